Context: an optimization exercise on an open-source flow, tuned for small area and a short achievable clock period. The choices shown serve that exercise and are no tape-out recipe. In this exercise RTL edits were held to simulation tests only and were not proved equivalent to the original. Order is by start time. A run may have started before the one above it ended, and the first run may already hold edits. Not every run is shown, and edits may drop behaviour that the tests do not exercise. Power figures rest on the tool's default switching activity, not on a simulated workload.

$ cat flow/run.sh
#!/bin/bash
# synth_recipe.tcl (not shown) runs the flow's synth.tcl, then flattens the netlist and writes it again
# the make line also repeats each setting of config.mk as NAME=value (left out here)
make -C /OpenROAD-flow-scripts/flow DESIGN_CONFIG=/design/flow/config.mk WORK_HOME=/design/flow/orfs CLKGATE_MAP_FILE= SYNTH_SCRIPT=/design/flow/synth_recipe.tcl finish
$ cat flow/config.mk
export PLATFORM = sky130hd
export DESIGN_NAME = reg_bank_32x32
export DESIGN_NICKNAME = reg_bank_32x32
export VERILOG_FILES = /design/flow/design.v
export SDC_FILE = /design/flow/constraint.sdc
export NUM_CORES = 4
export LEC_CHECK = 0
export CAP_MARGIN = 20
export CORE_MARGIN = 2
export CORE_UTILIZATION = 40
export SLEW_MARGIN = 20
$ cat flow/design.v
package regfile_pkg;
  localparam int unsigned DATA_W     = 32;
  localparam int unsigned ADDR_W     = 5;
  localparam int unsigned NUM_REGS   = 2 ** ADDR_W;
  localparam int unsigned WR_COUNT_W = 16;
  typedef logic [ADDR_W-1:0] reg_addr_t;
  typedef logic [DATA_W-1:0] reg_data_t;
  function automatic logic [WR_COUNT_W-1:0] sat_inc(input logic [WR_COUNT_W-1:0] val);
    logic [WR_COUNT_W-1:0] res;
    res = (&val) ? val : val + 1'b1;
    sat_inc = res;
  endfunction
endpackage
import regfile_pkg::*;
module reg_read_port
#(
  parameter int unsigned ZERO_REG = 1,
  parameter bit          BYPASS   = 1'b0
) (
  input  logic                               i_rst,
  input  logic [NUM_REGS*DATA_W-1:0]            i_regs,
  input  regfile_pkg::reg_addr_t                          i_rd_addr,
  input  logic                               i_wr_en,
  input  regfile_pkg::reg_addr_t                          i_wr_addr,
  input  regfile_pkg::reg_data_t                          i_wr_data,
  output regfile_pkg::reg_data_t                          o_rd_data
);
  regfile_pkg::reg_data_t w_mux_word;
  logic      w_is_zero_reg;
  logic      w_fwd_hit;
  assign w_mux_word    = i_regs[i_rd_addr*DATA_W +: DATA_W];
  assign w_is_zero_reg = (ZERO_REG != 0) && (i_rd_addr == '0);
  assign w_fwd_hit     = BYPASS && i_wr_en && (i_wr_addr == i_rd_addr) && !w_is_zero_reg;
  always_comb begin
    o_rd_data = w_mux_word;
    if (w_is_zero_reg) begin
      o_rd_data = '0;
    end
    if (w_fwd_hit) begin
      o_rd_data = i_wr_data;
    end
    if (i_rst) begin
      o_rd_data = '0;
    end
  end
endmodule
import regfile_pkg::*;
module reg_bank_32x32
#(
  parameter int unsigned ZERO_REG = 1
) (
  input  logic                  clk,
  input  logic                  rst,
  input  logic                  wr_en,
  input  regfile_pkg::reg_addr_t             wr_addr,
  input  regfile_pkg::reg_data_t             wr_data,
  input  regfile_pkg::reg_addr_t             rs_addr,
  input  regfile_pkg::reg_addr_t             rt_addr,
  input  regfile_pkg::reg_addr_t             dbg_addr,
  output regfile_pkg::reg_data_t             rs_data,
  output regfile_pkg::reg_data_t             rt_data,
  output regfile_pkg::reg_data_t             dbg_data,
  output logic [WR_COUNT_W-1:0] wr_count
);
  localparam bit OperandBypass = 1'b1;
  logic [NUM_REGS*DATA_W-1:0]      r_regs;
  logic [WR_COUNT_W-1:0]           r_wr_count;
  logic                            w_wr_commit;
  logic [NUM_REGS-1:0]             w_wr_sel;
  assign w_wr_commit = wr_en && !((ZERO_REG != 0) && (wr_addr == '0));
  always_comb begin
    w_wr_sel = '0;
    for (int unsigned i = 0; i < NUM_REGS; i++) begin
      w_wr_sel[i] = w_wr_commit && (wr_addr == ADDR_W'(i));
    end
  end
  for (genvar g = 0; g < NUM_REGS; g++) begin : g_reg
    always_ff @(posedge clk or posedge rst) begin
      if (rst) begin
        r_regs[g*DATA_W +: DATA_W] <= '0;
      end else if (w_wr_sel[g]) begin
        r_regs[g*DATA_W +: DATA_W] <= wr_data;
      end
    end
  end
  always_ff @(posedge clk or posedge rst) begin
    if (rst) begin
      r_wr_count <= '0;
    end else if (w_wr_commit) begin
      r_wr_count <= regfile_pkg::sat_inc(r_wr_count);
    end
  end
  assign wr_count = r_wr_count;
  reg_read_port #(
    .ZERO_REG (ZERO_REG),
    .BYPASS   (OperandBypass)
  ) u_rs_port (
    .i_rst     (rst),
    .i_regs    (r_regs),
    .i_rd_addr (rs_addr),
    .i_wr_en   (wr_en),
    .i_wr_addr (wr_addr),
    .i_wr_data (wr_data),
    .o_rd_data (rs_data)
  );
  reg_read_port #(
    .ZERO_REG (ZERO_REG),
    .BYPASS   (OperandBypass)
  ) u_rt_port (
    .i_rst     (rst),
    .i_regs    (r_regs),
    .i_rd_addr (rt_addr),
    .i_wr_en   (wr_en),
    .i_wr_addr (wr_addr),
    .i_wr_data (wr_data),
    .o_rd_data (rt_data)
  );
  reg_read_port #(
    .ZERO_REG (ZERO_REG),
    .BYPASS   (1'b0)
  ) u_dbg_port (
    .i_rst     (rst),
    .i_regs    (r_regs),
    .i_rd_addr (dbg_addr),
    .i_wr_en   (wr_en),
    .i_wr_addr (wr_addr),
    .i_wr_data (wr_data),
    .o_rd_data (dbg_data)
  );
endmodule
$ cat flow/constraint.sdc
create_clock -name core_clock -period 6.0 [get_ports {clk}]
set_input_delay 1.2000 -clock core_clock [delete_from_list [all_inputs] [get_ports {clk}]]
set_output_delay 1.2000 -clock core_clock [all_outputs]
set_load 0.01 [all_outputs]
==> run summary, run 1 <==
per-cell routed wire length 31.77 um; number of buffers inserted during clock tree synthesis 118; Arr. time, crit path 4.19 ns; Area Growth Syn to Fin 12.98%; met1 global-route usage 0.3845; number of remaining DRC errors 0; Total Routed Length 227900 um; area of the core 162400 um^2; most instantiated cells after synthesis mux2_2, dfrtp_1, mux2i_1; critical path peak fanout 54; antenna diode instance count 0; MaxCap Viol Count 0; TritonCTS clock tree built; switching pwr 6.987 mW; Startpoint Class input pin; max_slew headroom 0.2384; share of final-layout standard cells stronger than drive strength 1 0.4117; internal reg-to-reg setup slack 3.94 ns; Remaining Overflow, GRT 0; number of sinks on the clock net 1040; critical register-to-register path startpoint r_wr_count[0]; antenna violations before repair 4; Worst Hold Path EP r_regs[8]; layout filler cell count 14710; first-pass GRT wire length 332300 um; min cycle time layout 5.390 ns; CTS H-Tree Depth 3; last weighted congestion value of the routability-driven placer 0.8600; # setup viols final 0; die height 407.9 um; delay contributed by the slowest stage of the critical path 0.64 ns; number of violations reported at the end of detailed-routing iteration 0 5172; share of total power in the clock network 0.331; netlist area before placement 65250 um^2; launch point of the worst hold path r_regs[8]; root buf cell clkbuf_16; Hold WC Path Type flip-flop to flip-flop; number of enable-type register cells in the synthesized netlist 0; Gate Count Post-Synth 4972; number of input and output port buffers inserted 166; vias per cell 6.515; power density normalized to cell area 313.1 nW/um^2; Final Hold Violating Endpoints 0; number of nets in the synthesized netlist 5028; largest cells by area after synthesis dfrtp_1, mux2_2, mux4_2; post-CTS setup-driven buffer insertion count 0; worst path cell trace buf_8 > and2_4 > buf_4 > a22oi_1 > a21oi_1 > a21oi_1 > a32o_1 > clkdlybuf4s50_1; area fraction of the dominant cell type after synthesis 0.3989; count of antenna-violating nets left after detailed routing 0; number of top-level design ports 167; clock-pin slew on the worst setup and hold paths 0.06 ns; Yosys cell types 46; most congested layer reported by global routing met2; leakage power 31.84 nW; number of cell rows 148; Total GRT Usage 0.2687; slowest cell on the critical path and2_4; leading cell type by number of instances after synthesis mux2_2; WS Path Type input pin to output port; # hold bufs at CTS 0; setup repair after global routing missed its margin no; switching power as a share of total power 0.3028; Worst Hold Depth 0; gate family responsible for the most delay along the worst path buffers and inverters; number of global-route vias before repair 46860; cts repair resizes 0; summed negative setup slack over all endpoints 0 ns; Clock Path Buffers 3; chip width 407.9 um; maximum clock skew at final layout 0.003736 ns; cell count after placement 6949; synthesized flop and latch total 1040; post-layout net count 4950; Internal 16.09 mW; Yosys warnings 3; starting utilization of the core area 0.4018; DR vias 46720; post-route clock period utilization 0.8984; final total power 23.08 mW; pins over their slew limit 0; post-synthesis cell type with the largest combined area dfrtp_1; worst skew pair latency 0.75 ns; final standard cell utilization of the core 0.4539; Highest Clock Rate 185.5 MHz; CP Data Required Time 4.80 ns; result of the run timing/DRC/antenna clean; cell occurring most often along the worst timing path a21oi_1; share of synthesized area occupied by flip-flops and latches 0.3989; number of cells on the worst reg-to-reg path 6; fraction of power consumed by combinational cells 0.249; IR drop worst, VDD 0.2535 mV; buffering stage count on the worst path with inverters included 3; half-perimeter wire length after placement 140100 um; area of the die 166400 um^2; met2 track demand over resource in global routing 0.4027; relative contribution of sequential cells to total power 0.420; number of non-filler instances in the completed layout 7171; met3 Usage GRT 0.06342; Avg Cell Area, Syn 13.12 um^2; kind of end point of the critical path output port; maximum number of pins on one net before global-route repair 179; most used flip-flop cell after synthesis dfrtp_1; proportion of register bits with asynchronous set or reset after synthesis 1.000; worst slew pin tran 1.142 ns; number of optimization iterations in the first detailed-route pass 6; terminus of the critical flop-to-flop path r_wr_count[3]
==> worst max-delay path by stage <==
stage / from / endpoint / slack [ns] / cells past startpoint
final: rs_addr[1] / rs_data[22] / 0.61 / 8
after global routing: wr_addr[0] / rt_data[31] / 0.52 / 7
after CTS: rs_addr[2] / rs_data[15] / 0.67 / 7
after detailed placement: rs_addr[1] / rs_data[22] / 0.66 / 8
after global placement: rs_addr[1] / rs_data[22] / 0.68 / 8
after floorplan: rst / dbg_data[10] / -12.22 / 4
==> metrics by stage <==
stage / cell area [um^2] / hold WS, ns / worst slack [ns]
2_1_floorplan: 65250 / 0.4655 / -12.22
3_3_place_gp: 69640 / 0.4036 / 0.6796
6_report: 73710 / 0.4223 / 0.6096
4_1_cts: 73730 / 0.4195 / 0.6658
3_5_place_dp: 69640 / 0.4057 / 0.6637
5_1_grt: 73710 / 0.4300 / 0.5205
==> state kept, by name, indices dropped and copies added (netlist names) <==
register	cells
r_regs	1024
r_wr_count	16
==> power by group through the flow <==
stage	Sequential, mW	Combinational (mW)	Clock, mW
after global placement	9.66	5.63	0
after CTS	9.62	5.73	7.79
after global routing	9.87	6.14	8.08
final	9.69	5.74	7.65
after detailed placement	9.74	5.72	0
after floorplan	9.38	4.31	0
==> area by class of cell <==
| class | count | area [um^2] | share of cell area |
|---|---|---|---|
| Clock inverter | 49 | 568.0 | 0.007706 |
| Inverter | 3 | 15.01 | 0.0002037 |
| Timing Repair Buffer | 385 | 3971 | 0.05388 |
| Sequential cell | 1040 | 26030 | 0.3531 |
| Clock buffer | 173 | 3521 | 0.04776 |
| Tap cell | 2175 | 2721 | 0.03692 |
| Multi-Input combinational cell | 3346 | 36890 | 0.5005 |
==> layer usage <==
metal  vias to the layer above  part of all wire
li1                      19260                 -
met1                     24900              0.44
met2                      2145              0.44
met3                       416             0.089
met4                         0             0.030
met5                         -                 0
==> layout by cell type, fill, tap and decap left out, drive strengths merged, types with 15 or more instances in the layout <==
cell	count
nor2	21
o22ai	94
clkdlybuf4s50	149
a22o	32
clkinv	28
o211ai	64
a22oi	258
nand2	83
mux2	1185
a32o	64
nor3	41
xnor2	17
a221o	62
clkbuf	173
mux2i	768
nor2b	15
a21oi	194
dfrtp	1040
mux4	384
buf	236
==> cell families after synthesis <==
logic type               synth area share
multiplexers                       0.4549
flip-flops                         0.3989
AO/OA/AOI/OAI                     0.08603
buffers and inverters             0.04100
AND/OR/NAND/NOR                   0.01565
XOR/XNOR                         0.003356
adder cells (fa/ha/maj)         0.0001917
==> run 2: changes to the inputs <==
==> flow/design.v (replaced) <==
package regfile_pkg;
  localparam int unsigned DATA_W     = 32;
  localparam int unsigned ADDR_W     = 5;
  localparam int unsigned NUM_REGS   = 2 ** ADDR_W;
  localparam int unsigned WR_COUNT_W = 16;
  typedef logic [ADDR_W-1:0] reg_addr_t;
  typedef logic [DATA_W-1:0] reg_data_t;
  function automatic logic [WR_COUNT_W-1:0] sat_inc(input logic [WR_COUNT_W-1:0] val);
    logic [WR_COUNT_W-1:0] res;
    res = (&val) ? val : val + 1'b1;
    sat_inc = res;
  endfunction
endpackage
import regfile_pkg::*;
module rb_or8 (
  input  logic [7:0] d,
  input  logic [7:0] s,
  output logic       y
);
  assign y = |(d & s);
endmodule
module rb_or6 (
  input  logic [5:0] d,
  input  logic [5:0] s,
  output logic       y
);
  assign y = |(d & s);
endmodule
module rb_aoi211 (
  input  logic a, b, c, d,
  output logic y
);
  assign y = ~((a & b) | c | d);
endmodule
module rb_nor2 (
  input  logic a, b,
  output logic y
);
  assign y = ~(a | b);
endmodule
module rb_nand2 (
  input  logic a, b,
  output logic y
);
  assign y = ~(a & b);
endmodule
module rb_aoi32 (
  input  logic a0, a1, a2, b0, b1,
  output logic y
);
  assign y = ~((a0 & a1 & a2) | (b0 & b1));
endmodule
module rb_mux_bit #(
  parameter bit BYPASS = 1'b0
) (
  input  logic [31:1] i_d,
  input  logic [31:1] i_s,
  input  logic        i_fwd,
  input  logic        i_nfwd,
  input  logic        i_wd_n,
  output logic        o_y
);
  logic [3:0] w_p;
  logic [1:0] w_q;
  rb_or8  u_g0 (.d(i_d[8:1]),   .s(i_s[8:1]),   .y(w_p[0]));
  rb_or8  u_g1 (.d(i_d[16:9]),  .s(i_s[16:9]),  .y(w_p[1]));
  rb_or8  u_g2 (.d(i_d[24:17]), .s(i_s[24:17]), .y(w_p[2]));
  rb_or6  u_g3 (.d(i_d[30:25]), .s(i_s[30:25]), .y(w_p[3]));
  rb_nor2   u_q0 (.a(w_p[0]), .b(w_p[1]), .y(w_q[0]));
  rb_aoi211 u_q1 (.a(i_d[31]), .b(i_s[31]), .c(w_p[2]), .d(w_p[3]), .y(w_q[1]));
  if (BYPASS) begin : g_fwd
    rb_aoi32 u_out (
      .a0 (w_q[0]), .a1 (w_q[1]), .a2 (i_nfwd),
      .b0 (i_fwd),  .b1 (i_wd_n),
      .y  (o_y)
    );
  end else begin : g_nofwd
    rb_nand2 u_out (.a(w_q[0]), .b(w_q[1]), .y(o_y));
  end
endmodule
module reg_read_port
#(
  parameter bit BYPASS = 1'b0
) (
  input  logic                        i_rst,
  input  logic [NUM_REGS*DATA_W-1:0]  i_regs,
  input  logic [NUM_REGS-1:0]         i_valid,
  input  regfile_pkg::reg_addr_t      i_rd_addr,
  input  logic                        i_wr_en,
  input  regfile_pkg::reg_addr_t      i_wr_addr,
  input  regfile_pkg::reg_data_t      i_wr_data_n,
  output regfile_pkg::reg_data_t      o_rd_data
);
  logic                   w_fwd;
  logic                   w_nfwd;
  logic [3:0]             w_lo;
  logic [7:0]             w_hi;
  logic [31:1]            w_sel;
  assign w_fwd = BYPASS && i_wr_en && (i_wr_addr == i_rd_addr) && (i_rd_addr != '0) && !i_rst;
  assign w_nfwd = !w_fwd;
  always_comb begin
    for (int unsigned j = 0; j < 4; j++) begin
      w_lo[j] = (i_rd_addr[1:0] == 2'(j)) && !i_rst;
    end
    for (int unsigned k = 0; k < 8; k++) begin
      w_hi[k] = (i_rd_addr[4:2] == 3'(k));
    end
    for (int unsigned i = 1; i < NUM_REGS; i++) begin
      w_sel[i] = w_lo[i % 4] && w_hi[i / 4] && i_valid[i];
    end
  end
  for (genvar b = 0; b < DATA_W; b++) begin : g_bit
    logic [31:1] w_d;
    always_comb begin
      for (int unsigned i = 1; i < NUM_REGS; i++) begin
        w_d[i] = i_regs[i*DATA_W + b];
      end
    end
    rb_mux_bit #(
      .BYPASS (BYPASS)
    ) u_mux (
      .i_d    (w_d),
      .i_s    (w_sel),
      .i_fwd  (w_fwd),
      .i_nfwd (w_nfwd),
      .i_wd_n (i_wr_data_n[b]),
      .o_y    (o_rd_data[b])
    );
  end
endmodule
import regfile_pkg::*;
module reg_bank_32x32
(
  input  logic                          clk,
  input  logic                          rst,
  input  logic                          wr_en,
  input  regfile_pkg::reg_addr_t        wr_addr,
  input  regfile_pkg::reg_data_t        wr_data,
  input  regfile_pkg::reg_addr_t        rs_addr,
  input  regfile_pkg::reg_addr_t        rt_addr,
  input  regfile_pkg::reg_addr_t        dbg_addr,
  output regfile_pkg::reg_data_t        rs_data,
  output regfile_pkg::reg_data_t        rt_data,
  output regfile_pkg::reg_data_t        dbg_data,
  output logic [WR_COUNT_W-1:0]         wr_count
);
  localparam bit OperandBypass = 1'b1;
  logic [NUM_REGS*DATA_W-1:0]      r_regs;
  logic [NUM_REGS-1:0]             r_valid;
  logic [WR_COUNT_W-1:0]           r_wr_count;
  logic                            w_wr_commit;
  logic [NUM_REGS-1:0]             w_wr_sel;
  regfile_pkg::reg_data_t          w_wr_data_n;
  assign w_wr_commit = wr_en && (wr_addr != '0);
  always_comb begin
    w_wr_sel = '0;
    for (int unsigned i = 1; i < NUM_REGS; i++) begin
      w_wr_sel[i] = wr_en && (wr_addr == ADDR_W'(i));
    end
  end
  assign r_regs[DATA_W-1:0] = '0;
  assign r_valid[0]         = 1'b0;
  for (genvar g = 1; g < NUM_REGS; g++) begin : g_reg
    always_ff @(posedge clk) begin
      if (w_wr_sel[g]) begin
        r_regs[g*DATA_W +: DATA_W] <= wr_data;
      end
    end
    always_ff @(posedge clk or posedge rst) begin
      if (rst) begin
        r_valid[g] <= 1'b0;
      end else if (w_wr_sel[g]) begin
        r_valid[g] <= 1'b1;
      end
    end
  end
  always_ff @(posedge clk or posedge rst) begin
    if (rst) begin
      r_wr_count <= '0;
    end else if (w_wr_commit) begin
      r_wr_count <= regfile_pkg::sat_inc(r_wr_count);
    end
  end
  assign wr_count = r_wr_count;
  assign w_wr_data_n = ~wr_data;
  reg_read_port #(
    .BYPASS   (OperandBypass)
  ) u_rs_port (
    .i_rst       (rst),
    .i_regs      (r_regs),
    .i_valid     (r_valid),
    .i_rd_addr   (rs_addr),
    .i_wr_en     (wr_en),
    .i_wr_addr   (wr_addr),
    .i_wr_data_n (w_wr_data_n),
    .o_rd_data   (rs_data)
  );
  reg_read_port #(
    .BYPASS   (OperandBypass)
  ) u_rt_port (
    .i_rst       (rst),
    .i_regs      (r_regs),
    .i_valid     (r_valid),
    .i_rd_addr   (rt_addr),
    .i_wr_en     (wr_en),
    .i_wr_addr   (wr_addr),
    .i_wr_data_n (w_wr_data_n),
    .o_rd_data   (rt_data)
  );
  reg_read_port #(
    .BYPASS   (1'b0)
  ) u_dbg_port (
    .i_rst       (rst),
    .i_regs      (r_regs),
    .i_valid     (r_valid),
    .i_rd_addr   (dbg_addr),
    .i_wr_en     (wr_en),
    .i_wr_addr   (wr_addr),
    .i_wr_data_n (w_wr_data_n),
    .o_rd_data   (dbg_data)
  );
endmodule
--- a/flow/config.mk
+++ b/flow/config.mk
@@ -8,4 +8,10 @@
 export CAP_MARGIN = 20
 export CORE_MARGIN = 2
-export CORE_UTILIZATION = 40
+export CORE_UTILIZATION = 35
+export CTS_CLUSTER_DIAMETER = 60
+export CTS_CLUSTER_SIZE = 20
+export PLACE_DENSITY = 0.55
+export SETUP_SLACK_MARGIN = 1.0
 export SLEW_MARGIN = 20
+export SYNTH_HIERARCHICAL = 1
+export SYNTH_MINIMUM_KEEP_SIZE = 0
==> run 2 against run 1 <==
Against the previous run: worst hold slack improved by 0.080 ns; non-clock buffer count up 125; sequential cell count decreased by 1; critical path type unchanged; critical endpoint is now dbg_data[18]; highest routed layer is now met5.
==> run summary, run 2 <==
Reg area 30960 um^2 (was 26030 um^2); cell count after placement 5681 (was 6949); setup repair after global routing missed its margin yes (was no); layout filler cell count 12070 (was 14710); critical path peak fanout 32 (was 54); worst slew pin tran 1.194 ns (was 1.142 ns); Yosys warnings 9 (was 3); post-route clock period utilization 0.8497 (was 0.8984); result of the run timing/DRC/antenna clean (unchanged); clock-pin slew on the worst setup and hold paths 0.06 ns (about the same); Hold WC Path Type flip-flop to flip-flop (unchanged); leading cell types in the layout, fill and taps excluded a22oi_1, edfxtp_1, nand4_1, buf_4, buf_12 (was mux2_2, dfrtp_1, mux2i_1, mux4_2, a22oi_1); count of antenna-violating nets left after detailed routing 0 (unchanged); post-placement setup slack 0.2906 ns (was 0.6637 ns); commonest non-fill, non-tap cell in the layout a22oi_1 (was mux2_2); # hold bufs at CTS 0 (unchanged); Final Hold Violating Endpoints 0 (unchanged); half-perimeter wire length after placement 135300 um (was 140100 um); number of sinks on the clock net 1039 (was 1040); maximum number of pins on one net before global-route repair 48 (was 179); Startpoint Class input pin (unchanged); total met2 wirelength after detailed routing 104300 um (was 101000 um); min cycle time layout 5.098 ns (was 5.390 ns); launch point of the worst hold path r_wr_count[15] (was r_regs[8]); leakage power 20.14 nW (was 31.84 nW); Hold WS 0.5019 ns (was 0.4223 ns); crit path setup slack, layout 0.9018 ns (was 0.6096 ns); share of total power in the clock network 0.420 (was 0.331); largest registers r_regs (992), r_valid (31), r_wr_count (16) (was r_regs (1024), r_wr_count (16)); combined area of the multi-input logic cells 18780 um^2 (was 36890 um^2); Remaining Overflow, GRT 0 (unchanged); number of nets in the synthesized netlist 3536 (was 5028); relative contribution of sequential cells to total power 0.498 (was 0.420); critical register-to-register path startpoint r_wr_count[0] (unchanged); post-layout net count 4142 (was 4950); Gate Count Post-Synth 3480 (was 4972); per-cell routed wire length 40.43 um (was 31.77 um); kind of end point of the critical path output port (unchanged); switching pwr 4.413 mW (was 6.987 mW); Arr. time, crit path 3.90 ns (was 4.19 ns); buffering stage count on the worst path with inverters included 4 (was 3); share of final-layout standard cells stronger than drive strength 1 0.2276 (was 0.4117); Top Layer Used met5 (was met4); number of optimization iterations in the first detailed-route pass 9 (was 6); number of buffers inserted during clock tree synthesis 102 (was 118); number of input and output port buffers inserted 166 (unchanged); slowest cell on the critical path clkdlybuf4s50_1 (was and2_4); Avg Cell Area, Syn 13.91 um^2 (was 13.12 um^2); number of global-route vias before repair 41330 (was 46860); # setup viols final 0 (unchanged); number of cells on the worst reg-to-reg path 6 (unchanged); root buf cell clkbuf_16 (unchanged); detailed-routing wirelength on met1 83340 um (was 99800 um); vias per cell 7.368 (was 6.515); number of cell rows 136 (was 148); summed negative setup slack over all endpoints 0 ns (unchanged); WS Path Type input pin to output port (unchanged); area of the die 141300 um^2 (was 166400 um^2); number of non-filler instances in the completed layout 5970 (was 7171); power density normalized to cell area 266.6 nW/um^2 (was 313.1 nW/um^2); Area Growth Syn to Fin 28.53% (was 12.98%); Worst Hold Path EP r_wr_count[15] (was r_regs[8]); Clock Path Buffers 3 (unchanged); antenna violations before repair 8 (was 4); starting utilization of the core area 0.3524 (was 0.4018); routed wl met3 35760 um (was 20250 um); register name with the most flops r_regs (unchanged); Highest Clock Rate 196.1 MHz (was 185.5 MHz); DR vias 43990 (was 46720); MaxCap Viol Count 0 (unchanged); number of flip-flops in the largest register 992 (was 1024); die height 375.9 um (was 407.9 um); number of top-level design ports 167 (unchanged); Worst Hold Depth 1 (was 0); first-pass GRT wire length 322800 um (was 332300 um); last weighted congestion value of the routability-driven placer 0.9225 (was 0.8600); fraction of power consumed by combinational cells 0.082 (was 0.249); post-place instance area 55800 um^2 (was 69640 um^2); number of violations reported at the end of detailed-routing iteration 0 8664 (was 5172); maximum clock skew at final layout 0.002288 ns (was 0.003736 ns); CTS H-Tree Depth 3 (unchanged); switching power as a share of total power 0.2661 (was 0.3028); terminus of the critical flop-to-flop path r_wr_count[1] (was r_wr_count[3]); gate family responsible for the most delay along the worst path simple AND/OR/NAND/NOR gates (was buffers and inverters); max_slew headroom 0.2038 (was 0.2384); Internal 12.17 mW (was 16.09 mW); IR drop worst, VDD 0.2454 mV (was 0.2535 mV); TritonCTS clock tree built (unchanged); worst path cell trace clkdlybuf4s15_1 > nor3b_4 > buf_4 > and3_2 > buf_12 > a22oi_1 > nand4_1 > nor2_1 > nand2_1 > clkdlybuf4s50_1 (was buf_8 > and2_4 > buf_4 > a22oi_1 > a21oi_1 > a21oi_1 > a32o_1 > clkdlybuf4s50_1); area of the core 137300 um^2 (was 162400 um^2); netlist area before placement 48400 um^2 (was 65250 um^2); number of remaining DRC errors 0 (unchanged); delay contributed by the slowest stage of the critical path 0.51 ns (was 0.64 ns); CP Data Required Time 4.80 ns (about the same); Total GRT Usage 0.3246 (was 0.2687); Total Routed Length 241300 um (was 227900 um); post-route design area 62200 um^2 (was 73710 um^2); pins over their slew limit 0 (unchanged); internal reg-to-reg setup slack 3.78 ns (was 3.94 ns); worst skew pair latency 0.71 ns (was 0.75 ns); chip width 375.9 um (was 407.9 um)
-- run 2: metrics by stage --
step                        util  total power, mW
after floorplan                -            8.801
after global placement    0.4063            9.621
after detailed placement  0.4064            9.629
after CTS                 0.4461            16.53
after global routing      0.4529            16.92
final                     0.4530            16.58
-- run 2: routing by layer --
metal	GRT usage	up-vias
met3	0.1142	1071
met1	0.3989	21700
met2	0.4871	4284
met5	0.002058	-
met4	0.2031	12
li1	-	16920
-- run 2: timing repair --
| action | 4_1_cts | 5_1_grt |
|---|---|---|
| cloned | 23 | 8 |
| gates resized for setup | 257 | 123 |
| endpoints found under the setup margin | 96 | 74 |
| pin swaps | 74 | 64 |
| setup buffers | 40 | 24 |
-- run 2: power by group through the flow --
stage / clock [mW] / combinational [mW] / sequential (mW)
6_report: 6.97 / 1.35 / 8.26
5_1_grt: 7.26 / 1.38 / 8.27
4_1_cts: 7.00 / 1.28 / 8.25
3_5_place_dp: 0 / 1.23 / 8.40
3_3_place_gp: 0 / 1.23 / 8.40
2_1_floorplan: 0 / 0.429 / 8.37
-- run 2: area by class of cell --
type                    count  share of cell area
flip-flops and latches   1039              0.4978
multi-input cells        2399              0.3018
repair buffers            510              0.1038
clock buffers             106             0.04264
well taps                1794             0.03609
clock inverters            86             0.01567
inverters                  34            0.002052
diodes                      2          0.00008046
-- run 2: how the worst max path moves through the flow --
stage | start | cells after the start | to
after floorplan | rs_addr[2] | 4 | rs_data[0]
after global placement | rst | 9 | rs_data[14]
after detailed placement | rst | 11 | rs_data[29]
after CTS | rt_addr[4] | 11 | rt_data[25]
after global routing | rs_addr[1] | 11 | rs_data[16]
final | dbg_addr[0] | 10 | dbg_data[18]
==> run 3: changes to the inputs <==
--- a/flow/design.v
+++ b/flow/design.v
@@ -79,4 +79,16 @@
   end
 endmodule
+module rb_sel_group (
+  input  logic [3:0]  i_lo,
+  input  logic [7:0]  i_hi,
+  input  logic [31:1] i_valid,
+  output logic [31:1] o_sel
+);
+  always_comb begin
+    for (int unsigned i = 1; i < 32; i++) begin
+      o_sel[i] = i_lo[i % 4] && i_hi[i / 4] && i_valid[i];
+    end
+  end
+endmodule
 module reg_read_port
 #(
@@ -96,5 +108,5 @@
   logic [3:0]             w_lo;
   logic [7:0]             w_hi;
-  logic [31:1]            w_sel;
+  logic [31:1]            w_sel [4];
   assign w_fwd = BYPASS && i_wr_en && (i_wr_addr == i_rd_addr) && (i_rd_addr != '0) && !i_rst;
   assign w_nfwd = !w_fwd;
@@ -106,7 +118,12 @@
       w_hi[k] = (i_rd_addr[4:2] == 3'(k));
     end
-    for (int unsigned i = 1; i < NUM_REGS; i++) begin
-      w_sel[i] = w_lo[i % 4] && w_hi[i / 4] && i_valid[i];
-    end
+  end
+  for (genvar g = 0; g < 4; g++) begin : g_selgrp
+    rb_sel_group u_sel (
+      .i_lo    (w_lo),
+      .i_hi    (w_hi),
+      .i_valid (i_valid[31:1]),
+      .o_sel   (w_sel[g])
+    );
   end
   for (genvar b = 0; b < DATA_W; b++) begin : g_bit
@@ -121,5 +138,5 @@
     ) u_mux (
       .i_d    (w_d),
-      .i_s    (w_sel),
+      .i_s    (w_sel[b / 8]),
       .i_fwd  (w_fwd),
       .i_nfwd (w_nfwd),
==> run 3 against run 2 <==
Against the previous run: sequential power increased by 4.5%; utilization decreased by 1.5 points; die area up 3.7%; synthesized cell count is 8.1% higher; highest routed layer unchanged; register-to-register slack improved by 0.22 ns; largest cell class unchanged; routed wire length shrank 0.29%; still clean; clock skew is 0.0064 ns higher; worst hold slack got worse by 0.00054 ns; critical path type unchanged.
==> run summary, run 3 <==
result of the run timing/DRC/antenna clean (unchanged); antenna violations before repair 24 (was 8); min cycle time layout 5.247 ns (was 5.098 ns); Final Hold Violating Endpoints 0 (unchanged); first-pass GRT wire length 325000 um (was 322800 um); WS Path Type input pin to output port (unchanged); leakage power 20.23 nW (was 20.14 nW); number of nets in the synthesized netlist 3819 (was 3536); number of input and output port buffers inserted 166 (unchanged); maximum number of pins on one net before global-route repair 42 (was 48); number of cell rows 138 (was 136); power density normalized to cell area 272.8 nW/um^2 (was 266.6 nW/um^2); TritonCTS clock tree built (unchanged); Avg Cell Area, Syn 13.34 um^2 (was 13.91 um^2); max_slew headroom 0.2096 (was 0.2038); number of global-route vias before repair 41880 (was 41330); count of antenna-violating nets left after detailed routing 0 (unchanged); number of optimization iterations in the first detailed-route pass 9 (unchanged); number of buffers inserted during clock tree synthesis 102 (unchanged); per-cell routed wire length 38.47 um (was 40.43 um); Remaining Overflow, GRT 0 (unchanged); vias per cell 7.212 (was 7.368); Yosys warnings 12 (was 9); CP Data Required Time 4.80 ns (about the same); post-route clock period utilization 0.8744 (was 0.8497); MaxCap Viol Count 0 (unchanged); worst slew pin tran 1.186 ns (was 1.194 ns); starting utilization of the core area 0.3537 (was 0.3524); area of the die 146500 um^2 (was 141300 um^2); commonest non-fill, non-tap cell in the layout a22oi_1 (unchanged); Highest Clock Rate 190.6 MHz (was 196.1 MHz); half-perimeter wire length after placement 155900 um (was 135300 um); Hold WC Path Type flip-flop to flip-flop (unchanged); CTS H-Tree Depth 3 (unchanged); root buf cell clkbuf_16 (unchanged); # setup viols final 0 (unchanged); IR drop worst, VDD 0.2451 mV (was 0.2454 mV); number of sinks on the clock net 1039 (unchanged); chip width 382.7 um (was 375.9 um); Gate Count Post-Synth 3762 (was 3480); Total GRT Usage 0.3136 (was 0.3246); number of top-level design ports 167 (unchanged); register name with the most flops r_regs (unchanged); critical path peak fanout 11 (was 32); number of flip-flops in the largest register 992 (unchanged); number of remaining DRC errors 0 (unchanged); Arr. time, crit path 4.05 ns (was 3.90 ns); die height 382.7 um (was 375.9 um); Startpoint Class input pin (unchanged); post-layout net count 4318 (was 4142); netlist area before placement 50200 um^2 (was 48400 um^2); summed negative setup slack over all endpoints 0 ns (unchanged); clock-pin slew on the worst setup and hold paths 0.06 ns (about the same); worst skew pair latency 0.72 ns (was 0.71 ns); setup repair after global routing missed its margin yes (unchanged); maximum clock skew at final layout 0.008704 ns (was 0.002288 ns); DR vias 45110 (was 43990); Clock Path Buffers 3 (unchanged); Total Routed Length 240600 um (was 241300 um); pins over their slew limit 0 (unchanged); cell count after placement 5988 (was 5681); largest registers r_regs (992), r_valid (31), r_wr_count (16) (unchanged); area of the core 141900 um^2 (was 137300 um^2); number of non-filler instances in the completed layout 6255 (was 5970); leading cell types in the layout, fill and taps excluded a22oi_1, edfxtp_1, nand4_1, buf_4, and3_4 (was a22oi_1, edfxtp_1, nand4_1, buf_4, buf_12); number of violations reported at the end of detailed-routing iteration 0 8239 (was 8664); last weighted congestion value of the routability-driven placer 0.9736 (was 0.9225); Area Growth Syn to Fin 23.90% (was 28.53%); kind of end point of the critical path output port (unchanged); share of final-layout standard cells stronger than drive strength 1 0.2421 (was 0.2276)
[run 3: layout make-up]
| cell class | count | area (um^2) |
|---|---|---|
| flip-flops and latches | 1039 | 30960 |
| diodes | 15 | 37.54 |
| clock inverters | 84 | 987.2 |
| clock buffers | 109 | 2643 |
| multi-input cells | 2677 | 20950 |
| well taps | 1890 | 2365 |
| fillers | 12890 | 79730 |
| repair buffers | 406 | 4109 |
| inverters | 35 | 138.9 |
[run 3: metal layers]
metal  global-route usage  vias up  share of wire
met5             0.004630        -         0.0013
met4               0.1720       23          0.069
met3               0.1020      842           0.13
met2               0.4687     3838           0.43
met1               0.4011    22520           0.37
li1                     -    17890              -
[run 3: final timing paths]
check / start / to / slack, ns / cells past startpoint
setup / recovery: rt_addr[1] / rt_data[9] / 0.75 / 12
hold / removal: r_wr_count[15] / r_wr_count[15] / 0.50 / 1
setup reg to reg: r_wr_count[0] / r_wr_count[1] / 4.00 / 6
hold reg to reg: r_wr_count[15] / r_wr_count[15] / 0.50 / 1
max in group asynchronous: rst / r_wr_count[7] / 4.55 / 4
min in group asynchronous: rst / r_valid[1] / 0.57 / 3
[run 3: metrics by stage]
stage          hold WS (ns)  area (um^2)  setup slack (ns)  total power [mW]    util
5_1_grt              0.5480        62170            0.7363             17.35  0.4380
4_1_cts              0.5069        61700            0.7195             16.94  0.4347
3_5_place_dp         0.4890        56200            0.2064             10.02  0.3959
6_report             0.5013        62200            0.7535             16.97  0.4382
3_3_place_gp         0.4920        56180            0.2028             10.01  0.3958
2_1_floorplan        0.5217        50220             1.489             8.933       -
[run 3: worst max-delay path, cell delays in order]
cell and delay (ns):
dlygate4sd2_1 0.32, buf_4 0.20, nor3b_4 0.24, buf_12 0.16
bufbuf_16 0.33, and3_4 0.29, a22oi_1 0.09, nand4_1 0.18
a211oi_2 0.07, a32oi_1 0.24, buf_4 0.17, clkdlybuf4s50_1 0.54
[run 3: power by group]
part | leakage, nW | total (mW) | switching (mW) | internal, mW
Clock | 1.76 | 6.91 | 3.36 | 3.55
Sequential | 9.48 | 8.63 | 0.532 | 8.10
Combinational | 8.99 | 1.43 | 0.899 | 0.530
Total | 20.2 | 17.0 | 4.79 | 12.2
[run 3: timing repair]
action,in CTS,in global routing
cloned,9,3
setup endpoints to repair,96,75
pin swaps,98,41
setup buffers,32,15
hold buffers,0,0
resized for setup,637,127
==> run 4: changes to the inputs <==
==> flow/flow/run.sh (new file) <==
#!/bin/bash
# Own flow: the standard layout (standard.sh, all steps unchanged), with
# one difference: the input and output ports are buffered with buf_2 cells
# instead of the delay buffers that buffer_ports picks by default. Every
# port still gets its own buffer. make's full output goes to
# flow_standard.log in the work folder; each ORFS step keeps its own log
# under orfs/logs/.
set -euo pipefail
export BUFFER_PORTS_ARGS="-buffer_cell sky130_fd_sc_hd__buf_2"
bash standard.sh > flow_standard.log 2>&1
==> flow/standard.sh (new file) <==
#!/bin/bash
# synth_recipe.tcl (not shown) runs the flow's synth.tcl, then flattens the netlist and writes it again
# the make line also repeats each setting of config.mk as NAME=value (left out here)
make -C /OpenROAD-flow-scripts/flow DESIGN_CONFIG=/design/flow/config.mk WORK_HOME=/design/flow/orfs CLKGATE_MAP_FILE= SYNTH_SCRIPT=/design/flow/synth_recipe.tcl "${@:-finish}"
removed: flow/run.sh
==> run 4 against run 3 <==
Against the previous run: still clean; sequential power is essentially flat; maximum frequency grew 2.9%; total power shrank 0.57%; combinational power shrank 17%; count of clock-buffer cells in the layout increased by 1; non-clock buffer count down 148; clock power grew 2%; synthesized area did not move; clock skew up 0.011 ns; critical endpoint is now rs_data[28].
==> run summary, run 4 <==
result of the run timing/DRC/antenna clean (unchanged); number of buffers inserted during clock tree synthesis 103 (was 102); number of flip-flops in the largest register 992 (unchanged); launch point of the worst hold path r_wr_count[15] (unchanged); pins over their slew limit 0 (unchanged); IR drop worst, VDD 0.2175 mV (was 0.2451 mV); number of remaining DRC errors 0 (unchanged); summed negative setup slack over all endpoints 0 ns (unchanged); leading cell types in the layout, fill and taps excluded a22oi_1, edfxtp_1, and3_1, nand4_1, buf_2 (was a22oi_1, edfxtp_1, nand4_1, buf_4, and3_4); root buf cell clkbuf_16 (unchanged); Area Growth Syn to Fin 16.31% (was 23.90%); buffering stage count on the worst path with inverters included 3 (was 6); fraction of power consumed by combinational cells 0.070 (was 0.084); commonest non-fill, non-tap cell in the layout a22oi_1 (unchanged); number of violations reported at the end of detailed-routing iteration 0 8469 (was 8239); internal reg-to-reg setup slack 4.09 ns (was 4.00 ns); Highest Clock Rate 196.2 MHz (was 190.6 MHz); switching pwr 4.702 mW (was 4.794 mW); # hold bufs at CTS 0 (unchanged); setup repair after global routing missed its margin yes (unchanged); netlist area before placement 50200 um^2 (unchanged); Hold WC Path Type flip-flop to flip-flop (unchanged); post-route clock period utilization 0.8494 (was 0.8744); switching power as a share of total power 0.2787 (was 0.2825); largest registers r_regs (992), r_valid (31), r_wr_count (16) (unchanged); Yosys warnings 12 (unchanged); kind of end point of the critical path output port (unchanged); maximum clock skew at final layout 0.01923 ns (was 0.008704 ns); critical path peak fanout 9 (was 11); leakage power 19.23 nW (was 20.23 nW); Arr. time, crit path 3.90 ns (was 4.05 ns); delay contributed by the slowest stage of the critical path 0.56 ns (was 0.54 ns); half-perimeter wire length after placement 155100 um (was 155900 um); critical register-to-register path startpoint r_wr_count[1] (was r_wr_count[0]); Startpoint Class input pin (unchanged); TritonCTS clock tree built (unchanged); number of global-route vias before repair 41800 (was 41880); Avg Cell Area, Syn 13.34 um^2 (unchanged); maximum number of pins on one net before global-route repair 48 (was 42); power density normalized to cell area 289.0 nW/um^2 (was 272.8 nW/um^2); Top Layer Used met5 (unchanged); Total Routed Length 240900 um (was 240600 um); MaxCap Viol Count 0 (unchanged); per-cell routed wire length 39.36 um (was 38.47 um); worst slew pin tran 1.234 ns (was 1.186 ns); relative contribution of sequential cells to total power 0.510 (was 0.508); number of input and output port buffers inserted 166 (unchanged); last weighted congestion value of the routability-driven placer 0.9474 (was 0.9736); number of optimization iterations in the first detailed-route pass 9 (unchanged); slowest cell on the critical path and3_1 (was clkdlybuf4s50_1); share of final-layout standard cells stronger than drive strength 1 0.1688 (was 0.2421); number of sinks on the clock net 1039 (unchanged); routed wl met3 31070 um (was 30620 um); detailed-routing wirelength on met1 87600 um (was 89380 um); antenna violations before repair 22 (was 24); number of nets in the synthesized netlist 3819 (unchanged); post-layout net count 4170 (was 4318); Final Hold Violating Endpoints 0 (unchanged); final total power 16.87 mW (was 16.97 mW); CTS H-Tree Depth 3 (unchanged); Gate Count Post-Synth 3762 (unchanged); first-pass GRT wire length 329700 um (was 325000 um); number of cell rows 138 (unchanged); CP Data Required Time 4.80 ns (about the same); area of the die 146500 um^2 (unchanged); clock-pin slew on the worst setup and hold paths 0.06 ns (about the same); starting utilization of the core area 0.3537 (unchanged); Total GRT Usage 0.3179 (was 0.3136); number of top-level design ports 167 (unchanged); vias per cell 7.321 (was 7.212); count of antenna-violating nets left after detailed routing 0 (unchanged); total met2 wirelength after detailed routing 104400 um (was 103800 um); critical path launch point rs_addr[2] (was rt_addr[1]); die height 382.7 um (unchanged); # setup viols final 0 (unchanged); Remaining Overflow, GRT 0 (unchanged); chip width 382.7 um (unchanged); gate family responsible for the most delay along the worst path simple AND/OR/NAND/NOR gates (was buffers and inverters); register name with the most flops r_regs (unchanged); cell occurring most often along the worst timing path buf_2 (was buf_4); max_slew headroom 0.1751 (was 0.2096); Internal 12.17 mW (was 12.18 mW); Clock Path Buffers 3 (unchanged); worst path cell trace buf_2 > nor3b_4 > buf_4 > and3_1 > a22oi_1 > nand4_1 > nor2_1 > a32oi_1 > buf_2 (was dlygate4sd2_1 > buf_4 > nor3b_4 > buf_12 > bufbuf_16 > and3_4 > a22oi_1 > nand4_1 > a211oi_2 > a32oi_1 > buf_4 > clkdlybuf4s50_1); share of total power in the clock network 0.420 (was 0.407); WS Path Type input pin to output port (unchanged); area of the core 141900 um^2 (unchanged); worst skew pair latency 0.72 ns (about the same); DR vias 44800 (was 45110); min cycle time layout 5.097 ns (was 5.247 ns)
run 4: worst reg2reg max path, cell delays in order, from the launching register on:
cell and delay (ns):
dfrtp_1 0.52, ha_1 0.23, nand3_2 0.11, nor4_2 0.28
buf_4 0.28, nor2_2 0.08, mux2_4 0.30
run 4: power groups by stage:
stage	Clock (mW)	Combinational (mW)	Sequential (mW)
6_report	7.08	1.18	8.61
5_1_grt	7.43	1.22	8.60
4_1_cts	7.18	1.14	8.55
3_5_place_dp	0	1.14	8.71
3_3_place_gp	0	1.13	8.71
2_1_floorplan	0	0.482	8.45
run 4: layout make-up:
| class | instances | area, um^2 |
|---|---|---|
| diodes | 29 | 72.57 |
| well taps | 1890 | 2365 |
| clock buffers | 110 | 2710 |
| flip-flops and latches | 1039 | 30960 |
| fillers | 13250 | 83540 |
| multi-input cells | 2676 | 19460 |
| clock inverters | 83 | 1016 |
| repair buffers | 258 | 1665 |
| inverters | 35 | 138.9 |
run 4: what timing repair did:
item | 4_1_cts | 5_1_grt
setup buffers | 2 | 0
endpoints found under the setup margin | 35 | 41
resized for setup | 10 | 50
pin swaps | 0 | 0
run 4: through the flow:
step	std cells	cell area, um^2	hold WS (ns)	util	setup slack (ns)
after CTS	6091	58240	0.5030	0.4103	1.024
after global routing	6093	58320	0.5316	0.4109	1.001
after detailed placement	5896	54470	0.4836	0.3838	0.7395
after floorplan	3762	50220	0.5217	-	1.489
after global placement	5892	54360	0.4796	0.3830	0.6954
final	6120	58390	0.5093	0.4114	0.9033
run 4: final timing paths:
| kind | depth (start not counted) | end |
|---|---|---|
| setup / recovery | 9 | rs_data[28] |
| hold / removal | 1 | r_wr_count[15] |
| setup reg to reg | 6 | r_wr_count[1] |
| hold reg to reg | 1 | r_wr_count[15] |
| max in group asynchronous | 3 | r_wr_count[0] |
| min in group asynchronous | 3 | r_valid[14] |
run 4: routing by layer:
| layer | vias to the layer above | GRT usage |
|---|---|---|
| met5 | - | 0.002315 |
| met4 | 12 | 0.1786 |
| met3 | 949 | 0.1071 |
| met2 | 4053 | 0.4738 |
| met1 | 22190 | 0.4038 |
| li1 | 17600 | - |
==> run 5: changes to the inputs <==
--- a/flow/config.mk
+++ b/flow/config.mk
@@ -9,6 +9,6 @@
 export CORE_MARGIN = 2
 export CORE_UTILIZATION = 35
-export CTS_CLUSTER_DIAMETER = 60
-export CTS_CLUSTER_SIZE = 20
+export CTS_CLUSTER_DIAMETER = 90
+export CTS_CLUSTER_SIZE = 30
 export PLACE_DENSITY = 0.55
 export SETUP_SLACK_MARGIN = 1.0
==> run 5 against run 4 <==
Against the previous run: still clean; count of clock-buffer cells in the layout fell by 51; combinational power barely moved; final cell count fell by 1.7%; clock power fell by 36%; utilization fell by 1.4 points; critical endpoint is now rs_data[16]; highest routed layer unchanged.
==> run summary, run 5 <==
first-pass GRT wire length 327400 um (was 329700 um); area of the die 146500 um^2 (unchanged); Total Routed Length 240300 um (was 240900 um); max_slew headroom 0.1860 (was 0.1751); Gate Count Post-Synth 3762 (unchanged); CP Data Required Time 4.80 ns (about the same); min cycle time layout 5.092 ns (was 5.097 ns); Remaining Overflow, GRT 0 (unchanged); die height 382.7 um (unchanged); worst skew pair latency 0.71 ns (was 0.72 ns); Hold WS 0.5153 ns (was 0.5093 ns); number of violations reported at the end of detailed-routing iteration 0 8432 (was 8469); clock-pin slew on the worst setup and hold paths 0.10 ns (was 0.06 ns); largest registers r_regs (992), r_valid (31), r_wr_count (16) (unchanged); pins over their slew limit 0 (unchanged); summed negative setup slack over all endpoints 0 ns (unchanged); post-layout net count 4119 (was 4170); worst slew pin tran 1.221 ns (was 1.234 ns); number of cell rows 138 (unchanged); vias per cell 7.368 (was 7.321); power density normalized to cell area 254.0 nW/um^2 (was 289.0 nW/um^2); Total GRT Usage 0.3156 (was 0.3179); Arr. time, crit path 3.89 ns (was 3.90 ns); number of flip-flops in the largest register 992 (unchanged); final standard cell utilization of the core 0.3978 (was 0.4114); number of input and output port buffers inserted 166 (unchanged); Hold WC Path Type flip-flop to flip-flop (unchanged); Avg Cell Area, Syn 13.34 um^2 (unchanged); last weighted congestion value of the routability-driven placer 0.9474 (unchanged); starting utilization of the core area 0.3537 (unchanged); maximum clock skew at final layout 0.01103 ns (was 0.01923 ns); IR drop worst, VDD 0.2229 mV (was 0.2175 mV); TritonCTS clock tree built (unchanged); chip width 382.7 um (unchanged); register name with the most flops r_regs (unchanged); per-cell routed wire length 39.96 um (was 39.36 um); share of final-layout standard cells stronger than drive strength 1 0.1472 (was 0.1688); number of top-level design ports 167 (unchanged); setup repair after global routing missed its margin yes (unchanged); Highest Clock Rate 196.4 MHz (was 196.2 MHz); leading cell types in the layout, fill and taps excluded a22oi_1, edfxtp_1, and3_1, nand4_1, buf_2 (unchanged); count of antenna-violating nets left after detailed routing 0 (unchanged); Area Growth Syn to Fin 12.47% (was 16.31%); Final Hold Violating Endpoints 0 (unchanged); # setup viols final 0 (unchanged); post-route clock period utilization 0.8487 (was 0.8494); Startpoint Class input pin (unchanged); critical path peak fanout 24 (was 9); commonest non-fill, non-tap cell in the layout a22oi_1 (unchanged); CTS H-Tree Depth 2 (was 3); kind of end point of the critical path output port (unchanged); WS Path Type input pin to output port (unchanged); number of global-route vias before repair 41250 (was 41800); area of the core 141900 um^2 (unchanged); root buf cell clkbuf_16 (unchanged); Yosys warnings 12 (unchanged); maximum number of pins on one net before global-route repair 48 (unchanged); # hold bufs at CTS 0 (unchanged); number of optimization iterations in the first detailed-route pass 7 (was 9); number of remaining DRC errors 0 (unchanged); leakage power 18.33 nW (was 19.23 nW); netlist area before placement 50200 um^2 (unchanged); DR vias 44310 (was 44800); Clock Path Buffers 3 (unchanged); result of the run timing/DRC/antenna clean (unchanged); MaxCap Viol Count 0 (unchanged); number of nets in the synthesized netlist 3819 (unchanged); antenna violations before repair 21 (was 22); number of buffers inserted during clock tree synthesis 51 (was 103); number of sinks on the clock net 1039 (unchanged); half-perimeter wire length after placement 155100 um (unchanged)
[run 5: repair_timing]
item                                   in CTS  in global routing
setup buffers                               2                  0
gates resized for setup                    10                 46
gates cloned                                0                  0
setup endpoints to repair                  35                 39
endpoints found under the hold margin       0                  0
[run 5: stage by stage]
| stage | worst slack, ns | instance area [um^2] | total power, mW | std cells |
|---|---|---|---|---|
| after detailed placement | 0.7395 | 54470 | 9.852 | 5896 |
| after floorplan | 1.489 | 50220 | 8.933 | 3762 |
| final | 0.9075 | 56460 | 14.34 | 6013 |
| after global routing | 0.9780 | 56420 | 14.65 | 5994 |
| after global placement | 0.6954 | 54360 | 9.841 | 5892 |
| after CTS | 1.024 | 56330 | 14.31 | 5992 |
[run 5: final cells by class]
type / instances / area (um^2)
antenna: 20 / 50.05
clock buffer: 59 / 1349
clock inverter: 35 / 466.7
fill: 13410 / 85470
inverter: 35 / 138.9
multi-input combinational: 2676 / 19440
sequential: 1039 / 30960
tap: 1890 / 2365
timing repair buffer: 259 / 1685
[run 5: routing by layer]
| metal | vias to the layer above | part of all wire | global-route usage |
|---|---|---|---|
| met5 | - | 0.00034 | 0.0009921 |
| met4 | 14 | 0.066 | 0.1570 |
| met2 | 3985 | 0.44 | 0.4794 |
| li1 | 17390 | - | - |
| met1 | 22030 | 0.37 | 0.4037 |
| met3 | 889 | 0.13 | 0.1029 |
[run 5: power breakdown]
| group | total [mW] | switching [mW] | internal [mW] |
|---|---|---|---|
| sequential | 8.60 | 0.506 | 8.09 |
| clock | 4.56 | 2.71 | 1.85 |
| combinational | 1.18 | 0.838 | 0.342 |
[run 5: path summary, 6_finish.rpt]
check                                 endpoint  cells past startpoint            from  slack, ns
worst max-delay path               rs_data[16]                      9             rst       0.91
worst min-delay path            r_wr_count[15]                      1  r_wr_count[15]       0.52
worst max register to register   r_wr_count[1]                      6   r_wr_count[1]       4.08
worst min register to register  r_wr_count[15]                      1  r_wr_count[15]       0.52
max in group asynchronous        r_wr_count[0]                      3             rst       4.59
min in group asynchronous          r_valid[14]                      3             rst       0.82
[run 5: worst max-delay path: stages]
cell,delay (ns)
clkbuf_4,0.23
nor3b_2,0.25
buf_4,0.44
and3_1,0.56
a22oi_1,0.17
nand4_1,0.22
a211oi_2,0.09
a32oi_1,0.49
buf_2,0.23
==> run 6: changes to the inputs <==
--- a/flow/config.mk
+++ b/flow/config.mk
@@ -9,8 +9,8 @@
 export CORE_MARGIN = 2
 export CORE_UTILIZATION = 35
-export CTS_CLUSTER_DIAMETER = 90
-export CTS_CLUSTER_SIZE = 30
+export CTS_CLUSTER_DIAMETER = 75
+export CTS_CLUSTER_SIZE = 24
 export PLACE_DENSITY = 0.55
-export SETUP_SLACK_MARGIN = 1.0
+export SETUP_SLACK_MARGIN = 1.3
 export SLEW_MARGIN = 20
 export SYNTH_HIERARCHICAL = 1
==> run 6 against run 5 <==
Against the previous run: synthesized cell count did not move; sequential power barely moved; via count rose by 0.34%; utilization rose by 0.95 points; worst hold slack got worse by 0.0071 ns; register-to-register slack barely moved; clock skew fell by 0.00089 ns; first-iteration DRC count rose by 1.3%; die area did not move; synthesized area did not move; sequential cell count did not move.
==> run summary, run 6 <==
result of the run timing/DRC/antenna clean (unchanged); leading cell types in the layout, fill and taps excluded a22oi_1, edfxtp_1, nand4_1, and3_2, buf_2 (was a22oi_1, edfxtp_1, and3_1, nand4_1, buf_2); area of the core 141900 um^2 (unchanged); cell count after placement 5896 (unchanged); Gate Count Post-Synth 3762 (unchanged); maximum number of pins on one net before global-route repair 48 (unchanged); chip width 382.7 um (unchanged); post-placement setup slack 0.7395 ns (unchanged); CP Data Required Time 4.80 ns (about the same); final total power 15.36 mW (was 14.34 mW); number of flip-flops in the largest register 992 (unchanged); per-cell routed wire length 39.72 um (was 39.96 um); Remaining Overflow, GRT 0 (unchanged); Clock Path Buffers 3 (unchanged); setup repair after global routing missed its margin yes (unchanged); WS Path Type input pin to output port (unchanged); Yosys warnings 12 (unchanged); power density normalized to cell area 265.7 nW/um^2 (was 254.0 nW/um^2); leakage power 18.63 nW (was 18.33 nW); DR vias 44460 (was 44310); kind of end point of the critical path output port (unchanged); clock-pin slew on the worst setup and hold paths 0.08 ns (was 0.10 ns); half-perimeter wire length after placement 155100 um (unchanged); pins over their slew limit 0 (unchanged); number of cell rows 138 (unchanged); vias per cell 7.335 (was 7.368); largest registers r_regs (992), r_valid (31), r_wr_count (16) (unchanged); Avg Cell Area, Syn 13.34 um^2 (unchanged); min cycle time layout 4.795 ns (was 5.092 ns); register name with the most flops r_regs (unchanged); Total GRT Usage 0.3174 (was 0.3156); layout filler cell count 13290 (was 13410); commonest non-fill, non-tap cell in the layout a22oi_1 (unchanged); number of optimization iterations in the first detailed-route pass 9 (was 7); Total Routed Length 240700 um (was 240300 um); Startpoint Class input pin (unchanged); Arr. time, crit path 3.60 ns (was 3.89 ns); worst slew pin tran 1.245 ns (was 1.221 ns); CTS H-Tree Depth 3 (was 2); number of global-route vias before repair 41580 (was 41250); starting utilization of the core area 0.3537 (unchanged); summed negative setup slack over all endpoints 0 ns (unchanged); number of nets in the synthesized netlist 3819 (unchanged); first-pass GRT wire length 328900 um (was 327400 um); IR drop worst, VDD 0.2191 mV (was 0.2229 mV); post-place instance area 54470 um^2 (unchanged); number of sinks on the clock net 1039 (unchanged); last weighted congestion value of the routability-driven placer 0.9474 (unchanged); Final Hold Violating Endpoints 0 (unchanged); maximum clock skew at final layout 0.01013 ns (was 0.01103 ns); post-route design area 57810 um^2 (was 56460 um^2); Area Growth Syn to Fin 15.15% (was 12.47%); count of antenna-violating nets left after detailed routing 0 (unchanged); number of non-filler instances in the completed layout 6061 (was 6013); crit path setup slack, layout 1.205 ns (was 0.9075 ns); post-route clock period utilization 0.7992 (was 0.8487); share of final-layout standard cells stronger than drive strength 1 0.2058 (was 0.1472); number of violations reported at the end of detailed-routing iteration 0 8543 (was 8432); post-layout net count 4145 (was 4119); number of remaining DRC errors 0 (unchanged); root buf cell clkbuf_16 (unchanged); critical path peak fanout 15 (was 24); Reg area 30960 um^2 (unchanged); TritonCTS clock tree built (unchanged); netlist area before placement 50200 um^2 (unchanged); number of top-level design ports 167 (unchanged); area of the die 146500 um^2 (unchanged); Highest Clock Rate 208.5 MHz (was 196.4 MHz); max_slew headroom 0.1702 (was 0.1860); # setup viols final 0 (unchanged); combined area of the multi-input logic cells 19920 um^2 (was 19440 um^2); number of buffers inserted during clock tree synthesis 72 (was 51); worst skew pair latency 0.70 ns (was 0.71 ns); number of input and output port buffers inserted 166 (unchanged); MaxCap Viol Count 0 (unchanged); Hold WC Path Type flip-flop to flip-flop (unchanged); antenna violations before repair 21 (unchanged); die height 382.7 um (unchanged)
==> run 6: routing by layer <==
metal	vias up	wire [um]	track usage
li1	17480	-	-
met1	22090	88800	0.4055
met2	3980	106400	0.4799
met3	902	29440	0.1027
met4	10	15990	0.1654
met5	-	62	0
==> run 6: timing repair <==
| item | in CTS | in global routing |
|---|---|---|
| gates resized for setup | 186 | 125 |
| endpoints found under the setup margin | 96 | 87 |
| setup buffers | 4 | 4 |
| hold buffers | 0 | 0 |
| hold endpoints to repair | 0 | 0 |
| pin swaps | 1 | 1 |
==> run 6: area by class of cell <==
| cell class | instances | area share |
|---|---|---|
| multi-input cells | 2676 | 0.3446 |
| inverters | 35 | 0.002402 |
| clock buffers | 83 | 0.03335 |
| diodes | 27 | 0.001169 |
| clock inverters | 47 | 0.01093 |
| repair buffers | 264 | 0.03097 |
| well taps | 1890 | 0.04091 |
| flip-flops and latches | 1039 | 0.5356 |
==> run 6: path summary, 6_finish.rpt <==
| kind | start | end | cells past startpoint | slack, ns |
|---|---|---|---|---|
| setup / recovery | rst | rs_data[31] | 9 | 1.20 |
| hold / removal | r_wr_count[15] | r_wr_count[15] | 1 | 0.51 |
| setup reg to reg | r_wr_count[1] | r_wr_count[1] | 6 | 4.09 |
| hold reg to reg | r_wr_count[15] | r_wr_count[15] | 1 | 0.51 |
| max in group asynchronous | rst | r_wr_count[15] | 3 | 4.60 |
| min in group asynchronous | rst | r_valid[7] | 3 | 0.80 |
==> run 6: critical path, cell delays in order <==
cell     delay [ns]
buf_4          0.20
and3b_1        0.43
buf_4          0.37
and3_4         0.37
a22oi_1        0.13
nand4_1        0.15
nor2_1         0.13
a32oi_1        0.39
buf_2          0.21
==> run 6: where the power goes <==
| group | internal, mW | switching, mW |
|---|---|---|
| registers | 8.09 | 0.509 |
| clock network | 2.62 | 2.94 |
| logic | 0.359 | 0.843 |
==> run 6: stage by stage <==
step                      hold slack, ns    util
after floorplan                   0.5217       -
after global placement            0.4796  0.3830
after detailed placement          0.4836  0.3838
after CTS                         0.5058  0.4042
after global routing              0.5357  0.4069
final                             0.5082  0.4073
==> run 7: changes to the inputs <==
--- a/flow/config.mk
+++ b/flow/config.mk
@@ -12,5 +12,5 @@
 export CTS_CLUSTER_SIZE = 24
 export PLACE_DENSITY = 0.55
-export SETUP_SLACK_MARGIN = 1.3
+export SETUP_SLACK_MARGIN = 1.0
 export SLEW_MARGIN = 20
 export SYNTH_HIERARCHICAL = 1
==> run 7 against run 6 <==
Against the previous run: count of clock-buffer cells in the layout stayed put; maximum frequency is 6.5% lower; die area stayed put; via count hardly changed; critical path depth stayed put; worst setup slack worse by 0.33 ns; largest cell class unchanged; combinational power hardly changed; worst hold slack better by 0.0064 ns; sequential share of layout area is 0.59 points higher; design area is 1.1% lower; routed wire length hardly changed.
==> run summary, run 7 <==
result of the run timing/DRC/antenna clean (unchanged); number of violations reported at the end of detailed-routing iteration 0 8656 (was 8543); critical path peak fanout 9 (was 15); setup repair after global routing missed its margin yes (unchanged); Reg area 30960 um^2 (unchanged); layout filler cell count 13330 (was 13290); min cycle time layout 5.130 ns (was 4.795 ns); antenna violations before repair 18 (was 21); Total GRT Usage 0.3167 (was 0.3174); root buf cell clkbuf_16 (unchanged); largest registers r_regs (992), r_valid (31), r_wr_count (16) (unchanged); MaxCap Viol Count 0 (unchanged); combined area of the multi-input logic cells 19450 um^2 (was 19920 um^2); half-perimeter wire length after placement 155100 um (unchanged); CTS H-Tree Depth 3 (unchanged); # setup viols final 0 (unchanged); CP Data Required Time 4.80 ns (about the same); leading cell types in the layout, fill and taps excluded a22oi_1, edfxtp_1, and3_1, nand4_1, buf_2 (was a22oi_1, edfxtp_1, nand4_1, and3_2, buf_2); WS Path Type input pin to output port (unchanged); kind of end point of the critical path output port (unchanged); Remaining Overflow, GRT 0 (unchanged); Startpoint Class input pin (unchanged); number of cell rows 138 (unchanged); die height 382.7 um (unchanged); share of final-layout standard cells stronger than drive strength 1 0.1544 (was 0.2058); max_slew headroom 0.1825 (was 0.1702); number of sinks on the clock net 1039 (unchanged); Yosys warnings 12 (unchanged); number of top-level design ports 167 (unchanged); maximum number of pins on one net before global-route repair 48 (unchanged); Final Hold Violating Endpoints 0 (unchanged); area of the core 141900 um^2 (unchanged); clock-pin slew on the worst setup and hold paths 0.08 ns (about the same); last weighted congestion value of the routability-driven placer 0.9474 (unchanged); worst slew pin tran 1.223 ns (was 1.245 ns); starting utilization of the core area 0.3537 (unchanged); register name with the most flops r_regs (unchanged); number of remaining DRC errors 0 (unchanged); Total Routed Length 240600 um (was 240700 um); Clock Path Buffers 3 (unchanged); count of antenna-violating nets left after detailed routing 0 (unchanged); summed negative setup slack over all endpoints 0 ns (unchanged); vias per cell 7.354 (was 7.335); # hold bufs at CTS 0 (unchanged); maximum clock skew at final layout 0.007114 ns (was 0.01013 ns); number of flip-flops in the largest register 992 (unchanged); area of the die 146500 um^2 (unchanged); Hold WC Path Type flip-flop to flip-flop (unchanged); number of nets in the synthesized netlist 3819 (unchanged); first-pass GRT wire length 328200 um (was 328900 um); commonest non-fill, non-tap cell in the layout a22oi_1 (unchanged); number of optimization iterations in the first detailed-route pass 8 (was 9); post-route design area 57180 um^2 (was 57810 um^2); IR drop worst, VDD 0.2176 mV (was 0.2191 mV); netlist area before placement 50200 um^2 (unchanged); chip width 382.7 um (unchanged); Highest Clock Rate 194.9 MHz (was 208.5 MHz); Area Growth Syn to Fin 13.90% (was 15.15%); TritonCTS clock tree built (unchanged); post-place instance area 54470 um^2 (unchanged); Gate Count Post-Synth 3762 (unchanged); per-cell routed wire length 39.83 um (was 39.72 um); DR vias 44430 (was 44460); Arr. time, crit path 3.93 ns (was 3.60 ns); post-layout net count 4139 (was 4145); number of buffers inserted during clock tree synthesis 72 (unchanged); pins over their slew limit 0 (unchanged); Avg Cell Area, Syn 13.34 um^2 (unchanged); power density normalized to cell area 268.3 nW/um^2 (was 265.7 nW/um^2); number of global-route vias before repair 41590 (was 41580); worst skew pair latency 0.69 ns (was 0.70 ns); post-route clock period utilization 0.8550 (was 0.7992); number of input and output port buffers inserted 166 (unchanged); leakage power 18.68 nW (was 18.63 nW)
[run 7: worst paths after layout]
path,startpoint,to,slack [ns],cells past startpoint
max in group asynchronous,rst,r_wr_count[15],4.58,3
min in group asynchronous,rst,r_valid[6],0.85,3
worst min register to register,r_wr_count[15],r_wr_count[15],0.51,1
worst max-delay path,rs_addr[2],rs_data[28],0.87,9
worst min-delay path,r_wr_count[15],r_wr_count[15],0.51,1
worst max register to register,r_wr_count[1],r_wr_count[1],4.08,6
[run 7: critical path, cell delays in order]
cell and delay [ns]:
buf_2 0.21, nor3b_4 0.58, buf_4 0.31, and3_1 0.57, a22oi_1 0.19, nand4_1 0.14, nor2_1 0.10, a32oi_1 0.40
buf_2 0.21
[run 7: what timing repair did]
item | 4_1_cts | 5_1_grt
endpoints found under the hold margin | 0 | 0
setup buffers | 2 | 0
resized for setup | 10 | 48
gates cloned | 0 | 0
setup endpoints to repair | 35 | 39
[run 7: final cells by class]
cell class	instances	share of cell area
Antenna cell	14	0.0006127
Clock buffer	83	0.03372
Clock inverter	47	0.01105
Inverter	35	0.002429
Multi-Input combinational cell	2676	0.3401
Sequential cell	1039	0.5415
Tap cell	1890	0.04135
Timing Repair Buffer	258	0.02919
[run 7: per-layer routing]
| layer | up-vias | track usage | wire [um] |
|---|---|---|---|
| met2 | 4027 | 0.4788 | 105400 |
| met4 | 14 | 0.1675 | 16470 |
| met5 | - | 0.0009921 | 131 |
| met1 | 22040 | 0.4026 | 87900 |
| li1 | 17470 | - | - |
| met3 | 883 | 0.1042 | 30760 |
[run 7: stage by stage]
stage          hold WS (ns)  std cells  setup WS [ns]  total power, mW  utilization
6_report             0.5147       6042         0.8697            15.34       0.4029
5_1_grt              0.5357       6029         0.9806            15.68       0.4027
4_1_cts              0.5058       6028          1.024            15.32       0.4021
3_5_place_dp         0.4836       5896         0.7395            9.852       0.3838
3_3_place_gp         0.4796       5892         0.6954            9.841       0.3830
2_1_floorplan        0.5217       3762          1.489            8.933            -
[run 7: power by group]
group	total [mW]	leakage [nW]	internal [mW]	switching [mW]
combinational	1.18	7.96	0.342	0.838
clock	5.56	1.24	2.62	2.94
sequential	8.60	9.48	8.09	0.508
==> run 8: changes to the inputs <==
--- a/flow/config.mk
+++ b/flow/config.mk
@@ -12,5 +12,5 @@
 export CTS_CLUSTER_SIZE = 24
 export PLACE_DENSITY = 0.55
-export SETUP_SLACK_MARGIN = 1.0
+export SETUP_SLACK_MARGIN = 1.6
 export SLEW_MARGIN = 20
 export SYNTH_HIERARCHICAL = 1
==> run 8 against run 7 <==
Against the previous run: still clean on timing, DRC and antenna; sequential power about the same; global-route usage down 0.62 points; maximum frequency up 12%; final cell count up 1.5%; design area up 6.3%; largest power group unchanged.
==> run summary, run 8 <==
kind of end point of the critical path output port (unchanged); clock-pin slew on the worst setup and hold paths 0.07 ns (was 0.08 ns); Area Growth Syn to Fin 21.11% (was 13.90%); number of global-route vias before repair 41020 (was 41590); Clock Path Buffers 3 (unchanged); crit path setup slack, layout 1.421 ns (was 0.8697 ns); area of the core 141900 um^2 (unchanged); CP Data Required Time 4.80 ns (about the same); number of buffers inserted during clock tree synthesis 75 (was 72); cell count after placement 5891 (was 5896); number of optimization iterations in the first detailed-route pass 10 (was 8); number of top-level design ports 167 (unchanged); post-route clock period utilization 0.7631 (was 0.8550); slowest cell on the critical path nand4_1 (was nor3b_4); leakage power 19.23 nW (was 18.68 nW); Remaining Overflow, GRT 0 (unchanged); register name with the most flops r_regs (unchanged); WS Path Type input pin to output port (unchanged); die height 382.7 um (unchanged); vias per cell 7.292 (was 7.354); Yosys warnings 12 (unchanged); power density normalized to cell area 258.9 nW/um^2 (was 268.3 nW/um^2); maximum clock skew at final layout 0.007353 ns (was 0.007114 ns); post-route design area 60800 um^2 (was 57180 um^2); cell occurring most often along the worst timing path buf_2 (unchanged); number of non-filler instances in the completed layout 6135 (was 6042); commonest non-fill, non-tap cell in the layout a22oi_1 (unchanged); share of final-layout standard cells stronger than drive strength 1 0.2848 (was 0.1544); Final Hold Violating Endpoints 0 (unchanged); Gate Count Post-Synth 3762 (unchanged); met3 Usage GRT 0.09332 (was 0.1042); netlist area before placement 50200 um^2 (unchanged); summed negative setup slack over all endpoints 0 ns (unchanged); CTS H-Tree Depth 3 (unchanged); DR vias 44730 (was 44430); chip width 382.7 um (unchanged); setup repair after global routing missed its margin yes (unchanged); number of cell rows 138 (unchanged); result of the run timing/DRC/antenna clean (unchanged); first-pass GRT wire length 322000 um (was 328200 um); final total power 15.74 mW (was 15.34 mW); gate family responsible for the most delay along the worst path simple AND/OR/NAND/NOR gates (unchanged); maximum number of pins on one net before global-route repair 48 (unchanged); most congested layer reported by global routing met2 (unchanged); number of violations reported at the end of detailed-routing iteration 0 8325 (was 8656); post-layout net count 4224 (was 4139); worst skew pair latency 0.69 ns (about the same); number of remaining DRC errors 0 (unchanged); pins over their slew limit 0 (unchanged); Arr. time, crit path 3.38 ns (was 3.93 ns); Total GRT Usage 0.3105 (was 0.3167); Hold WC Path Type flip-flop to flip-flop (unchanged); min cycle time layout 4.579 ns (was 5.130 ns); # setup viols final 0 (unchanged); IR drop worst, VDD 0.1871 mV (was 0.2176 mV); MaxCap Viol Count 0 (unchanged); root buf cell clkbuf_16 (unchanged); Highest Clock Rate 218.4 MHz (was 194.9 MHz); half-perimeter wire length after placement 151100 um (was 155100 um); number of flip-flops in the largest register 992 (unchanged); max_slew headroom 0.1041 (was 0.1825); critical path peak fanout 32 (was 9); post-placement setup slack 0.4180 ns (was 0.7395 ns); worst slew pin tran 1.344 ns (was 1.223 ns); layout filler cell count 12970 (was 13330); number of nets in the synthesized netlist 3819 (unchanged); number of input and output port buffers inserted 166 (unchanged); Avg Cell Area, Syn 13.34 um^2 (unchanged); leading cell types in the layout, fill and taps excluded a22oi_1, edfxtp_1, nand4_1, and3_2, and3_4 (was a22oi_1, edfxtp_1, and3_1, nand4_1, buf_2); number of sinks on the clock net 1039 (unchanged); per-cell routed wire length 39.49 um (was 39.83 um); buffering stage count on the worst path with inverters included 3 (unchanged); area of the die 146500 um^2 (unchanged); last weighted congestion value of the routability-driven placer 0.9780 (was 0.9474); worst path cell trace buf_2 > and3b_1 > buf_12 > and3_2 > a22oi_1 > nand4_1 > nor2_2 > nand2_1 > buf_2 (was buf_2 > nor3b_4 > buf_4 > and3_1 > a22oi_1 > nand4_1 > nor2_1 > a32oi_1 > buf_2); count of antenna-violating nets left after detailed routing 0 (unchanged); largest registers r_regs (992), r_valid (31), r_wr_count (16) (unchanged); met1 global-route usage 0.3957 (was 0.4026); TritonCTS clock tree built (unchanged); post-place instance area 54500 um^2 (was 54470 um^2); delay contributed by the slowest stage of the critical path 0.36 ns (was 0.58 ns); met2 track demand over resource in global routing 0.4706 (was 0.4788); antenna violations before repair 17 (was 18); starting utilization of the core area 0.3537 (unchanged); Startpoint Class input pin (unchanged); Total Routed Length 242300 um (was 240600 um)
==> run 8: cell count changes in the layout (fill, tap and decap cells not counted), moves of 48 or more <==
cell / delta
and3_2: +132
and3_1: -306
a22oi_1: -77
and3_4: +174
a22oi_2: +77
nor2_1: -48
==> run 8: power by group <==
part | leakage, nW | internal (mW) | switching [mW]
logic | 8.45 | 0.448 | 0.902
registers | 9.48 | 8.09 | 0.538
clock network | 1.30 | 2.77 | 3.00
==> run 8: cell type report <==
type / count / area [um^2] / share of cell area
timing repair buffer: 337 / 3102 / 0.05101
sequential: 1039 / 30960 / 0.5093
clock buffer: 87 / 2049 / 0.03371
multi-input combinational: 2679 / 21480 / 0.3533
antenna: 18 / 45.04 / 0.0007408
tap: 1890 / 2365 / 0.03889
clock inverter: 50 / 655.6 / 0.01078
inverter: 35 / 138.9 / 0.002284
==> run 8: worst paths after layout <==
kind	start	endpoint	slack [ns]	cells past startpoint
worst min-delay path	r_wr_count[15]	r_wr_count[15]	0.49	1
max in group asynchronous	rst	r_wr_count[1]	4.63	4
min in group asynchronous	rst	r_valid[1]	0.86	4
worst min register to register	r_wr_count[15]	r_wr_count[15]	0.49	1
worst max-delay path	dbg_addr[0]	dbg_data[15]	1.42	9
worst max register to register	r_wr_count[0]	r_wr_count[1]	4.06	6
==> run 8: stage by stage <==
stage	util	hold slack, ns
after floorplan	-	0.5217
after global placement	0.3831	0.4846
after detailed placement	0.3840	0.4809
after CTS	0.4141	0.4980
after global routing	0.4282	0.5185
final	0.4284	0.4901
==> run 8: layer usage <==
| layer | vias up | wire length (um) |
|---|---|---|
| met1 | 22220 | 88900 |
| met2 | 3972 | 104900 |
| met5 | - | 458 |
| li1 | 17660 | - |
| met4 | 12 | 16790 |
| met3 | 875 | 31260 |
==> run 8: timing repair <==
item	CTS	global route
setup endpoints to repair	96	96
hold buffers	0	0
gates resized for setup	511	323
setup buffers	14	54
pin swaps	40	131
gates cloned	2	18
==> run 9: changes to the inputs <==
--- a/flow/config.mk
+++ b/flow/config.mk
@@ -8,9 +8,9 @@
 export CAP_MARGIN = 20
 export CORE_MARGIN = 2
-export CORE_UTILIZATION = 35
+export CORE_UTILIZATION = 45
 export CTS_CLUSTER_DIAMETER = 75
 export CTS_CLUSTER_SIZE = 24
-export PLACE_DENSITY = 0.55
-export SETUP_SLACK_MARGIN = 1.6
+export PLACE_DENSITY = 0.62
+export SETUP_SLACK_MARGIN = 1.3
 export SLEW_MARGIN = 20
 export SYNTH_HIERARCHICAL = 1
==> run 9 against run 8 <==
Against the previous run: die area fell by 22%; highest routed layer unchanged; largest cell class unchanged; routed wire length is 5.5% lower; maximum frequency is 4.9% lower; still clean on timing, DRC and antenna; largest power group unchanged.
==> run summary, run 9 <==
result of the run timing/DRC/antenna clean (unchanged); Yosys warnings 12 (unchanged); maximum clock skew at final layout 0.01073 ns (was 0.007353 ns); post-placement setup slack 0.7499 ns (was 0.4180 ns); # setup viols final 0 (unchanged); leakage power 18.40 nW (was 19.23 nW); count of antenna-violating nets left after detailed routing 0 (unchanged); kind of end point of the critical path output port (unchanged); number of remaining DRC errors 0 (unchanged); Remaining Overflow, GRT 0 (unchanged); IR drop worst, VDD 0.2626 mV (was 0.1871 mV); per-cell routed wire length 40.63 um (was 39.49 um); min cycle time layout 4.814 ns (was 4.579 ns); power density normalized to cell area 258.1 nW/um^2 (was 258.9 nW/um^2); Gate Count Post-Synth 3762 (unchanged); summed negative setup slack over all endpoints 0 ns (unchanged); internal reg-to-reg setup slack 3.84 ns (was 4.06 ns); chip width 338.0 um (was 382.7 um); max_slew headroom 0.1935 (was 0.1041); terminus of the critical flop-to-flop path r_wr_count[14] (was r_wr_count[1]); area of the die 114200 um^2 (was 146500 um^2); critical path peak fanout 16 (was 32); number of top-level design ports 167 (unchanged); starting utilization of the core area 0.4536 (was 0.3537); MaxCap Viol Count 0 (unchanged); last weighted congestion value of the routability-driven placer 1.006 (was 0.9780); number of cell rows 122 (was 138); worst setup path endpoint rt_data[24] (was dbg_data[15]); DR vias 44940 (was 44730); area of the core 110700 um^2 (was 141900 um^2); post-layout net count 4124 (was 4224); switching power as a share of total power 0.2745 (was 0.2817); number of non-filler instances in the completed layout 5632 (was 6135); Reg area 30960 um^2 (unchanged); leading cell types in the layout, fill and taps excluded a22oi_1, edfxtp_1, nand4_1, and3_1, and3_2 (was a22oi_1, edfxtp_1, nand4_1, and3_2, and3_4); number of global-route vias before repair 41520 (was 41020); worst slew pin tran 1.210 ns (was 1.344 ns); cell count after placement 5482 (was 5891); pins over their slew limit 0 (unchanged); Startpoint Class input pin (unchanged); critical register-to-register path startpoint r_wr_count[0] (unchanged); relative contribution of sequential cells to total power 0.589 (was 0.548); final total power 14.60 mW (was 15.74 mW); number of optimization iterations in the first detailed-route pass 10 (unchanged); largest registers r_regs (992), r_valid (31), r_wr_count (16) (unchanged); number of buffers inserted during clock tree synthesis 61 (was 75); clock-pin slew on the worst setup and hold paths 0.09 ns (was 0.07 ns); Arr. time, crit path 3.61 ns (was 3.38 ns); # hold bufs at CTS 0 (unchanged); vias per cell 7.980 (was 7.292); critical path launch point rt_addr[2] (was dbg_addr[0]); number of input and output port buffers inserted 166 (unchanged); Total GRT Usage 0.3912 (was 0.3105); Clock Path Buffers 3 (unchanged); TritonCTS clock tree built (unchanged); number of sinks on the clock net 1039 (unchanged); CP Data Required Time 4.80 ns (about the same); half-perimeter wire length after placement 144500 um (was 151100 um); switching pwr 4.009 mW (was 4.435 mW); layout filler cell count 9443 (was 12970); number of nets in the synthesized netlist 3819 (unchanged); root buf cell clkbuf_16 (unchanged); Avg Cell Area, Syn 13.34 um^2 (unchanged); Total Routed Length 228900 um (was 242300 um); netlist area before placement 50200 um^2 (unchanged); setup repair after global routing missed its margin yes (unchanged); number of cells on the worst reg-to-reg path 6 (unchanged); WS Path Type input pin to output port (unchanged); first-pass GRT wire length 314500 um (was 322000 um); commonest non-fill, non-tap cell in the layout a22oi_1 (unchanged); number of flip-flops in the largest register 992 (unchanged); share of total power in the clock network 0.331 (was 0.366); worst skew pair latency 0.73 ns (was 0.69 ns); Highest Clock Rate 207.7 MHz (was 218.4 MHz); share of final-layout standard cells stronger than drive strength 1 0.1815 (was 0.2848); post-route clock period utilization 0.8024 (was 0.7631); register name with the most flops r_regs (unchanged); crit path setup slack, layout 1.186 ns (was 1.421 ns); antenna violations before repair 17 (unchanged); die height 338.0 um (was 382.7 um); Hold WC Path Type flip-flop to flip-flop (unchanged); combined area of the multi-input logic cells 19710 um^2 (was 21480 um^2); Internal 10.59 mW (was 11.31 mW); maximum number of pins on one net before global-route repair 48 (unchanged); Area Growth Syn to Fin 12.70% (was 21.11%); fraction of power consumed by combinational cells 0.080 (was 0.086); CTS H-Tree Depth 2 (was 3); number of violations reported at the end of detailed-routing iteration 0 9999 (was 8325); Final Hold Violating Endpoints 0 (unchanged)
==> run 9: layout make-up <==
| type | count | area share |
|---|---|---|
| inverter | 35 | 0.002477 |
| timing repair buffer | 254 | 0.03078 |
| clock inverter | 36 | 0.007586 |
| multi-input combinational | 2676 | 0.3485 |
| sequential | 1039 | 0.5473 |
| clock buffer | 75 | 0.02919 |
| tap | 1488 | 0.03291 |
| antenna | 29 | 0.001283 |
==> run 9: layer usage <==
metal	share of wire	vias up	routed length, um	track usage
met5	0.00064	-	146	0.02255
met4	0.081	9	18490	0.2334
met3	0.15	1109	33740	0.1403
met2	0.42	4522	97210	0.5714
met1	0.35	21870	79270	0.4971
li1	-	17440	-	-
==> run 9: timing repair <==
item,in CTS,in global routing
pin swaps,1,4
setup buffers,4,5
cloned,0,0
setup endpoints to repair,71,89
resized for setup,76,154
==> run 9: worst min-delay path by stage <==
| stage | endpoint | from | cells after the start | slack, ns |
|---|---|---|---|---|
| after global placement | r_wr_count[3] | r_wr_count[3] | 1 | 0.52 |
| after floorplan | r_wr_count[15] | r_wr_count[15] | 1 | 0.52 |
| after CTS | r_wr_count[14] | r_wr_count[14] | 1 | 0.53 |
| after global routing | r_wr_count[14] | r_wr_count[14] | 1 | 0.55 |
| after detailed placement | r_wr_count[14] | r_wr_count[14] | 1 | 0.51 |
| final | r_wr_count[14] | r_wr_count[14] | 1 | 0.52 |
==> run 9: power by group through the flow <==
| stage | logic, mW | clock network, mW | registers [mW] |
|---|---|---|---|
| 6_report | 1.16 | 4.84 | 8.60 |
| 5_1_grt | 1.19 | 5.11 | 8.59 |
| 3_5_place_dp | 1.09 | 0 | 8.70 |
| 4_1_cts | 1.10 | 4.86 | 8.54 |
| 2_1_floorplan | 0.482 | 0 | 8.45 |
| 3_3_place_gp | 1.08 | 0 | 8.70 |
==> run 9: metrics by stage <==
step / hold slack [ns] / util / area, um^2
6_report: 0.5234 / 0.5112 / 56580
3_3_place_gp: 0.5167 / 0.4853 / 53710
3_5_place_dp: 0.5104 / 0.4868 / 53870
5_1_grt: 0.5549 / 0.5106 / 56500
2_1_floorplan: 0.5217 / - / 50220
4_1_cts: 0.5255 / 0.5074 / 56150
==> run 9: worst max-delay path, stage by stage <==
cell and delay (ns):
buf_2 0.19, and3b_1 0.20, buf_4 0.26, and3_1 0.38, a22oi_1 0.22, nand3_1 0.17, a211oi_2 0.50, a32oi_2 0.25
buf_2 0.20
==> run 10: changes to the inputs <==
--- a/flow/config.mk
+++ b/flow/config.mk
@@ -12,5 +12,5 @@
 export CTS_CLUSTER_SIZE = 24
 export PLACE_DENSITY = 0.62
-export SETUP_SLACK_MARGIN = 1.3
+export SETUP_SLACK_MARGIN = 1.45
 export SLEW_MARGIN = 20
 export SYNTH_HIERARCHICAL = 1
==> run 10 against run 9 <==
Against the previous run: design area rose by 1.1%; sequential share of layout area fell by 0.61 points; utilization rose by 0.58 points; final cell count fell by 0.18%; largest cell class unchanged; maximum frequency rose by 2.9%; routed wire length rose by 0.36%.
==> run summary, run 10 <==
result of the run timing/DRC/antenna clean (unchanged); switching pwr 4.028 mW (was 4.009 mW); max_slew headroom 0.2207 (was 0.1935); worst slew pin tran 1.169 ns (was 1.210 ns); number of cell rows 122 (unchanged); internal reg-to-reg setup slack 3.84 ns (about the same); Remaining Overflow, GRT 0 (unchanged); MaxCap Viol Count 0 (unchanged); area of the core 110700 um^2 (unchanged); critical path peak fanout 32 (was 16); Arr. time, crit path 3.48 ns (was 3.61 ns); number of flip-flops in the largest register 992 (unchanged); Total Routed Length 229700 um (was 228900 um); post-placement setup slack 0.7499 ns (unchanged); min cycle time layout 4.681 ns (was 4.814 ns); pins over their slew limit 0 (unchanged); leading cell types in the layout, fill and taps excluded a22oi_1, edfxtp_1, nand4_1, and3_2, buf_2 (was a22oi_1, edfxtp_1, nand4_1, and3_1, and3_2); number of remaining DRC errors 0 (unchanged); Gate Count Post-Synth 3762 (unchanged); Worst Hold Depth 1 (unchanged); number of nets in the synthesized netlist 3819 (unchanged); leakage power 18.36 nW (was 18.40 nW); number of input and output port buffers inserted 166 (unchanged); cell count after placement 5482 (unchanged); Hold WC Path Type flip-flop to flip-flop (unchanged); last weighted congestion value of the routability-driven placer 1.006 (unchanged); kind of end point of the critical path output port (unchanged); critical register-to-register path startpoint r_wr_count[0] (unchanged); Worst Hold Path EP r_wr_count[14] (unchanged); worst path cell trace buf_2 > nor3b_2 > buf_12 > and3_2 > a22oi_1 > nand4_1 > a211oi_2 > a32oi_2 > buf_2 (was buf_2 > and3b_1 > buf_4 > and3_1 > a22oi_1 > nand3_1 > a211oi_2 > a32oi_2 > buf_2); die height 338.0 um (unchanged); fraction of power consumed by combinational cells 0.081 (was 0.080); power density normalized to cell area 255.9 nW/um^2 (was 258.1 nW/um^2); number of cells on the worst reg-to-reg path 6 (unchanged); commonest non-fill, non-tap cell in the layout a22oi_1 (unchanged); switching power as a share of total power 0.2752 (was 0.2745); cell occurring most often along the worst timing path buf_2 (unchanged); post-route clock period utilization 0.7801 (was 0.8024); summed negative setup slack over all endpoints 0 ns (unchanged); slowest cell on the critical path and3_2 (was a211oi_2); area of the die 114200 um^2 (unchanged); TritonCTS clock tree built (unchanged); DR vias 44790 (was 44940); worst skew pair latency 0.73 ns (about the same); vias per cell 7.967 (was 7.980); Avg Cell Area, Syn 13.34 um^2 (unchanged); delay contributed by the slowest stage of the critical path 0.40 ns (was 0.50 ns); maximum clock skew at final layout 0.009943 ns (was 0.01073 ns); number of sinks on the clock net 1039 (unchanged); share of final-layout standard cells stronger than drive strength 1 0.2134 (was 0.1815); first-pass GRT wire length 315400 um (was 314500 um); antenna violations before repair 14 (was 17); Clock Path Buffers 3 (unchanged); share of total power in the clock network 0.330 (was 0.331); number of optimization iterations in the first detailed-route pass 9 (was 10); number of non-filler instances in the completed layout 5622 (was 5632); number of violations reported at the end of detailed-routing iteration 0 9712 (was 9999); starting utilization of the core area 0.4536 (unchanged); relative contribution of sequential cells to total power 0.588 (was 0.589); Internal 10.61 mW (was 10.59 mW); terminus of the critical flop-to-flop path r_wr_count[14] (unchanged); WS Path Type input pin to output port (unchanged); # setup viols final 0 (unchanged); IR drop worst, VDD 0.2549 mV (was 0.2626 mV); number of buffers inserted during clock tree synthesis 61 (unchanged); crit path setup slack, layout 1.319 ns (was 1.186 ns); Hold WS 0.5232 ns (was 0.5234 ns); root buf cell clkbuf_16 (unchanged); count of antenna-violating nets left after detailed routing 0 (unchanged); Final Hold Violating Endpoints 0 (unchanged); maximum number of pins on one net before global-route repair 48 (unchanged); Area Growth Syn to Fin 13.97% (was 12.70%); Yosys warnings 12 (unchanged); clock-pin slew on the worst setup and hold paths 0.09 ns (about the same); post-layout net count 4132 (was 4124); half-perimeter wire length after placement 144500 um (unchanged); per-cell routed wire length 40.85 um (was 40.63 um); netlist area before placement 50200 um^2 (unchanged); largest registers r_regs (992), r_valid (31), r_wr_count (16) (unchanged); launch point of the worst hold path r_wr_count[14] (unchanged); chip width 338.0 um (unchanged); register name with the most flops r_regs (unchanged); # hold bufs at CTS 0 (unchanged); CP Data Required Time 4.80 ns (about the same); CTS H-Tree Depth 2 (unchanged); number of top-level design ports 167 (unchanged); setup repair after global routing missed its margin yes (unchanged); Startpoint Class input pin (unchanged); Highest Clock Rate 213.6 MHz (was 207.7 MHz); number of global-route vias before repair 41670 (was 41520); Total GRT Usage 0.3921 (was 0.3912)
## run 10: critical path: cells and delay by family
family,cells,cell delay (ns)
and+or+nand+nor,3,0.96
AOI/OAI and AO/OA,3,0.57
buffers and inverters,3,0.73
## run 10: repair_timing
item / 4_1_cts / 5_1_grt
setup buffers: 11 / 5
pin swaps: 4 / 19
cloned: 0 / 1
endpoints found under the setup margin: 96 / 93
gates resized for setup: 239 / 195
## run 10: final cells by class
type | count | area [um^2]
clock buffers | 75 | 1652
fillers | 9391 | 53450
diodes | 11 | 27.53
well taps | 1488 | 1862
multi-input cells | 2676 | 20220
inverters | 35 | 140.1
repair buffers | 262 | 1922
clock inverters | 36 | 429.2
flip-flops and latches | 1039 | 30960
## run 10: through the flow
step | total power [mW] | util | area [um^2]
6_report | 14.64 | 0.5170 | 57210
5_1_grt | 14.93 | 0.5167 | 57190
4_1_cts | 14.51 | 0.5109 | 56540
3_5_place_dp | 9.791 | 0.4868 | 53870
3_3_place_gp | 9.777 | 0.4853 | 53710
2_1_floorplan | 8.933 | - | 50220
## run 10: worst max-delay path by stage
| stage | start | slack, ns | to |
|---|---|---|---|
| after detailed placement | rs_addr[4] | 0.75 | rs_data[27] |
| after global routing | rs_addr[1] | 1.36 | rs_data[27] |
| after CTS | rt_addr[2] | 1.45 | rt_data[11] |
| final | rs_addr[0] | 1.32 | rs_data[12] |
| after floorplan | rst | 1.49 | rs_data[0] |
| after global placement | rs_addr[4] | 0.71 | rs_data[27] |
## run 10: power by group through the flow
stage	logic [mW]	registers [mW]	clock network, mW
floorplan	0.482	8.45	0
global placement	1.08	8.70	0
detailed placement	1.09	8.70	0
CTS	1.11	8.54	4.86
global route	1.22	8.60	5.11
finish	1.19	8.61	4.83
## run 10: layer usage
layer | vias to the layer above | GRT usage | wire [um]
met3 | 1147 | 0.1367 | 33220
met5 | - | 0.01234 | 386
li1 | 17410 | - | -
met1 | 21810 | 0.5006 | 79630
met4 | 18 | 0.2339 | 19370
met2 | 4404 | 0.5741 | 97070
==> run 11: changes to the inputs <==
--- a/flow/config.mk
+++ b/flow/config.mk
@@ -8,9 +8,9 @@
 export CAP_MARGIN = 20
 export CORE_MARGIN = 2
-export CORE_UTILIZATION = 45
+export CORE_UTILIZATION = 35
 export CTS_CLUSTER_DIAMETER = 75
 export CTS_CLUSTER_SIZE = 24
-export PLACE_DENSITY = 0.62
-export SETUP_SLACK_MARGIN = 1.45
+export PLACE_DENSITY = 0.55
+export SETUP_SLACK_MARGIN = 2.0
 export SLEW_MARGIN = 20
 export SYNTH_HIERARCHICAL = 1
==> run 11 against run 10 <==
Against the previous run: first-iteration DRC count is 18% lower; sequential power is 0.7% higher; utilization shrank 6.4 points; combinational power grew 26%; global-route usage shrank 5.7 points; count of clock-buffer cells in the layout increased by 9; critical endpoint is now rt_data[20]; highest routed layer unchanged.
==> run summary, run 11 <==
result of the run timing/DRC/antenna clean (unchanged); Area Growth Syn to Fin 28.08% (was 13.97%); fraction of power consumed by combinational cells 0.094 (was 0.081); number of cell rows 138 (was 122); delay contributed by the slowest stage of the critical path 1.27 ns (was 0.40 ns); final total power 16.02 mW (was 14.64 mW); count of antenna-violating nets left after detailed routing 0 (unchanged); post-route design area 64300 um^2 (was 57210 um^2); max_slew headroom 0.08034 (was 0.2207); cell count after placement 5894 (was 5482); DR vias 46410 (was 44790); worst slew pin tran 1.379 ns (was 1.169 ns); per-cell routed wire length 40.74 um (was 40.85 um); maximum number of pins on one net before global-route repair 48 (unchanged); worst path cell trace and3_4 > a22oi_1 > nand4_1 > nor2_1 > a32oi_1 > buf_2 (was buf_2 > nor3b_2 > buf_12 > and3_2 > a22oi_1 > nand4_1 > a211oi_2 > a32oi_2 > buf_2); relative contribution of sequential cells to total power 0.541 (was 0.588); number of remaining DRC errors 0 (unchanged); layout filler cell count 12670 (was 9391); leading cell types in the layout, fill and taps excluded a22oi_1, edfxtp_1, nand4_1, a22oi_2, and3_4 (was a22oi_1, edfxtp_1, nand4_1, and3_2, buf_2); buffering stage count on the worst path with inverters included 1 (was 3); number of input and output port buffers inserted 166 (unchanged); IR drop worst, VDD 0.2085 mV (was 0.2549 mV); post-route clock period utilization 0.7511 (was 0.7801); Avg Cell Area, Syn 13.34 um^2 (unchanged); number of nets in the synthesized netlist 3819 (unchanged); commonest non-fill, non-tap cell in the layout a22oi_1 (unchanged); pins over their slew limit 0 (unchanged); clock-pin slew on the worst setup and hold paths 0.08 ns (was 0.09 ns); number of optimization iterations in the first detailed-route pass 10 (was 9); Gate Count Post-Synth 3762 (unchanged); die height 382.7 um (was 338.0 um); critical path peak fanout 13 (was 32); half-perimeter wire length after placement 156500 um (was 144500 um); first-pass GRT wire length 346800 um (was 315400 um); root buf cell clkbuf_16 (unchanged); maximum clock skew at final layout 0.001451 ns (was 0.009943 ns); starting utilization of the core area 0.3537 (was 0.4536); summed negative setup slack over all endpoints 0 ns (unchanged); setup repair after global routing missed its margin yes (unchanged); min cycle time layout 4.507 ns (was 4.681 ns); post-place instance area 54520 um^2 (was 53870 um^2); MaxCap Viol Count 0 (unchanged); chip width 382.7 um (was 338.0 um); WS Path Type flip-flop to output port (was input pin to output port); kind of end point of the critical path output port (unchanged); antenna violations before repair 10 (was 14); Remaining Overflow, GRT 0 (unchanged); number of buffers inserted during clock tree synthesis 74 (was 61); switching power as a share of total power 0.2855 (was 0.2752); # hold bufs at CTS 0 (unchanged); Hold WC Path Type flip-flop to flip-flop (unchanged); gate family responsible for the most delay along the worst path flip-flops (was simple AND/OR/NAND/NOR gates); number of top-level design ports 167 (unchanged); Highest Clock Rate 221.9 MHz (was 213.6 MHz); number of violations reported at the end of detailed-routing iteration 0 7978 (was 9712); slowest cell on the critical path dfrtp_1 (was and3_2); TritonCTS clock tree built (unchanged); # setup viols final 0 (unchanged); Arr. time, crit path 3.31 ns (was 3.48 ns); Total GRT Usage 0.3352 (was 0.3921); Total Routed Length 254500 um (was 229700 um); share of total power in the clock network 0.365 (was 0.330); number of sinks on the clock net 1039 (unchanged); number of non-filler instances in the completed layout 6246 (was 5622); power density normalized to cell area 249.1 nW/um^2 (was 255.9 nW/um^2); CTS H-Tree Depth 3 (was 2); Internal 11.45 mW (was 10.61 mW); register name with the most flops r_regs (unchanged); number of global-route vias before repair 43370 (was 41670); number of flip-flops in the largest register 992 (unchanged); Clock Path Buffers 3 (unchanged); share of final-layout standard cells stronger than drive strength 1 0.3622 (was 0.2134); netlist area before placement 50200 um^2 (unchanged); switching pwr 4.574 mW (was 4.028 mW); post-layout net count 4344 (was 4132); vias per cell 7.430 (was 7.967); CP Data Required Time 4.80 ns (about the same); Yosys warnings 12 (unchanged); last weighted congestion value of the routability-driven placer 0.9788 (was 1.006); Startpoint Class flip-flop (was input pin); Final Hold Violating Endpoints 0 (unchanged); leakage power 20.25 nW (was 18.36 nW); worst skew pair latency 0.70 ns (was 0.73 ns); area of the core 141900 um^2 (was 110700 um^2); area of the die 146500 um^2 (was 114200 um^2); largest registers r_regs (992), r_valid (31), r_wr_count (16) (unchanged); final standard cell utilization of the core 0.4530 (was 0.5170)
[run 11: stage by stage]
stage	hold slack, ns	setup slack, ns
finish	0.5049	1.493
global route	0.5323	1.522
CTS	0.5145	1.588
detailed placement	0.4925	0.7602
global placement	0.4979	0.7201
floorplan	0.5217	2.011
[run 11: worst paths after layout]
path,from,endpoint,slack (ns),cells past startpoint
hold / removal,r_wr_count[15],r_wr_count[15],0.50,1
setup reg to reg,r_wr_count[0],r_wr_count[1],4.09,6
setup / recovery,r_valid[10],rt_data[20],1.49,6
min in group asynchronous,rst,r_valid[28],0.81,3
hold reg to reg,r_wr_count[15],r_wr_count[15],0.50,1
max in group asynchronous,rst,r_valid[30],4.58,3
[run 11: per-layer routing]
layer,vias up,global-route usage,part of all wire
li1,17880,-,-
met1,23140,0.4294,0.36
met2,4293,0.4956,0.43
met3,1084,0.1095,0.13
met4,10,0.1934,0.074
met5,-,0.003968,0.00062
[run 11: layout make-up]
class                      count  area, um^2  share of cell area
clock buffer                  84        2038             0.03170
tap                         1890        2365             0.03678
antenna                        8       20.02           0.0003114
multi-input combinational   2681       23140              0.3599
clock inverter                53       724.4             0.01127
timing repair buffer         456        4897             0.07617
inverter                      35       140.1            0.002179
sequential                  1039       30970              0.4817
[run 11: repair_timing]
item | in CTS | in global routing
gates cloned | 24 | 2
endpoints found under the setup margin | 96 | 96
pin swaps | 268 | 234
gates resized for setup | 986 | 249
setup buffers | 148 | 32
[run 11: power by group through the flow]
stage / Clock (mW) / Combinational, mW / Sequential, mW
final: 5.85 / 1.50 / 8.67
after global routing: 6.13 / 1.53 / 8.66
after CTS: 5.89 / 1.40 / 8.59
after detailed placement: 0 / 1.14 / 8.73
after global placement: 0 / 1.13 / 8.72
after floorplan: 0 / 0.485 / 8.45
==> run 12: changes to the inputs <==
--- a/flow/config.mk
+++ b/flow/config.mk
@@ -8,9 +8,9 @@
 export CAP_MARGIN = 20
 export CORE_MARGIN = 2
-export CORE_UTILIZATION = 35
+export CORE_UTILIZATION = 45
 export CTS_CLUSTER_DIAMETER = 75
 export CTS_CLUSTER_SIZE = 24
-export PLACE_DENSITY = 0.55
-export SETUP_SLACK_MARGIN = 2.0
+export PLACE_DENSITY = 0.62
+export SETUP_SLACK_MARGIN = 1.8
 export SLEW_MARGIN = 20
 export SYNTH_HIERARCHICAL = 1
==> run 12 against run 11 <==
Against the previous run: via count is 0.58% lower; sequential power hardly changed; utilization is 11 points higher; clock power is 17% lower; register-to-register slack better by 0.02 ns; non-clock buffer count is 62 lower; maximum frequency is 0.14% lower; count of clock-buffer cells in the layout is 7 lower; design area is 3.9% lower; critical path type is now input pin to output port; critical endpoint is now rt_data[5]; largest cell class unchanged; highest routed layer unchanged.
==> run summary, run 12 <==
result of the run timing/DRC/antenna clean (unchanged); cell occurring most often along the worst timing path buf_12; MaxCap Viol Count 0 (unchanged); post-route design area 61780 um^2 (was 64300 um^2); area of the core 110700 um^2 (was 141900 um^2); Startpoint Class input pin (was flip-flop); DR vias 46140 (was 46410); WS Path Type input pin to output port (was flip-flop to output port); die height 338.0 um (was 382.7 um); delay contributed by the slowest stage of the critical path 0.41 ns (was 1.27 ns); CP Data Required Time 4.80 ns (about the same); kind of end point of the critical path output port (unchanged); leading cell types in the layout, fill and taps excluded a22oi_1, edfxtp_1, nand4_1, a22oi_2, and3_4 (unchanged); per-cell routed wire length 41.71 um (was 40.74 um); summed negative setup slack over all endpoints 0 ns (unchanged); slowest cell on the critical path or3_4 (was dfrtp_1); number of optimization iterations in the first detailed-route pass 9 (was 10); CTS H-Tree Depth 2 (was 3); number of nets in the synthesized netlist 3819 (unchanged); largest registers r_regs (992), r_valid (31), r_wr_count (16) (unchanged); maximum number of pins on one net before global-route repair 48 (unchanged); crit path setup slack, layout 1.487 ns (was 1.493 ns); # setup viols final 0 (unchanged); launch point of the worst hold path r_wr_count[15] (unchanged); half-perimeter wire length after placement 145000 um (was 156500 um); Hold WC Path Type flip-flop to flip-flop (unchanged); critical path launch point rt_addr[4] (was r_valid[10]); antenna violations before repair 16 (was 10); clock-pin slew on the worst setup and hold paths 0.09 ns (was 0.08 ns); Clock Path Buffers 3 (unchanged); last weighted congestion value of the routability-driven placer 1.013 (was 0.9788); Area Growth Syn to Fin 23.06% (was 28.08%); count of antenna-violating nets left after detailed routing 0 (unchanged); max_slew headroom 0.1993 (was 0.08034); chip width 338.0 um (was 382.7 um); number of global-route vias before repair 42070 (was 43370); Remaining Overflow, GRT 0 (unchanged); Total Routed Length 240300 um (was 254500 um); worst slew pin tran 1.198 ns (was 1.379 ns); first-pass GRT wire length 325400 um (was 346800 um); Highest Clock Rate 221.6 MHz (was 221.9 MHz); starting utilization of the core area 0.4536 (was 0.3537); number of cell rows 122 (was 138); worst skew pair latency 0.73 ns (was 0.70 ns); power density normalized to cell area 241.7 nW/um^2 (was 249.1 nW/um^2); TritonCTS clock tree built (unchanged); pins over their slew limit 0 (unchanged); buffering stage count on the worst path with inverters included 6 (was 1); post-route clock period utilization 0.7522 (was 0.7511); post-placement setup slack 0.7025 ns (was 0.7602 ns); number of violations reported at the end of detailed-routing iteration 0 8231 (was 7978); Final Hold Violating Endpoints 0 (unchanged); min cycle time layout 4.513 ns (was 4.507 ns); root buf cell clkbuf_16 (unchanged); Avg Cell Area, Syn 13.34 um^2 (unchanged); critical path peak fanout 6 (was 13); number of buffers inserted during clock tree synthesis 60 (was 74); Yosys warnings 12 (unchanged); post-place instance area 53870 um^2 (was 54520 um^2); Arr. time, crit path 3.31 ns (about the same); Total GRT Usage 0.4065 (was 0.3352); setup repair after global routing missed its margin yes (unchanged); worst path cell trace buf_12 > or3_4 > clkinvlp_4 > buf_12 > buf_16 > and3_4 > buf_12 > a22oi_1 > nand4_1 > nor2_1 > a32oi_2 > buf_2 (was and3_4 > a22oi_1 > nand4_1 > nor2_1 > a32oi_1 > buf_2); commonest non-fill, non-tap cell in the layout a22oi_1 (unchanged); area of the die 114200 um^2 (was 146500 um^2); maximum clock skew at final layout 0.004384 ns (was 0.001451 ns); number of sinks on the clock net 1039 (unchanged); register name with the most flops r_regs (unchanged); gate family responsible for the most delay along the worst path simple AND/OR/NAND/NOR gates (was flip-flops); number of flip-flops in the largest register 992 (unchanged); post-layout net count 4267 (was 4344); number of top-level design ports 167 (unchanged); number of input and output port buffers inserted 166 (unchanged); vias per cell 8.007 (was 7.430); critical register-to-register path startpoint r_wr_count[0] (unchanged); leakage power 19.40 nW (was 20.25 nW); IR drop worst, VDD 0.2525 mV (was 0.2085 mV); Gate Count Post-Synth 3762 (unchanged); number of remaining DRC errors 0 (unchanged); netlist area before placement 50200 um^2 (unchanged); share of final-layout standard cells stronger than drive strength 1 0.3349 (was 0.3622)
[run 12: layout make-up]
class / count / area (um^2)
antenna: 16 / 40.04
clock buffer: 77 / 1607
clock inverter: 33 / 461.7
fill: 8936 / 48890
inverter: 35 / 140.1
multi-input combinational: 2680 / 22750
sequential: 1039 / 30970
tap: 1488 / 1862
timing repair buffer: 394 / 3946
[run 12: path summary, 6_finish.rpt]
kind                                        to  slack (ns)  cells past startpoint
worst max-delay path                rt_data[5]        1.49                     12
worst min register to register  r_wr_count[15]        0.50                      1
min in group asynchronous           r_valid[2]        0.83                      3
worst min-delay path            r_wr_count[15]        0.50                      1
worst max register to register   r_wr_count[1]        4.11                      6
max in group asynchronous          r_valid[17]        4.57                      3
[run 12: stage by stage]
stage	total power [mW]	std cells	hold slack [ns]	util
finish	14.93	5762	0.4989	0.5582
global route	15.19	5747	0.5156	0.5579
CTS	14.75	5711	0.4960	0.5445
detailed placement	9.800	5486	0.4764	0.4868
global placement	9.786	5486	0.4845	0.4868
floorplan	8.935	3762	0.5217	-
[run 12: where the power goes]
part	leakage [nW]	internal [mW]	switching [mW]
logic	8.92	0.497	0.920
registers	9.48	8.10	0.548
clock network	1.00	2.17	2.70
total	19.4	10.8	4.16
[run 12: metal layers]
layer / global-route usage / wire length (um) / vias to the layer above
met1: 0.5217 / 83890 / 22550
met4: 0.2489 / 19800 / 24
li1: - / - / 17730
met5: 0.01106 / 590 / -
met2: 0.5831 / 99210 / 4639
met3: 0.1497 / 36830 / 1190
[run 12: repair_timing]
action / in CTS / in global routing
hold buffers: 0 / 0
endpoints found under the setup margin: 96 / 96
gates resized for setup: 904 / 264
pin swaps: 262 / 234
cloned: 24 / 2
setup buffers: 91 / 31
hold endpoints to repair: 0 / 0

==> separate check: timing with driven ports <==
The flow's constraints put no driver on any port. The routed layouts listed below were extracted and timed again, unchanged, in two steps. Step 1 assumes that a clkbuf_16 drives the clock port and a buf_2 every other input. Step 2 also shifts input and output timing later by t, the mid clock arrival at the registers, as if the neighbouring blocks saw the same clock. a / b / c = no drivers / after step 1 / after step 2; a / b = the first two.
run	shift t [ns]	setup WS [ns]	clock arrival spread, ns
run 1	0.834	0.610 / 0.559 / 0.559	0.044 / 0.044
run 2	0.796	0.902 / 0.866 / 0.866	0.049 / 0.049
run 3	0.804	0.753 / 0.696 / 0.696	0.061 / 0.062
run 4	0.802	0.903 / 0.733 / 0.733	0.054 / 0.054
run 5	0.798	0.908 / 0.750 / 0.750	0.034 / 0.033
run 6	0.779	1.205 / 1.076 / 1.076	0.043 / 0.042
run 7	0.778	0.870 / 0.683 / 0.683	0.041 / 0.041
run 8	0.774	1.421 / 1.259 / 1.259	0.045 / 0.044
run 9	0.813	1.186 / 1.143 / 1.143	0.043 / 0.044
run 10	0.810	1.319 / 1.286 / 1.286	0.041 / 0.041
run 11	0.792	1.493 / 1.300 / 1.300	0.037 / 0.037
run 12	0.799	1.487 / 1.315 / 1.315	0.043 / 0.043
After both steps every run listed still meets setup and hold. For run 11, which loses most, drivers alone change the setup slack by -0.193 ns; drivers and shift together by -0.193 ns.
